This is an optimization exercise on Yosys and OpenROAD, whose aim is small area and a short achievable clock period, not a production implementation.
Function was checked by simulation only, so behaviour that the tests miss may differ from the original.
Runs are listed by start time; runs that overlapped did not see each other's results, and the first one shown may already differ from the original design.
Not every run is shown, and edits may drop behaviour that the tests do not exercise.
No activity file was given, so power comes from the tool's default toggle rates.

## flow/design.v

```verilog
package qsof_pkg;
    localparam int AMP_WIDTH_DEF = 32;
    localparam int N_QUBIT_DEF   = 5;
    typedef enum logic [1:0] {
        IDLE    = 2'd0,
        COLLECT = 2'd1,
        DONE    = 2'd2
    } collector_state_e;
    typedef struct packed {
        logic signed [AMP_WIDTH_DEF-1:0] re;
        logic signed [AMP_WIDTH_DEF-1:0] im;
    } amp_pair_t;
endpackage
module statevec_ram #(
    parameter int WIDTH  = 2 * qsof_pkg::AMP_WIDTH_DEF,
    parameter int ADDR_W = qsof_pkg::N_QUBIT_DEF
) (
    input  logic              clk,
    input  logic              clk_en,
    input  logic              we_i,
    input  logic [ADDR_W-1:0] waddr_i,
    input  logic [WIDTH-1:0]  wdata_i,
    input  logic              re_i,
    input  logic [ADDR_W-1:0] raddr_i,
    output logic [WIDTH-1:0]  rdata_o
);
    localparam int DEPTH = 2 ** ADDR_W;
    logic [WIDTH-1:0] mem_q [DEPTH];
    logic [WIDTH-1:0] rdata_q;
    always_ff @(posedge clk) begin
        if (clk_en) begin
            if (we_i) begin
                mem_q[waddr_i] <= wdata_i;
            end
            if (re_i) begin
                rdata_q <= mem_q[raddr_i];
            end
        end
    end
    assign rdata_o = rdata_q;
endmodule
module statevec_collector #(
    parameter int AMP_WIDTH = qsof_pkg::AMP_WIDTH_DEF,
    parameter int N_QUBIT   = qsof_pkg::N_QUBIT_DEF
) (
    input  logic                        clk,
    input  logic                        aclr,
    input  logic                        clk_en,
    input  logic                        start,
    input  logic                        valid_in,
    input  logic signed [AMP_WIDTH-1:0] amp_in_real,
    input  logic signed [AMP_WIDTH-1:0] amp_in_img,
    input  logic        [N_QUBIT-1:0]   state_in,
    input  logic                        rd_en,
    input  logic        [N_QUBIT-1:0]   rd_addr,
    output logic signed [AMP_WIDTH-1:0] rd_amp_real,
    output logic signed [AMP_WIDTH-1:0] rd_amp_img,
    output logic                        rd_valid,
    output logic        [N_QUBIT:0]     count,
    output logic                        busy,
    output logic                        frame_done,
    output logic                        dup_err,
    output logic                        stray_err
);
    localparam int                 DEPTH   = 2 ** N_QUBIT;
    localparam logic [N_QUBIT:0]   DEPTH_C = (N_QUBIT + 1)'(DEPTH);
    qsof_pkg::collector_state_e state_q, state_d;
    logic [DEPTH-1:0]   occ_q, occ_d;
    logic [N_QUBIT:0]   count_q, count_d;
    logic               dup_q, dup_d;
    logic               stray_q, stray_d;
    logic               rd_valid_q;
    logic               rd_occ_q;
    logic               we;
    logic [N_QUBIT:0]   count_inc;
    logic [2*AMP_WIDTH-1:0] rdata;
    assign count_inc = count_q + 1'b1;
    always_comb begin
        state_d = state_q;
        occ_d   = occ_q;
        count_d = count_q;
        dup_d   = dup_q;
        stray_d = stray_q;
        we      = 1'b0;
        if (start) begin
            state_d = qsof_pkg::COLLECT;
            occ_d   = '0;
            count_d = '0;
            dup_d   = 1'b0;
            stray_d = 1'b0;
        end else begin
            case (state_q)
                qsof_pkg::COLLECT: begin
                    if (valid_in) begin
                        if (occ_q[state_in]) begin
                            dup_d = 1'b1;
                        end else begin
                            we              = 1'b1;
                            occ_d[state_in] = 1'b1;
                            count_d         = count_inc;
                            if (count_inc == DEPTH_C) begin
                                state_d = qsof_pkg::DONE;
                            end
                        end
                    end
                end
                default: begin
                    if (valid_in) begin
                        stray_d = 1'b1;
                    end
                end
            endcase
        end
    end
    always_ff @(posedge clk) begin
        if (aclr) begin
            state_q    <= qsof_pkg::IDLE;
            occ_q      <= '0;
            count_q    <= '0;
            dup_q      <= 1'b0;
            stray_q    <= 1'b0;
            rd_valid_q <= 1'b0;
            rd_occ_q   <= 1'b0;
        end else if (clk_en) begin
            state_q    <= state_d;
            occ_q      <= occ_d;
            count_q    <= count_d;
            dup_q      <= dup_d;
            stray_q    <= stray_d;
            rd_valid_q <= rd_en;
            if (rd_en) begin
                rd_occ_q <= occ_q[rd_addr];
            end
        end
    end
    statevec_ram #(
        .WIDTH  (2 * AMP_WIDTH),
        .ADDR_W (N_QUBIT)
    ) u_ram (
        .clk     (clk),
        .clk_en  (clk_en),
        .we_i    (we & ~aclr),
        .waddr_i (state_in),
        .wdata_i ({amp_in_real, amp_in_img}),
        .re_i    (rd_en & ~aclr),
        .raddr_i (rd_addr),
        .rdata_o (rdata)
    );
    assign rd_amp_real = rd_occ_q ? rdata[2*AMP_WIDTH-1:AMP_WIDTH] : '0;
    assign rd_amp_img  = rd_occ_q ? rdata[AMP_WIDTH-1:0]           : '0;
    assign rd_valid    = rd_valid_q;
    assign count       = count_q;
    assign busy        = (state_q == qsof_pkg::COLLECT);
    assign frame_done  = (state_q == qsof_pkg::DONE);
    assign dup_err     = dup_q;
    assign stray_err   = stray_q;
endmodule
```

## flow/run.sh

```bash
#!/bin/bash
# synth_recipe.tcl (not shown) runs the flow's synth.tcl, then flattens the netlist and writes it again
# the make line also repeats each setting of config.mk as NAME=value (left out here)
make -C /OpenROAD-flow-scripts/flow DESIGN_CONFIG=/design/flow/config.mk WORK_HOME=/design/flow/orfs CLKGATE_MAP_FILE= SYNTH_SCRIPT=/design/flow/synth_recipe.tcl finish
```

## flow/config.mk

```make
export PLATFORM = sky130hd
export DESIGN_NAME = statevec_collector
export DESIGN_NICKNAME = statevec_collector
export VERILOG_FILES = /design/flow/design.v
export SDC_FILE = /design/flow/constraint.sdc
export NUM_CORES = 4
export LEC_CHECK = 0
export CAP_MARGIN = 20
export CORE_MARGIN = 2
export CORE_UTILIZATION = 40
export SLEW_MARGIN = 20
```

## flow/constraint.sdc

```tcl
create_clock -name core_clock -period 2.8 [get_ports {clk}]
set_input_delay 0.5600 -clock core_clock [delete_from_list [all_inputs] [get_ports {clk}]]
set_output_delay 0.5600 -clock core_clock [all_outputs]
set_load 0.01 [all_outputs]
```

==> qor.txt, run 1 <==
Tmin final -> 2.77 ns
fraction of final layout cells sized beyond drive strength 1 -> 35.8%
CP max FO -> 31
TritonCTS Buffers -> 212
Layout Nets -> 4019
Root Driver -> clkbuf_16
Slew Limit Fails -> 0
top cell type's share of synthesized area -> 76.9%
clk sink count -> 2156
fin crit share -> 99.0%
Hold Crit Class -> in2reg
Cell Rows -> 166
Synth cell types -> 54
FF+latch count, synth -> 2156
IO Pins -> 155
die area -> 0.210 mm²
Final Hold Viols -> 0
gr ovfl total -> 0
antenna violations before repair -> 4
Final Setup Violations -> 0
Worst Path Buf+Inv -> 2
commonest non-fill, non-tap cells in the layout -> edfxtp_1 (2112), mux4_2 (650), clkbuf_16 (222), buf_4 (213), buf_12 (158)
Post-DP HPWL -> 128000 µm
Syn. warnings -> 2
status -> no timing/DRC/antenna violations
post-synthesis sequential area ratio -> 78.0%
Worst EP arrival -> 2.21 ns
Final ANT Viol Nets -> 0
crit path kind -> reg2out
gr usage total -> 19.5%
FF-to-FF path depth -> 9
max-cap violations -> 0
commonest non-fill, non-tap cell in the layout -> edfxtp_1
dominant cell type by area after synthesis -> edfxtp_1
Critical-path top delay cell -> clkdlybuf4s50_1
clk latency of the worst-skew pair -> 0.87 ns
ys flop type -> edfxtp_1
Peak Freq -> 361 MHz
WL final -> 205000 µm
CTS Hold Bufs -> 0
CP endpoint kind -> output port
CTS tree -> built
Mean Syn Cell Area -> 24.5 µm²
Pwr per Cell Area -> 676 mW/mm²
Worst R2R Start -> occ_q[22]$_SDFFE_PP0P_
syn nets -> 3444
Hold EP -> u_ram.rdata_q[26]$_DFFE_PP_
Async S/R FF share, synth -> 0%
DRT iter0 DRCs -> 3661
Worst Min Path Start -> rd_addr[4]
RSZ-0062 raised after global routing -> yes
vias per cell -> 5.61
clk buf depth -> 3
flop2flop setup slack -> 0.19 ns
delay-heaviest family, CP -> buffers and inverters
first-pass GRT wire length -> 293000 µm
worst slew margin relative to its limit -> 58.4%
Hold Crit Depth -> 2
CP cell instances -> buf_12 -> and2_1 -> clkdlybuf4s50_1
vias in the first global route -> 39.3k
worst vdd ir -> 0.681 mV
synthesized area -> 0.0825 mm²
Vias -> 38.1k
CP Launch Type -> register
# fillers -> 16.4k
Initial DRT Pass Iterations -> 6
DRC -> 0
# H-tree levels -> 4
count of input and output buffers -> 154
Final Power -> 66.9 mW
Initial Util -> 40.3%
Post-synth EDFFs -> 2112
Max Clock Skew -> 0.0571 ns
CTS clk-pin slew, worst paths -> 0.06 ns
hold_ws -> 0.190 ns
die height -> 458 µm
gpl congestion -> 0.810
top cells by area, synth -> edfxtp_1 (77%), mux4_2 (18%), dfxtp_1 (1.1%)
Leak -> 31.4 nW
Die X -> 458 µm
Reg-to-Reg End -> u_ram.mem_q[2][11]$_DFFE_PP_
Core Box Area -> 0.205 mm²
Layout area overhead -> 20.1%
Syn Inst Count -> 3359
DR WL/cell -> 30.2 µm
Worst Path Required -> 2.24 ns
Max stage delay on crit path -> 0.54 ns
largest net degree at the start of global routing -> 52
Worst-Margin Slew -> 0.621 ns
-- cell families after synthesis --
family	after synthesis	share of synthesized area (%)
xor gates and xnor gates	3	0.0319
AOI/OAI and AO/OA	82	0.727
muxes	732	18.8
adders and majority gates	5	0.0759
DFF	2156	78.0
and+or+nand+nor	187	1.32
buffers and inverters	194	1.00
-- where the power goes --
part,internal [mW],switching [mW]
logic,1.52,1.81
registers,35.5,0.0152
clock network,15.8,12.3
total,52.8,14.1
-- stage by stage --
step | cell area, µm² | util (%) | std cells | setup slack (ns) | TNS, ns
CTS | 98400 | 48.1 | 6777 | -0.0880 | -1.86
global route | 99000 | 48.3 | 6800 | -0.0813 | -1.38
floorplan | 82700 | - | 3359 | -0.219 | -410.53
detailed placement | 91500 | 44.7 | 6386 | -0.828 | -1546.50
global placement | 91500 | 44.7 | 6386 | -0.839 | -1605.46
finish | 99000 | 48.3 | 6801 | 0.0268 | 0
-- worst max-delay path by stage --
stage,from,cells past startpoint,endpoint
2_1_floorplan,state_in[1],9,u_ram.mem_q[14][0]$_DFFE_PP_
3_3_place_gp,state_in[1],11,u_ram.mem_q[9][5]$_DFFE_PP_
3_5_place_dp,state_in[1],11,u_ram.mem_q[9][20]$_DFFE_PP_
4_1_cts,rd_occ_q$_SDFFE_PP0P_,3,rd_amp_img[27]
5_1_grt,rd_occ_q$_SDFFE_PP0P_,3,rd_amp_real[3]
6_report,rd_occ_q$_SDFFE_PP0P_,3,rd_amp_img[27]
-- state kept, by name (all words and copies together) (netlist names) --
| name | flops |
|---|---|
| occ_q | 32 |
| dup_q | 1 |
| stray_q | 1 |
| u_ram.rdata_q | 64 |
| count_q | 6 |
| state_q | 2 |
| u_ram.mem_q | 2048 |
| rd_occ_q | 1 |
| rd_valid_q | 1 |
-- final cells by class --
cell class	count	area (µm²)	area share, %
Multi-Input combinational cell	1009	17600	17.7
Tap cell	2688	3360	3.40
Inverter	12	45.0	0.0455
Timing Repair Buffer	543	6790	6.86
Antenna cell	2	5.00	0.00506
Clock buffer	260	5520	5.57
Sequential cell	2156	64300	65.0
Clock inverter	131	1410	1.42
-- routing by layer --
| metal | share of wire (%) | global-route usage, % |
|---|---|---|
| met4 | 2.2 | 4.79 |
| met1 | 41 | 26.5 |
| met5 | 0.0063 | 0 |
| met2 | 51 | 33.2 |
| met3 | 5.1 | 2.78 |
-- worst register-to-register path: stages, from the launching register on --
cell	delay [ns]
dfxtp_1	0.36
mux2i_1	0.19
o32ai_1	0.16
nor4_4	0.35
o211ai_2	0.19
nor2_4	0.14
buf_12	0.15
buf_12	0.14
and3_4	0.34
buf_12	0.25
-- synthesized netlist by cell type (11+ instances only) --
master and number:
a211oi_1 11, a21oi_1 13, and2_1 66, and3_1 35
buf_1 15, buf_2 63, clkbuf_1 100, dfxtp_1 44
edfxtp_1 2112, inv_1 12, mux2_2 65, mux2i_1 17
mux4_2 650, nand2_1 29, nor2_1 15, o21ai_1 12
-- repair_timing --
action,CTS,global route
resized for setup,21,33
pin swaps,3,7
setup endpoints to repair,53,252
cloned,0,10
setup buffers,0,12
==> run 2, diff against run 1 <==
==> flow/design.v (replaced) <==
package qsof_pkg;
    localparam int AMP_WIDTH_DEF = 32;
    localparam int N_QUBIT_DEF   = 5;
    typedef enum logic [1:0] {
        IDLE    = 2'd0,
        COLLECT = 2'd1,
        DONE    = 2'd2
    } collector_state_e;
    typedef struct packed {
        logic signed [AMP_WIDTH_DEF-1:0] re;
        logic signed [AMP_WIDTH_DEF-1:0] im;
    } amp_pair_t;
endpackage
module statevec_ram #(
    parameter int WIDTH  = 2 * qsof_pkg::AMP_WIDTH_DEF,
    parameter int ADDR_W = qsof_pkg::N_QUBIT_DEF
) (
    input  logic                  clk,
    input  logic [2**ADDR_W-1:0]  we_i,
    input  logic [WIDTH-1:0]      wdata_i,
    input  logic [2**ADDR_W-1:0]  rsel_i,
    output logic [WIDTH-1:0]      rdata_o
);
    localparam int DEPTH = 2 ** ADDR_W;
    logic [WIDTH-1:0] mem_q [DEPTH];
    always_ff @(posedge clk) begin
        for (int i = 0; i < DEPTH; i++) begin
            if (we_i[i]) begin
                mem_q[i] <= wdata_i;
            end
        end
    end
    always_comb begin
        rdata_o = '0;
        for (int i = 0; i < DEPTH; i++) begin
            rdata_o = rdata_o | (mem_q[i] & {WIDTH{rsel_i[i]}});
        end
    end
endmodule
module statevec_collector #(
    parameter int AMP_WIDTH = qsof_pkg::AMP_WIDTH_DEF,
    parameter int N_QUBIT   = qsof_pkg::N_QUBIT_DEF
) (
    input  logic                        clk,
    input  logic                        aclr,
    input  logic                        clk_en,
    input  logic                        start,
    input  logic                        valid_in,
    input  logic signed [AMP_WIDTH-1:0] amp_in_real,
    input  logic signed [AMP_WIDTH-1:0] amp_in_img,
    input  logic        [N_QUBIT-1:0]   state_in,
    input  logic                        rd_en,
    input  logic        [N_QUBIT-1:0]   rd_addr,
    output logic signed [AMP_WIDTH-1:0] rd_amp_real,
    output logic signed [AMP_WIDTH-1:0] rd_amp_img,
    output logic                        rd_valid,
    output logic        [N_QUBIT:0]     count,
    output logic                        busy,
    output logic                        frame_done,
    output logic                        dup_err,
    output logic                        stray_err
);
    localparam int DEPTH = 2 ** N_QUBIT;
    logic               busy_q;
    logic [DEPTH-1:0]   blk_q;
    logic [N_QUBIT:0]   count_q;
    logic               dup_q;
    logic               stray_q;
    logic               rd_valid_q;
    logic [2*AMP_WIDTH-1:0] rdata_q;
    logic [DEPTH-1:0]   wdec, rdec, we;
    logic               hit, last, readable;
    logic [2*AMP_WIDTH-1:0] rdata;
    always_comb begin
        for (int i = 0; i < DEPTH; i++) begin
            wdec[i] = (state_in == N_QUBIT'(i));
            rdec[i] = (rd_addr  == N_QUBIT'(i));
        end
    end
    assign hit      = |(wdec & blk_q);
    assign we       = {DEPTH{clk_en & ~aclr & ~start & valid_in}} & wdec & ~blk_q;
    assign last     = (count_q[N_QUBIT-1:0] == {N_QUBIT{1'b1}});
    assign readable = busy_q | count_q[N_QUBIT];
    always_ff @(posedge clk) begin
        if (aclr) begin
            busy_q     <= 1'b0;
            blk_q      <= '1;
            count_q    <= '0;
            dup_q      <= 1'b0;
            stray_q    <= 1'b0;
            rd_valid_q <= 1'b0;
        end else if (clk_en) begin
            rd_valid_q <= rd_en;
            if (start) begin
                busy_q  <= 1'b1;
                blk_q   <= '0;
                count_q <= '0;
                dup_q   <= 1'b0;
                stray_q <= 1'b0;
            end else if (valid_in) begin
                if (!busy_q) begin
                    stray_q <= 1'b1;
                end else if (hit) begin
                    dup_q <= 1'b1;
                end else begin
                    blk_q   <= blk_q | wdec;
                    count_q <= count_q + 1'b1;
                    if (last) busy_q <= 1'b0;
                end
            end
        end
    end
    always_ff @(posedge clk) begin
        if (clk_en & rd_en) begin
            rdata_q <= readable ? rdata : '0;
        end
    end
    statevec_ram #(
        .WIDTH  (2 * AMP_WIDTH),
        .ADDR_W (N_QUBIT)
    ) u_ram (
        .clk     (clk),
        .we_i    (we),
        .wdata_i ({amp_in_real, amp_in_img}),
        .rsel_i  (rdec & blk_q),
        .rdata_o (rdata)
    );
    assign rd_amp_real = rdata_q[2*AMP_WIDTH-1:AMP_WIDTH];
    assign rd_amp_img  = rdata_q[AMP_WIDTH-1:0];
    assign rd_valid    = rd_valid_q;
    assign count       = count_q;
    assign busy        = busy_q;
    assign frame_done  = count_q[N_QUBIT];
    assign dup_err     = dup_q;
    assign stray_err   = stray_q;
endmodule
--- a/flow/config.mk
+++ b/flow/config.mk
@@ -8,4 +8,5 @@
 export CAP_MARGIN = 20
 export CORE_MARGIN = 2
-export CORE_UTILIZATION = 40
+export CORE_UTILIZATION = 55
+export SETUP_SLACK_MARGIN = 0.8
 export SLEW_MARGIN = 20
==> run 2 against run 1 <==
  * Clock skew shrank 0.023 ns
  * Clock power is 7% lower
  * Synthesized cell count grew 19%
  * First-iteration DRC count increased to 2.6 times the previous value
  * Worst hold slack lost 0.023 ns
  * Wire length is 41% higher
  * Via count increased by 34%
  * Total power fell by 3.7%
  * Non-clock buffer count up 684
  * Sequential power is essentially flat
  * Critical path type is now reg2reg
  * Critical endpoint is now rdata_q[8]$_SDFFCE_PN0P_
  * Largest power group unchanged
  * Highest routed layer is now met4
==> qor.txt, run 2 <==
status -> no timing/DRC/antenna violations
post-synthesis sequential area ratio -> 83.5%
Final Power -> 64.4 mW
fin crit share -> 81.0%
Worst Path Required -> 3.34 ns
XOR/XNOR share of the synthesized area -> 0%
clk sink count -> 2154
Layout area overhead -> 32.9%
largest registers -> u_ram.mem_q (2048), rdata_q (64), blk_q (32)
Syn. warnings -> 3
vias in the first global route -> 47.8k
top cell type's share of synthesized area -> 82.4%
Final ANT Viol Nets -> 0
antenna violations before repair -> 5
main combinational cell family by area after synthesis -> compound AO/OA/AOI/OAI gates
Synth cell types -> 52
syn nets -> 4086
fraction of final layout cells sized beyond drive strength 1 -> 35.6%
gr usage total -> 39.7%
CTS Hold Bufs -> 0
Reg with most FFs -> u_ram.mem_q
worst vdd ir -> 0.592 mV
DRC -> 0
Core Box Area -> 0.139 mm²
CP endpoint kind -> register
Initial DRT Pass Iterations -> 5
Tmin final -> 2.27 ns
dominant cell type by area after synthesis -> edfxtp_1
Post-DP HPWL -> 169000 µm
die area -> 0.143 mm²
Largest register FFs -> 2048
Hold Crit Class -> in2reg
vias per cell -> 7.09
Die X -> 378 µm
WL final -> 289000 µm
FF+latch count, synth -> 2154
Syn Inst Count -> 4004
largest net degree at the start of global routing -> 35
clk buf depth -> 3
Post-synth EDFFs -> 2112
Worst-Margin Slew -> 0.754 ns
Peak Freq -> 441 MHz
Final Setup Violations -> 0
Leak -> 34.4 nW
Async S/R FF share, synth -> 0%
Final Hold Viols -> 0
Area after DPL -> 0.0898 mm²
clk latency of the worst-skew pair -> 0.85 ns
count of input and output buffers -> 154
CP max FO -> 11
max-cap violations -> 0
simple-gate share of the synthesized area -> 3.21%
top cells by area, synth -> edfxtp_1 (82%), a22oi_1 (4.5%), a22o_1 (3.2%)
Max Clock Skew -> 0.0338 ns
synthesized area -> 0.0770 mm²
CTS clk-pin slew, worst paths -> 0.06 ns
Pwr per Cell Area -> 630 mW/mm²
# fillers -> 8268
die height -> 378 µm
design area -> 0.102 mm²
most common cell in the synthesized netlist -> edfxtp_1
commonest non-fill, non-tap cell in the layout -> edfxtp_1
commonest non-fill, non-tap cells in the layout -> edfxtp_1 (2112), buf_4 (595), a22oi_1 (419), buf_12 (323), a22o_1 (278)
gpl congestion -> 0.878
Compound-Gate Fraction of Synth Area -> 11.8%
gr ovfl total -> 0
Cell Rows -> 137
Initial Util -> 55.3%
CTS tree -> built
worst slew margin relative to its limit -> 49.7%
TritonCTS Buffers -> 209
Mean Syn Cell Area -> 19.2 µm²
Root Driver -> clkbuf_16
# H-tree levels -> 4
Vias -> 51.2k
CP Launch Type -> register
mux share of post-synthesis cell area -> 0.119%
IO Pins -> 155
DRT iter0 DRCs -> 9403
DR WL/cell -> 39.9 µm
most frequent cells after synthesis -> edfxtp_1 (2112), a22oi_1 (464), a22o_1 (282)
Slew Limit Fails -> 0
Layout Nets -> 5275
RSZ-0062 raised after global routing -> yes
Worst EP arrival -> 2.81 ns
ys flop type -> edfxtp_1
Adder-Cell Fraction of Synth Area -> 0.0325%
crit path kind -> reg2reg
first-pass GRT wire length -> 386000 µm
run 2: final cells by class:
| type | count | area (µm²) | area share [%] |
|---|---|---|---|
| timing repair buffer | 1227 | 14600 | 14.3 |
| sequential | 2154 | 64400 | 63.0 |
| clock inverter | 106 | 706 | 0.690 |
| inverter | 6 | 22.5 | 0.0220 |
| multi-input combinational | 1595 | 14700 | 14.4 |
| antenna | 8 | 20.0 | 0.0196 |
| tap | 1876 | 2350 | 2.30 |
| clock buffer | 259 | 5460 | 5.34 |
run 2: final timing paths:
kind	startpoint	slack (ns)	to	cells after the start
min	state_in[3]	0.17	blk_q[20]$_SDFFE_PP1P_	4
min reg2reg	dup_q$_SDFFE_PP0P_	0.48	dup_q$_SDFFE_PP0P_	1
max	blk_q[30]$_SDFFE_PP1P_	0.53	rdata_q[8]$_SDFFCE_PN0P_	8
max reg2reg	blk_q[30]$_SDFFE_PP1P_	0.53	rdata_q[8]$_SDFFCE_PN0P_	8
run 2: per-layer routing:
layer | wire length (µm) | share of wire (%) | vias to the layer above | GRT usage [%]
li1 | - | - | 19700 | -
met1 | 103000 | 36 | 26200 | 56.1
met2 | 131000 | 45 | 4640 | 60.2
met3 | 41300 | 14 | 705 | 9.76
met4 | 13500 | 4.7 | 0 | 15.6
met5 | 0 | 0 | - | 0
run 2: worst max-delay path, stage by stage, from the launching register on:
cell and delay (ns):
dfxtp_4 0.36, and3_4 0.21, buf_12 0.17, buf_16 0.18, a22o_1 0.29, a221oi_4 0.26, nand4_1 0.22, nor3_2 0.16
nor2_1 0.09
run 2: metrics by stage:
| stage | util, % | hold slack [ns] | instances | setup WS [ns] | setup TNS, ns |
|---|---|---|---|---|---|
| floorplan | - | 0.505 | 4004 | -0.819 | -1189.21 |
| global placement | 64.5 | 0.466 | 6576 | -0.755 | -248.28 |
| detailed placement | 64.5 | 0.488 | 6576 | -0.818 | -262.39 |
| CTS | 72.4 | 0.168 | 7175 | 0.556 | 0 |
| global route | 73.5 | 0.155 | 7223 | 0.523 | 0 |
| finish | 73.5 | 0.167 | 7231 | 0.533 | 0 |
run 2: timing repair:
action	CTS	global route
setup endpoints to repair	1070	584
gates cloned	21	12
setup buffers	213	36
pin swaps	233	173
gates resized for setup	832	200
run 2: logic make-up after synthesis:
group,after synthesis
and+or+nand+nor,442
buffers and inverters,258
adders and majority gates,2
AOI/OAI and AO/OA,1139
muxes,9
DFF,2154
run 2: where the power goes:
part           internal [mW]  total [mW]  switching (mW)
Sequential              35.5        35.6          0.0963
Combinational           1.04        2.69            1.65
Clock                   14.3        26.2            11.8
==> run 3, diff against run 2 <==
--- a/flow/design.v
+++ b/flow/design.v
@@ -70,5 +70,5 @@
     logic [2*AMP_WIDTH-1:0] rdata_q;
     logic [DEPTH-1:0]   wdec, rdec, we;
-    logic               hit, last, readable;
+    logic               hit, last, rhit;
     logic [2*AMP_WIDTH-1:0] rdata;
     always_comb begin
@@ -81,5 +81,5 @@
     assign we       = {DEPTH{clk_en & ~aclr & ~start & valid_in}} & wdec & ~blk_q;
     assign last     = (count_q[N_QUBIT-1:0] == {N_QUBIT{1'b1}});
-    assign readable = busy_q | count_q[N_QUBIT];
+    assign rhit     = |(rdec & blk_q) & (busy_q | count_q[N_QUBIT]);
     always_ff @(posedge clk) begin
         if (aclr) begin
@@ -113,5 +113,5 @@
     always_ff @(posedge clk) begin
         if (clk_en & rd_en) begin
-            rdata_q <= readable ? rdata : '0;
+            rdata_q <= rhit ? rdata : '0;
         end
     end
@@ -123,5 +123,5 @@
         .we_i    (we),
         .wdata_i ({amp_in_real, amp_in_img}),
-        .rsel_i  (rdec & blk_q),
+        .rsel_i  (rdec),
         .rdata_o (rdata)
     );
--- a/flow/config.mk
+++ b/flow/config.mk
@@ -9,4 +9,4 @@
 export CORE_MARGIN = 2
 export CORE_UTILIZATION = 55
-export SETUP_SLACK_MARGIN = 0.8
+export SETUP_SLACK_MARGIN = 1.0
 export SLEW_MARGIN = 20
==> run 3 against run 2 <==
  * Still clean
  * Clock power increased by 3%
  * Sequential share of layout area up 2.0 points
  * Clock skew increased by 0.0051 ns
  * Cell count shrank 0.72%
  * Die area grew 0.60%
  * Sequential power about the same
  * Global-route usage shrank 1.8 points
  * Fmax down 13%
  * Critical path depth rose by 2
  * Non-clock buffer count decreased by 120
  * Register-to-register slack lost 0.33 ns
  * Wire length fell by 3.1%
  * Largest power group unchanged
==> qor.txt, run 3 <==
Post-synth EDFFs -> 2112
top cell type's share of synthesized area -> 81.9%
Hold Crit Depth -> 4
Worst R2R Start -> blk_q[14]$_SDFFE_PP1P_
DRT iter0 DRCs -> 8230
Critical-path top delay cell -> mux4_2
WL final -> 280000 µm
Worst-Margin Slew -> 0.949 ns
most frequent cells after synthesis -> edfxtp_1 (2112), a22oi_1 (483), a221oi_1 (273), a22o_1 (273), nand4_1 (154)
Hold Crit Class -> in2reg
top cells by area, synth -> edfxtp_1 (82%), a22oi_1 (4.7%), a221oi_1 (3.1%)
Vias -> 50.1k
most common cell in the synthesized netlist -> edfxtp_1
Die X -> 379 µm
FF-to-FF path depth -> 10
Syn Inst Count -> 4064
fin crit share -> 92.7%
Pwr per Cell Area -> 659 mW/mm²
Peak Freq -> 385 MHz
count of input and output buffers -> 154
Core Box Area -> 0.140 mm²
Layout Nets -> 5211
vias per cell -> 6.99
Slew Limit Fails -> 0
flop2flop setup slack -> 0.20 ns
design area -> 0.0990 mm²
Max stage delay on crit path -> 0.46 ns
CTS clk-pin slew, worst paths -> 0.06 ns
Hold EP -> blk_q[9]$_SDFFE_PP1P_
die height -> 379 µm
Max Clock Skew -> 0.0389 ns
gr ovfl total -> 0
gpl congestion -> 0.876
Worst Setup SP -> blk_q[14]$_SDFFE_PP1P_
Reg with most FFs -> u_ram.mem_q
CP most frequent cell -> buf_12
worst slew margin relative to its limit -> 36.6%
largest net degree at the start of global routing -> 39
vias in the first global route -> 46.9k
antenna violations before repair -> 3
commonest non-fill, non-tap cell in the layout -> edfxtp_1
Root Driver -> clkbuf_16
CTS Hold Bufs -> 0
CP cell instances -> mux4_2 -> nor4bb_4 -> nor4_2 -> nand3_1 -> o32ai_4 -> buf_6 -> buf_12 -> buf_4 -> buf_12 -> nor2_1
Tmin final -> 2.60 ns
Initial Util -> 55.4%
clk latency of the worst-skew pair -> 0.84 ns
Non-Filler Instances -> 7179
FF+latch count, synth -> 2154
Post-Place Cells -> 6692
clk sink count -> 2154
Reg-to-Reg End -> rdata_q[37]$_SDFFCE_PN0P_
max-cap violations -> 0
crit path kind -> reg2reg
die area -> 0.144 mm²
IO Pins -> 155
synthesized area -> 0.0774 mm²
Cell Rows -> 137
gr usage total -> 38.0%
CP max FO -> 7
Final ANT Viol Nets -> 0
commonest non-fill, non-tap cells in the layout -> edfxtp_1 (2112), buf_4 (600), a22oi_1 (482), a22o_1 (273), a221oi_1 (273)
Syn. warnings -> 3
Async S/R FF share, synth -> 0%
RSZ-0062 raised after global routing -> yes
clk buf depth -> 3
CTS tree -> built
Worst Min Path Start -> start
post-synthesis sequential area ratio -> 83.0%
CP Launch Type -> register
Largest register FFs -> 2048
first-pass GRT wire length -> 373000 µm
Leak -> 33.0 nW
Final Setup Violations -> 0
Initial DRT Pass Iterations -> 6
CP endpoint kind -> register
DRC -> 0
Final Power -> 65.3 mW
Worst Path Required -> 3.37 ns
Mean Syn Cell Area -> 19.1 µm²
status -> no timing/DRC/antenna violations
worst vdd ir -> 0.559 mV
# H-tree levels -> 4
syn nets -> 4146
Layout area overhead -> 27.9%
Worst EP arrival -> 3.16 ns
TritonCTS Buffers -> 206
fraction of final layout cells sized beyond drive strength 1 -> 28.4%
Final Hold Viols -> 0
setup_tns -> 0 ns
Synth cell types -> 66
Post-DP HPWL -> 171000 µm
largest registers -> u_ram.mem_q (2048), rdata_q (64), blk_q (32)
hold_ws -> 0.222 ns
DR WL/cell -> 39.0 µm
ys flop type -> edfxtp_1
Area after DPL -> 0.0906 mm²
dominant cell type by area after synthesis -> edfxtp_1
==> run 3: cell types whose count changed after synthesis, sizes merged, moves of 19 or more <==
cell / change
a22oi: +19
o31ai: +24
and3: -35
o31a: -23
o21ai: -24
nor2: +54
==> run 3: layer usage <==
| metal | vias up | share of wire, % | GRT usage, % |
|---|---|---|---|
| met2 | 4076 | 46 | 58.7 |
| li1 | 19600 | - | - |
| met3 | 672 | 13 | 7.53 |
| met5 | - | 0.0082 | 0 |
| met1 | 25800 | 37 | 54.1 |
| met4 | 4 | 4.7 | 14.2 |
==> run 3: worst max path at each step <==
stage	to	slack [ns]	depth (start not counted)
2_1_floorplan	u_ram.mem_q[8][0]$_DFFE_PP_	-1.19	7
3_3_place_gp	rdata_q[36]$_SDFFCE_PN0P_	-0.87	9
3_5_place_dp	rdata_q[9]$_SDFFCE_PN0P_	-0.86	9
4_1_cts	rdata_q[13]$_SDFFCE_PN0P_	0.19	10
5_1_grt	rdata_q[37]$_SDFFCE_PN0P_	0.17	10
6_report	rdata_q[37]$_SDFFCE_PN0P_	0.20	10
==> run 3: repair_timing <==
action / 4_1_cts / 5_1_grt
endpoints found under the setup margin: 2191 / 2120
gates cloned: 10 / 26
pin swaps: 35 / 33
hold endpoints to repair: 0 / 0
resized for setup: 417 / 121
setup buffers: 33 / 36
==> run 3: cells by family (layout without fill, tap and decap cells) <==
| logic type | count (synthesis) | after routing | share of synthesized area, % |
|---|---|---|---|
| buf+inv | 253 | 1488 | 1.42 |
| compound gates | 1127 | 1127 | 11.8 |
| other cells | 0 | 2 | 0 |
| fa+ha+maj | 2 | 2 | 0.0323 |
| flops | 2154 | 2154 | 83.0 |
| mux | 16 | 16 | 0.254 |
| simple gates | 512 | 514 | 3.54 |
==> run 3: area by class of cell <==
| type | instances | area (µm²) |
|---|---|---|
| Antenna cell | 2 | 5.00 |
| Clock buffer | 252 | 5390 |
| Clock inverter | 128 | 1020 |
| Fill cell | 8861 | 40700 |
| Inverter | 1 | 3.75 |
| Multi-Input combinational cell | 1659 | 13200 |
| Sequential cell | 2154 | 64300 |
| Tap cell | 1876 | 2350 |
| Timing Repair Buffer | 1107 | 12800 |
==> run 3: worst max-delay path: cells and delay by family, from the launching register on <==
family / cells / cell delay, ns
AO/OA/AOI/OAI: 1 / 0.35
AND/OR/NAND/NOR: 4 / 0.58
buffers and inverters: 4 / 0.60
multiplexers: 1 / 0.46
flip-flops: 1 / 0.35
==> run 3: per-stage QoR <==
| stage | setup WS, ns | utilization [%] |
|---|---|---|
| 2_1_floorplan | -1.19 | - |
| 3_3_place_gp | -0.870 | 64.9 |
| 6_report | 0.203 | 70.9 |
| 3_5_place_dp | -0.858 | 64.9 |
| 5_1_grt | 0.174 | 70.9 |
| 4_1_cts | 0.192 | 69.9 |
==> run 3: power by group <==
part | total [mW] | switching (mW) | internal, mW | leakage (nW)
logic | 2.79 | 1.71 | 1.08 | 10.4
registers | 35.5 | 0.0953 | 35.4 | 19.4
clock network | 26.9 | 12.0 | 14.9 | 3.16
==> run 4, diff against run 3 <==
--- a/flow/config.mk
+++ b/flow/config.mk
@@ -9,4 +9,6 @@
 export CORE_MARGIN = 2
 export CORE_UTILIZATION = 55
+export CTS_CLUSTER_DIAMETER = 100
+export CTS_CLUSTER_SIZE = 30
 export SETUP_SLACK_MARGIN = 1.0
 export SLEW_MARGIN = 20
==> run 4 against run 3 <==
  * Fmax decreased by 1.4%
  * Core utilization fell by 0.52 points
  * Setup slack worse by 0.036 ns
  * First-iteration DRC count rose by 23%
  * Area after synthesis unchanged
  * Clock skew is 0.0064 ns lower
  * Combinational power rose by 3%
  * Critical path type unchanged
  * Critical endpoint is now rdata_q[48]$_SDFFCE_PN0P_
  * Largest cell class unchanged
==> qor.txt, run 4 <==
status -> no timing/DRC/antenna violations
largest registers -> u_ram.mem_q (2048), rdata_q (64), blk_q (32)
Sw Share -> 21.3%
CP max FO -> 8
Initial Util -> 55.4%
post-synthesis sequential area ratio -> 83.0%
syn nets -> 4146
vias in the first global route -> 45.7k
Worst EP arrival -> 3.16 ns
Hold Crit Depth -> 3
antenna violations before repair -> 5
Async S/R FF share, synth -> 0%
most frequent cells after synthesis -> edfxtp_1 (2112), a22oi_1 (483), a221oi_1 (273), a22o_1 (273), nand4_1 (154)
Vias -> 50.5k
Worst Min Path Start -> state_in[0]
Worst R2R Start -> blk_q[14]$_SDFFE_PP1P_
vias per cell -> 7.16
first-pass GRT wire length -> 369000 µm
Layout area overhead -> 26.9%
clock power share -> 28.3%
CTS clk-pin slew, worst paths -> 0.11 ns
die area -> 0.144 mm²
Reg with most FFs -> u_ram.mem_q
ys flop type -> edfxtp_1
Area after DPL -> 0.0906 mm²
Hold Crit Class -> in2reg
Max Clock Skew -> 0.0326 ns
FF-to-FF path depth -> 10
DRC -> 0
# fillers -> 8799
count of input and output buffers -> 154
Tmin final -> 2.63 ns
gpl congestion -> 0.876
Layout Nets -> 5248
Die X -> 379 µm
Post-synth EDFFs -> 2112
Post-DP HPWL -> 171000 µm
Final Power -> 53.5 mW
Mean Syn Cell Area -> 19.1 µm²
Pwr per Cell Area -> 544 mW/mm²
Ant. Diodes -> 0
design area -> 0.0983 mm²
IO Pins -> 155
gr ovfl total -> 0
worst vdd ir -> 0.498 mV
Worst-Margin Slew -> 0.776 ns
most common cell in the synthesized netlist -> edfxtp_1
sw power -> 11.4 mW
max-cap violations -> 0
clk buf depth -> 3
die height -> 379 µm
top cell type's share of synthesized area -> 81.9%
flop2flop setup slack -> 0.17 ns
synthesized area -> 0.0774 mm²
Final Hold Viols -> 0
Initial DRT Pass Iterations -> 6
Post-Place Cells -> 6692
Syn. warnings -> 3
CP endpoint kind -> register
Core Box Area -> 0.140 mm²
Synth cell types -> 66
Reg-to-Reg End -> rdata_q[48]$_SDFFCE_PN0P_
CTS tree -> built
dominant cell type by area after synthesis -> edfxtp_1
WL final -> 291000 µm
Slew Limit Fails -> 0
Largest register FFs -> 2048
clk latency of the worst-skew pair -> 0.77 ns
Comb pwr share -> 5.4%
DRT iter0 DRCs -> 10.1k
RSZ-0062 raised after global routing -> yes
top cells by area, synth -> edfxtp_1 (82%), a22oi_1 (4.7%), a221oi_1 (3.1%)
Final ANT Viol Nets -> 0
Seq pwr share -> 66.4%
Non-Filler Instances -> 7055
FF+latch count, synth -> 2154
CTS Hold Bufs -> 0
Hold EP -> blk_q[7]$_SDFFE_PP1P_
largest net degree at the start of global routing -> 39
Cell Rows -> 137
CP Launch Type -> register
TritonCTS Buffers -> 82
gr usage total -> 37.6%
# H-tree levels -> 3
clk sink count -> 2154
fin crit share -> 94.0%
Syn Inst Count -> 4064
crit path kind -> reg2reg
P_int -> 42.1 mW
Worst Path Required -> 3.33 ns
Final Setup Violations -> 0
fraction of final layout cells sized beyond drive strength 1 -> 28.8%
Root Driver -> clkbuf_16
worst slew margin relative to its limit -> 48.1%
Peak Freq -> 380 MHz
commonest non-fill, non-tap cell in the layout -> edfxtp_1
Leak -> 32.4 nW
commonest non-fill, non-tap cells in the layout -> edfxtp_1 (2112), buf_4 (610), a22oi_1 (481), a22o_1 (273), a221oi_1 (272)
DR WL/cell -> 41.3 µm
-- run 4: cell counts after synthesis --
No cell type changed its count.
-- run 4: how the worst max path moves through the flow --
stage                                       from                     endpoint  slack (ns)
after floorplan                           clk_en  u_ram.mem_q[8][0]$_DFFE_PP_       -1.19
after global placement                rd_addr[1]    rdata_q[36]$_SDFFCE_PN0P_       -0.87
after detailed placement              rd_addr[1]     rdata_q[9]$_SDFFCE_PN0P_       -0.86
after CTS                 blk_q[14]$_SDFFE_PP1P_    rdata_q[48]$_SDFFCE_PN0P_        0.15
after global routing      blk_q[14]$_SDFFE_PP1P_    rdata_q[31]$_SDFFCE_PN0P_        0.15
final                     blk_q[14]$_SDFFE_PP1P_    rdata_q[48]$_SDFFCE_PN0P_        0.17
-- run 4: through the flow --
stage	worst slack [ns]	setup TNS [ns]	util [%]	hold slack [ns]
after detailed placement	-0.858	-316.67	64.9	0.466
after CTS	0.147	0	67.5	0.246
final	0.167	0	70.4	0.272
after global placement	-0.870	-327.63	64.9	0.451
after floorplan	-1.19	-1873.22	-	0.505
after global routing	0.151	0	70.4	0.267
-- run 4: power groups by stage --
stage	registers, mW	clock network [mW]	logic, mW
after floorplan	36.2	0	0.819
after global placement	36.2	0	2.43
after detailed placement	36.2	0	2.46
after CTS	35.5	15.0	2.67
after global routing	35.5	16.0	2.97
final	35.5	15.1	2.87
-- run 4: repair_timing --
item	in CTS	in global routing
setup buffers	66	94
cloned	19	87
pin swaps	44	58
setup endpoints to repair	2227	1571
resized for setup	398	297
-- run 4: cell families after synthesis --
logic type               share of synthesized area, %
AND/OR/NAND/NOR                                  3.54
adder cells (fa/ha/maj)                        0.0323
multiplexers                                    0.254
buffers and inverters                            1.42
flip-flops                                       83.0
AO/OA/AOI/OAI                                    11.8
-- run 4: worst max-delay path, cell delays in order, from the launching register on --
cell and delay [ns]:
dfxtp_4 0.37, mux4_2 0.47, nor4bb_4 0.17, nor4_2 0.20, nand3_1 0.17, o32ai_4 0.34, buf_6 0.17, buf_12 0.17
buf_12 0.13, buf_16 0.16, nor2_2 0.05
-- run 4: layout make-up --
class                           count  area [µm²]  area share (%)
Tap cell                         1876        2350            2.39
Clock buffer                       88        2120            2.15
Multi-Input combinational cell   1658       13400            13.6
Timing Repair Buffer             1269       16000            16.3
Sequential cell                  2154       64300            65.4
Inverter                            1        3.75         0.00382
Clock inverter                      9         106           0.108
-- run 4: layer usage --
metal | track usage (%) | vias up | share of wire (%)
li1 | - | 19500 | -
met1 | 54.2 | 26000 | 36
met2 | 58.4 | 4270 | 46
met3 | 6.41 | 642 | 14
met4 | 13.9 | 4 | 4.9
met5 | 0 | - | 0.0062
==> run 5, diff against run 4 <==
--- a/flow/design.v
+++ b/flow/design.v
@@ -63,4 +63,5 @@
     localparam int DEPTH = 2 ** N_QUBIT;
     logic               busy_q;
+    logic               idle_q;      
     logic [DEPTH-1:0]   blk_q;
     logic [N_QUBIT:0]   count_q;
@@ -81,8 +82,9 @@
     assign we       = {DEPTH{clk_en & ~aclr & ~start & valid_in}} & wdec & ~blk_q;
     assign last     = (count_q[N_QUBIT-1:0] == {N_QUBIT{1'b1}});
-    assign rhit     = |(rdec & blk_q) & (busy_q | count_q[N_QUBIT]);
+    assign rhit     = |(rdec & blk_q) & ~idle_q;
     always_ff @(posedge clk) begin
         if (aclr) begin
             busy_q     <= 1'b0;
+            idle_q     <= 1'b1;
             blk_q      <= '1;
             count_q    <= '0;
@@ -94,4 +96,5 @@
             if (start) begin
                 busy_q  <= 1'b1;
+                idle_q  <= 1'b0;
                 blk_q   <= '0;
                 count_q <= '0;
--- a/flow/config.mk
+++ b/flow/config.mk
@@ -11,4 +11,5 @@
 export CTS_CLUSTER_DIAMETER = 100
 export CTS_CLUSTER_SIZE = 30
-export SETUP_SLACK_MARGIN = 1.0
+export SETUP_SLACK_MARGIN = 0.9
 export SLEW_MARGIN = 20
+export TNS_END_PERCENT = 5
==> run 5 against run 4 <==
  * Sequential power barely moved
  * Cell area fell by 3.8%
  * Still clean
  * Total power fell by 0.54%
  * Setup slack improved by 0.26 ns
  * Combinational power fell by 9.4%
  * Worst hold slack improved by 0.033 ns
  * Non-clock buffer count fell by 274
  * Clock power barely moved
  * Critical path depth rose by 4
  * Synthesized cell count rose by 6.6%
  * Count of clock-buffer cells in the layout fell by 2
==> qor.txt, run 5 <==
commonest non-fill, non-tap cell in the layout -> edfxtp_1
Worst EP arrival -> 2.86 ns
Core Box Area -> 0.140 mm²
Cell Rows -> 137
FF+latch count, synth -> 2155
first-pass GRT wire length -> 367000 µm
setup_tns -> 0 ns
vias in the first global route -> 45.6k
Final ANT Viol Nets -> 0
most common cell in the synthesized netlist -> edfxtp_1
design area -> 0.0946 mm²
Final Setup Violations -> 0
commonest non-fill, non-tap cells in the layout -> edfxtp_1 (2112), a22oi_1 (1030), buf_4 (492), nand2_1 (343), buf_12 (314)
max-cap violations -> 0
top cells by area, synth -> edfxtp_1 (82%), a22oi_1 (10%), nand2_1 (1.7%)
clk buf depth -> 3
Syn Inst Count -> 4331
flop2flop setup slack -> 0.46 ns
fin crit share -> 84.6%
antenna violations before repair -> 2
die area -> 0.144 mm²
vias per cell -> 6.96
CTS Hold Bufs -> 0
crit path kind -> in2reg
Slew Limit Fails -> 0
worst slew margin relative to its limit -> 61.3%
gr ovfl total -> 0
Hold Crit Depth -> 4
Tmin final -> 2.37 ns
DRT iter0 DRCs -> 9124
hold_ws -> 0.305 ns
Area after DPL -> 0.0910 mm²
Leak -> 31.3 nW
synthesized area -> 0.0777 mm²
dominant cell type by area after synthesis -> edfxtp_1
Worst-Margin Slew -> 0.576 ns
clk latency of the worst-skew pair -> 0.77 ns
Layout Nets -> 5239
gr usage total -> 36.6%
clk sink count -> 2155
CTS tree -> built
Reg-to-Reg End -> rdata_q[48]$_SDFFCE_PN0P_
Vias -> 49.0k
RSZ-0062 raised after global routing -> yes
Max stage delay on crit path -> 0.32 ns
Syn. warnings -> 3
Hold EP -> blk_q[23]$_SDFFE_PP1P_
CP Launch Type -> input port
Die X -> 380 µm
Layout area overhead -> 21.8%
gpl congestion -> 0.874
TritonCTS Buffers -> 82
# H-tree levels -> 3
worst setup margin -> 0.431 ns
Peak Freq -> 422 MHz
largest net degree at the start of global routing -> 48
Worst Min Path Start -> state_in[2]
Initial Util -> 55.5%
Post-synth EDFFs -> 2112
Worst Path Required -> 3.29 ns
status -> no timing/DRC/antenna violations
CP cell instances -> dlygate4sd2_1 -> buf_4 -> nand2_4 -> buf_6 -> buf_4 -> nor2_4 -> a22oi_1 -> nand3_1 -> o41ai_4 -> buf_6 -> buf_12 -> buf_12 -> buf_16 -> a21oi_2
Final Power -> 53.2 mW
syn nets -> 4413
DRC -> 0
die height -> 380 µm
largest registers -> u_ram.mem_q (2048), rdata_q (64), blk_q (32)
Hold Crit Class -> in2reg
Reg with most FFs -> u_ram.mem_q
Critical-path top delay cell -> o41ai_4
Max Clock Skew -> 0.0433 ns
post-synthesis sequential area ratio -> 82.8%
Largest register FFs -> 2048
count of input and output buffers -> 154
Pwr per Cell Area -> 562 mW/mm²
Initial DRT Pass Iterations -> 8
WL final -> 269000 µm
top cell type's share of synthesized area -> 81.7%
Async S/R FF share, synth -> 0%
Synth cell types -> 60
ys flop type -> edfxtp_1
CP max FO -> 7
FF-to-FF path depth -> 11
Final Hold Viols -> 0
IO Pins -> 155
most frequent cells after synthesis -> edfxtp_1 (2112), a22oi_1 (1034), nand2_1 (346)
Mean Syn Cell Area -> 17.9 µm²
CP endpoint kind -> register
worst vdd ir -> 0.567 mV
fraction of final layout cells sized beyond drive strength 1 -> 22.0%
Post-DP HPWL -> 168000 µm
worst slack, placed -> -0.617 ns
CTS clk-pin slew, worst paths -> 0.11 ns
Root Driver -> clkbuf_16
DR WL/cell -> 38.2 µm
Worst R2R Start -> blk_q[15]$_SDFFE_PP1P_
## run 5: cell types whose count changed after synthesis, sizes merged, moves of 25 or more
| cell | before | now |
|---|---|---|
| nand3 | 66 | 14 |
| nor4 | 17 | 70 |
| nand2 | 30 | 346 |
| a31oi | 2 | 35 |
| and4 | 0 | 33 |
| a22o | 273 | 0 |
| nand4 | 154 | 66 |
| a221oi | 273 | 0 |
| a22oi | 483 | 1034 |
| clkbuf | 151 | 205 |
| a221o | 0 | 25 |
| nor3 | 88 | 49 |
| buf | 101 | 48 |
## run 5: area by class of cell
class	instances	area [µm²]
repair buffers	995	12000
well taps	1876	2350
clock buffers	86	2150
flip-flops and latches	2155	64300
multi-input cells	1906	13600
diodes	1	2.50
clock inverters	7	100
fillers	9449	45300
inverters	17	66.3
## run 5: logic make-up after synthesis
group | Yosys count | synth area share, %
and+or+nand+nor | 732 | 4.56
DFF | 2155 | 82.8
buffers and inverters | 270 | 1.35
muxes | 7 | 0.111
AOI/OAI and AO/OA | 1165 | 11.2
adders and majority gates | 2 | 0.0322
## run 5: through the flow
step	instances	util (%)
floorplan	4331	-
detailed placement	6908	65.1
CTS	7039	67.2
global placement	6908	65.1
finish	7043	67.6
global route	7043	67.6
## run 5: how the worst max path moves through the flow
stage                                              to  slack [ns]  cells after the start                 startpoint
after floorplan           u_ram.mem_q[9][0]$_DFFE_PP_       -0.99                      4                       aclr
after global placement      rdata_q[34]$_SDFFCE_PN0P_       -0.66                     10                 rd_addr[3]
after detailed placement    rdata_q[62]$_SDFFCE_PN0P_       -0.62                     10                 rd_addr[2]
after CTS                              rd_amp_real[9]        0.44                      1  rdata_q[41]$_SDFFCE_PN0P_
after global routing        rdata_q[60]$_SDFFCE_PN0P_        0.38                     14                 rd_addr[1]
final                       rdata_q[48]$_SDFFCE_PN0P_        0.43                     14                 rd_addr[1]
## run 5: critical path: cells and delay by family
family | cells | cell delay [ns]
buf+inv | 8 | 1.38
compound gates | 3 | 0.59
simple gates | 3 | 0.31
## run 5: where the power goes
group / switching, mW / leakage (nW) / internal, mW
sequential: 0.102 / 19.4 / 35.4
combinational: 1.63 / 10.8 / 0.971
clock: 9.44 / 1.10 / 5.62
## run 5: layer usage
metal | track usage (%) | vias to the layer above | wire length [µm]
met3 | 5.51 | 417 | 33300
met5 | 0 | - | 0
met4 | 9.63 | 0 | 8220
met2 | 56.5 | 3795 | 124000
li1 | - | 19500 | -
met1 | 55.3 | 25300 | 104000
## run 5: what timing repair did
| action | CTS | global route |
|---|---|---|
| pin swaps | 50 | 14 |
| resized for setup | 148 | 117 |
| setup endpoints to repair | 2218 | 1762 |
| gates cloned | 5 | 1 |
| hold endpoints to repair | 0 | 0 |
| setup buffers | 33 | 2 |
==> run 6, diff against run 5 <==
--- a/flow/design.v
+++ b/flow/design.v
@@ -63,5 +63,4 @@
     localparam int DEPTH = 2 ** N_QUBIT;
     logic               busy_q;
-    logic               idle_q;      
     logic [DEPTH-1:0]   blk_q;
     logic [N_QUBIT:0]   count_q;
@@ -71,6 +70,6 @@
     logic [2*AMP_WIDTH-1:0] rdata_q;
     logic [DEPTH-1:0]   wdec, rdec, we;
-    logic               hit, last, rhit;
-    logic [2*AMP_WIDTH-1:0] rdata;
+    logic               hit, last, clr;
+    logic [2*AMP_WIDTH-1:0] wdata, rdata;
     always_comb begin
         for (int i = 0; i < DEPTH; i++) begin
@@ -79,12 +78,12 @@
         end
     end
-    assign hit      = |(wdec & blk_q);
-    assign we       = {DEPTH{clk_en & ~aclr & ~start & valid_in}} & wdec & ~blk_q;
-    assign last     = (count_q[N_QUBIT-1:0] == {N_QUBIT{1'b1}});
-    assign rhit     = |(rdec & blk_q) & ~idle_q;
+    assign clr   = aclr | (clk_en & start);
+    assign hit   = |(wdec & blk_q);
+    assign we    = {DEPTH{clr}} | ({DEPTH{clk_en & valid_in}} & wdec & ~blk_q);
+    assign wdata = clr ? '0 : {amp_in_real, amp_in_img};
+    assign last  = (count_q[N_QUBIT-1:0] == {N_QUBIT{1'b1}});
     always_ff @(posedge clk) begin
         if (aclr) begin
             busy_q     <= 1'b0;
-            idle_q     <= 1'b1;
             blk_q      <= '1;
             count_q    <= '0;
@@ -96,5 +95,4 @@
             if (start) begin
                 busy_q  <= 1'b1;
-                idle_q  <= 1'b0;
                 blk_q   <= '0;
                 count_q <= '0;
@@ -102,4 +100,5 @@
                 stray_q <= 1'b0;
             end else if (valid_in) begin
+                blk_q <= blk_q | wdec;
                 if (!busy_q) begin
                     stray_q <= 1'b1;
@@ -107,5 +106,4 @@
                     dup_q <= 1'b1;
                 end else begin
-                    blk_q   <= blk_q | wdec;
                     count_q <= count_q + 1'b1;
                     if (last) busy_q <= 1'b0;
@@ -116,5 +114,5 @@
     always_ff @(posedge clk) begin
         if (clk_en & rd_en) begin
-            rdata_q <= rhit ? rdata : '0;
+            rdata_q <= rdata;
         end
     end
@@ -125,5 +123,5 @@
         .clk     (clk),
         .we_i    (we),
-        .wdata_i ({amp_in_real, amp_in_img}),
+        .wdata_i (wdata),
         .rsel_i  (rdec),
         .rdata_o (rdata)
--- a/flow/config.mk
+++ b/flow/config.mk
@@ -10,5 +10,5 @@
 export CORE_UTILIZATION = 55
 export CTS_CLUSTER_DIAMETER = 100
-export CTS_CLUSTER_SIZE = 30
+export CTS_CLUSTER_SIZE = 24
 export SETUP_SLACK_MARGIN = 0.9
 export SLEW_MARGIN = 20
==> run 6 against run 5 <==
  * Synthesized cell count fell by 0.60%
  * Register-to-register slack improved by 0.38 ns
  * Still clean on timing, DRC and antenna
  * Count of clock-buffer cells in the layout increased by 21
==> qor.txt, run 6 <==
status -> no timing/DRC/antenna violations
CTS Hold Bufs -> 0
Layout area overhead -> 21.8%
Slew Limit Fails -> 0
Syn. warnings -> 3
DRC -> 0
Max Clock Skew -> 0.0324 ns
CP Launch Type -> register
most frequent cells after synthesis -> edfxtp_1 (2112), a22oi_1 (976), nand2_1 (268)
worst vdd ir -> 0.579 mV
CP cell instances -> dlygate4sd2_1
FF+latch count, synth -> 2154
clk buf depth -> 3
TritonCTS Buffers -> 100
count of input and output buffers -> 154
largest registers -> u_ram.mem_q (2048), rdata_q (64), blk_q (32)
Max stage delay on crit path -> 0.42 ns
Initial DRT Pass Iterations -> 6
Comb pwr share -> 8.6%
Worst Setup SP -> rdata_q[52]$_DFFE_PP_
most common cell in the synthesized netlist -> edfxtp_1
gr usage total -> 35.4%
Peak Freq -> 487 MHz
sw power -> 13.9 mW
syn nets -> 4387
CTS clk-pin slew, worst paths -> 0.09 ns
Layout Nets -> 5147
Core Box Area -> 0.141 mm²
P_int -> 47.6 mW
DR WL/cell -> 37.6 µm
WL final -> 262000 µm
Final ANT Viol Nets -> 0
fraction of final layout cells sized beyond drive strength 1 -> 20.3%
Reg with most FFs -> u_ram.mem_q
worst setup margin -> 0.746 ns
Root Driver -> clkbuf_16
Critical-path top delay cell -> edfxtp_1
Final Core Density -> 67.4%
gpl congestion -> 0.878
Die X -> 381 µm
commonest non-fill, non-tap cell in the layout -> edfxtp_1
CP max FO -> 1
Worst EP arrival -> 1.49 ns
IO Pins -> 155
Tmin final -> 2.05 ns
gr ovfl total -> 0
antenna violations before repair -> 2
Seq pwr share -> 64.8%
Async S/R FF share, synth -> 0%
fin crit share -> 73.3%
die height -> 381 µm
Final Setup Violations -> 0
Post-synth EDFFs -> 2112
Worst R2R Start -> u_ram.mem_q[19][24]$_DFFE_PP_
clk sink count -> 2154
commonest non-fill, non-tap cells in the layout -> edfxtp_1 (2112), a22oi_1 (967), buf_12 (384), buf_4 (311), nand2_1 (263)
Vias -> 47.9k
Pwr per Cell Area -> 646 mW/mm²
Synth cell types -> 61
synthesized area -> 0.0782 mm²
Worst Path Buf+Inv -> 1
Worst Path Required -> 2.24 ns
RSZ-0062 raised after global routing -> yes
worst slew margin relative to its limit -> 53.3%
clock power share -> 26.6%
DRT iter0 DRCs -> 7809
top cells by area, synth -> edfxtp_1 (81%), a22oi_1 (9.4%), nand2_1 (1.3%)
Final Hold Viols -> 0
dominant cell type by area after synthesis -> edfxtp_1
Worst Min Path Start -> clk_en
vias in the first global route -> 45.4k
largest net degree at the start of global routing -> 45
Largest register FFs -> 2048
Post-DP HPWL -> 161000 µm
CTS tree -> built
Worst-Margin Slew -> 0.698 ns
delay-heaviest family, CP -> flip-flops
Cell Rows -> 138
Initial Util -> 55.3%
max-cap violations -> 0
top cell type's share of synthesized area -> 81.1%
Syn Inst Count -> 4305
# H-tree levels -> 3
ys flop type -> edfxtp_1
first-pass GRT wire length -> 357000 µm
clk latency of the worst-skew pair -> 0.77 ns
worst slack, placed -> -0.586 ns
crit path kind -> reg2out
Hold Crit Class -> in2reg
die area -> 0.145 mm²
Leak -> 33.6 nW
Mean Syn Cell Area -> 18.2 µm²
Sw Share -> 22.7%
vias per cell -> 6.88
post-synthesis sequential area ratio -> 82.2%
CP endpoint kind -> output port
[run 6: cell types whose count changed after synthesis, moves of 46 or more]
cell      previous run  this run
buf_2                5       142
nand2_1            346       268
nand4_1             66       154
clkbuf_1           205        59
and2_1               1        68
nor4_1              70        16
nor2_1             104        58
a22oi_1           1034       976
[run 6: repair_timing]
item / in CTS / in global routing
pin swaps: 36 / 9
endpoints found under the setup margin: 1691 / 2670
endpoints found under the hold margin: 0 / 0
cloned: 5 / 13
resized for setup: 270 / 40
setup buffers: 39 / 30
[run 6: area by class of cell]
cell class                      count  area (µm²)
Timing Repair Buffer              898       12400
Sequential cell                  2154       64300
Multi-Input combinational cell   1906       13500
Fill cell                        9411       46000
Inverter                            5        18.8
Clock buffer                      107        2550
Tap cell                         1890        2360
Clock inverter                      9         140
Antenna cell                        2        5.00
[run 6: logic make-up (layout without fill, tap and decap cells)]
family | Yosys count | count (layout) | synth area share [%]
adders and majority gates | 2 | 2 | 0.0320
and+or+nand+nor | 746 | 747 | 5.07
DFF | 2154 | 2154 | 82.2
other | 0 | 2 | 0
muxes | 17 | 17 | 0.218
AOI/OAI and AO/OA | 1140 | 1140 | 10.8
buffers and inverters | 246 | 1019 | 1.65
[run 6: per-layer routing]
layer  track usage [%]  routed length [µm]
met2              56.6              125000
met4              12.2               10400
met5                 0                   0
met3              5.19               28500
met1              50.3               98700
[run 6: worst paths after layout]
path / to / slack, ns / cells after the start
min: rd_valid_q$_SDFFE_PP0P_ / 0.44 / 5
max: rd_amp_real[20] / 0.75 / 1
max reg2reg: rdata_q[24]$_DFFE_PP_ / 0.84 / 6
min reg2reg: stray_q$_SDFFE_PP0P_ / 0.48 / 1
[run 6: power groups by stage]
stage	Clock (mW)	Combinational, mW	Sequential, mW
2_1_floorplan	0	1.71	40.4
3_3_place_gp	0	4.93	40.5
3_5_place_dp	0	4.97	40.6
4_1_cts	16.4	5.03	39.9
5_1_grt	17.4	5.42	40.1
6_report	16.4	5.28	39.9
[run 6: through the flow]
stage	cells	TNS (ns)	hold slack, ns	area [µm²]	power [mW]
6_report	6971	0	0.437	95200	61.5
5_1_grt	6969	0	0.475	95200	62.9
4_1_cts	6926	0	0.491	94400	61.3
3_5_place_dp	6766	-49.99	0.471	91000	45.6
3_3_place_gp	6765	-47.01	0.458	90900	45.4
2_1_floorplan	4305	-122.49	0.470	78600	42.1
==> run 7, diff against run 6 <==
--- a/flow/config.mk
+++ b/flow/config.mk
@@ -11,5 +11,4 @@
 export CTS_CLUSTER_DIAMETER = 100
 export CTS_CLUSTER_SIZE = 24
-export SETUP_SLACK_MARGIN = 0.9
+export SETUP_SLACK_MARGIN = 1.2
 export SLEW_MARGIN = 20
-export TNS_END_PERCENT = 5
==> run 7 against run 6 <==
  * Via count increased by 9.3%
  * Combinational power rose by 25%
  * Still clean on timing, DRC and antenna
  * Global-route usage up 3.6 points
  * Fmax decreased by 0.95%
  * Clock power hardly changed
  * Total power rose by 2.2%
  * Cell area grew 9.7%
  * Area after synthesis did not move
  * Die area did not move
  * Core utilization rose by 6.6 points
==> qor.txt, run 7 <==
Hold EP -> rd_valid_q$_SDFFE_PP0P_
XOR/XNOR share of the synthesized area -> 0%
Syn Inst Count -> 4305
worst slew margin relative to its limit -> 56.0%
vias per cell -> 6.99
Post-Place Cells -> 6852
die height -> 381 µm
IO Pins -> 155
met2 global-route usage -> 60.7%
RSZ-0062 raised after global routing -> yes
setup_tns -> 0 ns
antenna violations before repair -> 8
gr ovfl total -> 0
Die X -> 381 µm
Worst-Margin Slew -> 0.659 ns
ys flop type -> edfxtp_1
sw power -> 14.7 mW
gr usage total -> 39.0%
hold_ws -> 0.337 ns
# H-tree levels -> 3
Worst EP arrival -> 1.51 ns
Final Power -> 62.9 mW
Seq pwr share -> 63.7%
Reg-to-Reg End -> rdata_q[51]$_DFFE_PP_
CTS tree -> built
Largest register FFs -> 2048
DR WL/cell -> 39.7 µm
status -> no timing/DRC/antenna violations
delay-heaviest family, CP -> flip-flops
Non-Filler Instances -> 7500
Final Hold Viols -> 0
mux share of post-synthesis cell area -> 0.218%
Adder-Cell Fraction of Synth Area -> 0.0320%
fraction of final layout cells sized beyond drive strength 1 -> 35.0%
Worst Path Required -> 2.24 ns
top cells by area, synth -> edfxtp_1 (81%), a22oi_1 (9.4%), nand2_1 (1.3%)
vias in the first global route -> 48.6k
most frequent cells after synthesis -> edfxtp_1 (2112), a22oi_1 (976), nand2_1 (268)
die area -> 0.145 mm²
Sw Share -> 23.3%
Leak -> 37.8 nW
P_int -> 48.2 mW
largest registers -> u_ram.mem_q (2048), rdata_q (64), blk_q (32)
Hold Crit Depth -> 5
global-route met1 utilization -> 53.0%
WL final -> 298000 µm
worst slack, placed -> -0.513 ns
TritonCTS Buffers -> 99
worst setup margin -> 0.727 ns
flop2flop setup slack -> 0.77 ns
Final Core Density -> 74.0%
met3 usage -> 7.83%
synthesized area -> 0.0782 mm²
Initial DRT Pass Iterations -> 8
clk sink count -> 2154
most common cell in the synthesized netlist -> edfxtp_1
Post-synth EDFFs -> 2112
dominant cell type by area after synthesis -> edfxtp_1
Cell Rows -> 138
clock power share -> 25.7%
Reg with most FFs -> u_ram.mem_q
Peak Freq -> 482 MHz
Post-DP HPWL -> 160000 µm
Slew Limit Fails -> 0
syn nets -> 4387
design area -> 0.104 mm²
Synth cell types -> 61
Final ANT Viol Nets -> 0
fin crit share -> 74.0%
Async S/R FF share, synth -> 0%
CP cell instances -> buf_2
CP endpoint kind -> output port
FF+latch count, synth -> 2154
clk buf depth -> 3
commonest non-fill, non-tap cells in the layout -> edfxtp_1 (2112), a22oi_1 (727), buf_4 (494), buf_12 (453), a22oi_2 (249)
Critical-path top delay cell -> edfxtp_1
Tmin final -> 2.07 ns
Comb pwr share -> 10.5%
Worst Path Buf+Inv -> 1
Vias -> 52.4k
count of input and output buffers -> 154
first-pass GRT wire length -> 390000 µm
grt peak-use layer -> met2
simple-gate share of the synthesized area -> 5.07%
Root Driver -> clkbuf_16
CP max FO -> 1
Hold Crit Class -> in2reg
FF-to-FF path depth -> 7
Max stage delay on crit path -> 0.54 ns
DRT iter0 DRCs -> 9402
Final Setup Violations -> 0
post-synthesis sequential area ratio -> 82.2%
Pwr per Cell Area -> 602 mW/mm²
Layout area overhead -> 33.6%
gpl congestion -> 0.867
main combinational cell family by area after synthesis -> compound AO/OA/AOI/OAI gates
commonest non-fill, non-tap cell in the layout -> edfxtp_1
clk latency of the worst-skew pair -> 0.76 ns
CTS clk-pin slew, worst paths -> 0.10 ns
Mean Syn Cell Area -> 18.2 µm²
Area after DPL -> 0.0914 mm²
CTS Hold Bufs -> 0
CP Launch Type -> register
Worst Min Path Start -> clk_en
max-cap violations -> 0
DRC -> 0
largest net degree at the start of global routing -> 41
Initial Util -> 55.3%
top cell type's share of synthesized area -> 81.1%
worst vdd ir -> 0.614 mV
Worst R2R Start -> u_ram.mem_q[19][51]$_DFFE_PP_
Max Clock Skew -> 0.0349 ns
Compound-Gate Fraction of Synth Area -> 10.8%
Core Box Area -> 0.141 mm²
Syn. warnings -> 3
Layout Nets -> 5665
crit path kind -> reg2out
## run 7: cell counts after synthesis
No cell type changed its count.
## run 7: area by class of cell
type | instances | area (µm²)
clock inverters | 3 | 25.0
flip-flops and latches | 2154 | 64300
multi-input cells | 1906 | 15300
diodes | 5 | 12.5
well taps | 1890 | 2360
repair buffers | 1417 | 19800
clock buffers | 120 | 2600
fillers | 8261 | 36800
inverters | 5 | 18.8
## run 7: worst max-delay path by stage
| stage | slack (ns) | from | end | cells past startpoint |
|---|---|---|---|---|
| 6_report | 0.73 | rdata_q[10]$_DFFE_PP_ | rd_amp_img[10] | 1 |
| 3_5_place_dp | -0.51 | rd_addr[3] | rdata_q[1]$_DFFE_PP_ | 10 |
| 4_1_cts | 0.73 | rdata_q[10]$_DFFE_PP_ | rd_amp_img[10] | 1 |
| 2_1_floorplan | -0.30 | state_in[0] | u_ram.mem_q[26][0]$_DFFE_PP_ | 3 |
| 3_3_place_gp | -0.52 | rd_addr[3] | rdata_q[1]$_DFFE_PP_ | 10 |
| 5_1_grt | 0.70 | rdata_q[10]$_DFFE_PP_ | rd_amp_img[10] | 1 |
## run 7: what timing repair did
action	CTS	global route
gates resized for setup	897	333
endpoints found under the hold margin	0	0
gates cloned	64	39
pin swaps	283	210
endpoints found under the setup margin	4246	812
setup buffers	340	77
## run 7: power groups by stage
stage / Combinational (mW) / Sequential (mW) / Clock, mW
final: 6.62 / 40.1 / 16.2
after global routing: 6.70 / 40.3 / 17.1
after CTS: 5.87 / 39.9 / 16.1
after detailed placement: 4.97 / 40.6 / 0
after global placement: 4.92 / 40.4 / 0
after floorplan: 1.71 / 40.4 / 0
## run 7: metal layers
layer  up-vias  part of all wire (%)
met4        12                   6.9
met1     26600                    34
met3       933                    13
met2      4511                    46
li1      20300                     -
met5         -                 0.026
## run 7: logic make-up after synthesis
kind of cell,Yosys count
AND/OR/NAND/NOR,746
AO/OA/AOI/OAI,1140
flip-flops,2154
adder cells (fa/ha/maj),2
buffers and inverters,246
multiplexers,17
==> run 8, diff against run 7 <==
--- a/flow/config.mk
+++ b/flow/config.mk
@@ -8,7 +8,8 @@
 export CAP_MARGIN = 20
 export CORE_MARGIN = 2
-export CORE_UTILIZATION = 55
+export CORE_UTILIZATION = 70
 export CTS_CLUSTER_DIAMETER = 100
 export CTS_CLUSTER_SIZE = 24
-export SETUP_SLACK_MARGIN = 1.2
+export SETUP_SLACK_MARGIN = 0.9
 export SLEW_MARGIN = 20
+export TNS_END_PERCENT = 5
==> run 8 against run 7 <==
  * Still clean on timing, DRC and antenna
  * Core utilization is 11 points higher
  * First-iteration DRC count is 10% higher
  * Combinational power is 23% lower
  * Cell area is 10% lower
  * Clock power hardly changed
  * Fmax is 0.19% higher
  * Die area is 21% lower
  * Largest power group unchanged
==> qor.txt, run 8 <==
DR WL/cell -> 38.6 µm
area of the multi-input gates -> 0.0134 mm²
Worst R2R Start -> u_ram.mem_q[10][46]$_DFFE_PP_
WL final -> 254000 µm
CTS clk-pin slew, worst paths -> 0.09 ns
worst vdd ir -> 0.845 mV
commonest non-fill, non-tap cells in the layout -> edfxtp_1 (2112), a22oi_1 (969), buf_4 (361), buf_12 (359), nand2_1 (267)
CP Launch Type -> register
clk buf depth -> 3
Worst Path Required -> 2.24 ns
Initial DRT Pass Iterations -> 6
worst slew margin relative to its limit -> 53.5%
commonest non-fill, non-tap cell in the layout -> edfxtp_1
Core Box Area -> 0.111 mm²
Initial Util -> 70.6%
Final Core Density -> 84.9%
count of input and output buffers -> 154
Worst Path Buf+Inv -> 1
Reg with most FFs -> u_ram.mem_q
RSZ-0062 raised after global routing -> yes
Worst Setup SP -> rdata_q[61]$_DFFE_PP_
FF+latch count, synth -> 2154
die area -> 0.114 mm²
Slew Limit Fails -> 0
gr ovfl total -> 0
Async S/R FF share, synth -> 0%
Worst EP arrival -> 1.51 ns
CTS Hold Bufs -> 0
Root Driver -> clkbuf_16
Post-synth EDFFs -> 2112
CTS tree -> built
Pwr per Cell Area -> 649 mW/mm²
top sig layer -> met5
Cell Rows -> 122
largest registers -> u_ram.mem_q (2048), rdata_q (64), blk_q (32)
synthesized area -> 0.0782 mm²
Synth cell types -> 61
top cells by area, synth -> edfxtp_1 (81%), a22oi_1 (9.4%), nand2_1 (1.3%)
DRC -> 0
cell count along the critical path -> 1
most frequent cells after synthesis -> edfxtp_1 (2112), a22oi_1 (976), nand2_1 (268)
Syn. warnings -> 3
flop2flop setup slack -> 0.87 ns
Worst Setup EP -> rd_amp_real[29]
Largest register FFs -> 2048
Mean Syn Cell Area -> 18.2 µm²
hold_ws -> 0.429 ns
Die X -> 338 µm
DRT iter0 DRCs -> 10.4k
FF-to-FF path depth -> 6
Layout Nets -> 5157
IO Pins -> 155
max-cap violations -> 0
Hold Crit Class -> in2reg
Worst-Margin Slew -> 0.697 ns
largest net degree at the start of global routing -> 43
Max stage delay on crit path -> 0.55 ns
Reg-to-Reg End -> rdata_q[46]$_DFFE_PP_
Final ANT Viol Nets -> 0
FF/Latch Area -> 0.0643 mm²
fin crit share -> 73.9%
# H-tree levels -> 3
Post-DP HPWL -> 154000 µm
Critical-path top delay cell -> edfxtp_1
DR WL met2 -> 117000 µm
post-synthesis sequential area ratio -> 82.2%
top cell type's share of synthesized area -> 81.1%
Final Hold Viols -> 0
Routed met3 length -> 39700 µm
delay-heaviest family, CP -> flip-flops
CP cell instances -> buf_2
Metal-1 WL -> 80800 µm
ys flop type -> edfxtp_1
Vias -> 50.0k
Final Setup Violations -> 0
Tmin final -> 2.07 ns
crit path kind -> reg2out
Peak Freq -> 483 MHz
fraction of final layout cells sized beyond drive strength 1 -> 19.9%
Ant. Diodes -> 0
Layout area overhead -> 20.2%
gpl congestion -> 0.896
Leak -> 33.4 nW
first-pass GRT wire length -> 355000 µm
gr usage total -> 44.5%
clk sink count -> 2154
syn nets -> 4387
die height -> 338 µm
vias per cell -> 7.59
TritonCTS Buffers -> 99
vias in the first global route -> 48.1k
Max Clock Skew -> 0.0192 ns
antenna violations before repair -> 3
CP endpoint kind -> output port
CP max FO -> 1
# fillers -> 4930
most common cell in the synthesized netlist -> edfxtp_1
status -> no timing/DRC/antenna violations
clk latency of the worst-skew pair -> 0.75 ns
Syn Inst Count -> 4305
dominant cell type by area after synthesis -> edfxtp_1
## run 8: final cells by class
| cell class | instances | share of cell area, % |
|---|---|---|
| Clock buffer | 119 | 2.76 |
| Tap cell | 1488 | 1.98 |
| Timing Repair Buffer | 907 | 12.6 |
| Sequential cell | 2154 | 68.4 |
| Inverter | 5 | 0.0200 |
| Clock inverter | 3 | 0.0280 |
| Multi-Input combinational cell | 1908 | 14.2 |
## run 8: worst min path at each step
stage,from,to,cells after the start
2_1_floorplan,dup_q$_SDFFE_PP0P_,dup_q$_SDFFE_PP0P_,2
3_3_place_gp,dup_q$_SDFFE_PP0P_,dup_q$_SDFFE_PP0P_,2
3_5_place_dp,dup_q$_SDFFE_PP0P_,dup_q$_SDFFE_PP0P_,2
4_1_cts,dup_q$_SDFFE_PP0P_,dup_q$_SDFFE_PP0P_,2
5_1_grt,valid_in,blk_q[26]$_SDFFE_PP1P_,5
6_report,valid_in,blk_q[26]$_SDFFE_PP1P_,5
## run 8: timing repair
| action | 4_1_cts | 5_1_grt |
|---|---|---|
| gates resized for setup | 283 | 13 |
| setup buffers | 83 | 8 |
| gates cloned | 9 | 1 |
| setup endpoints to repair | 1826 | 1912 |
| pin swaps | 34 | 3 |
## run 8: metrics by stage
stage	worst slack [ns]	cell area [µm²]	cells	power (mW)	setup TNS, ns
2_1_floorplan	-0.302	78600	4305	42.1	-122.49
3_3_place_gp	-0.415	89900	6361	45.2	-19.49
3_5_place_dp	-0.488	89900	6361	45.4	-22.87
4_1_cts	0.746	93800	6575	60.6	0
5_1_grt	0.702	94000	6584	62.1	0
6_report	0.731	94000	6584	61.0	0
## run 8: metal layers
| layer | vias to the layer above | track usage (%) |
|---|---|---|
| li1 | 19200 | - |
| met1 | 24500 | 61.0 |
| met2 | 5269 | 68.6 |
| met3 | 973 | 9.68 |
| met4 | 4 | 23.3 |
| met5 | - | 0 |
## run 8: cells by family (layout without fill, tap and decap cells)
family                   count (synthesis)  count (layout)  synth area share, %
AO/OA/AOI/OAI                         1140            1140                 10.8
adder cells (fa/ha/maj)                  2               2               0.0320
buffers and inverters                  246            1034                 1.65
flip-flops                            2154            2154                 82.2
multiplexers                            17              17                0.218
AND/OR/NAND/NOR                        746             749                 5.07
## run 8: power breakdown
group	total (mW)	internal, mW	switching [mW]
Clock	15.9	6.55	9.35
Sequential	40.0	38.9	1.07
Combinational	5.13	1.84	3.29
==> run 9, diff against run 8 <==
--- a/flow/design.v
+++ b/flow/design.v
@@ -112,8 +112,14 @@
         end
     end
+    logic [2*AMP_WIDTH-1:0] rhold_q;
+    logic                   rload;
+    assign rload = clk_en & rd_en;
     always_ff @(posedge clk) begin
-        if (clk_en & rd_en) begin
-            rdata_q <= rdata;
+        if (clk_en) begin
+            if (rd_en) rhold_q <= rdata;
         end
+    end
+    always_ff @(posedge clk) begin
+        rdata_q <= rload ? rdata : rhold_q;
     end
     statevec_ram #(
--- a/flow/config.mk
+++ b/flow/config.mk
@@ -8,8 +8,8 @@
 export CAP_MARGIN = 20
 export CORE_MARGIN = 2
-export CORE_UTILIZATION = 70
+export CORE_UTILIZATION = 55
 export CTS_CLUSTER_DIAMETER = 100
 export CTS_CLUSTER_SIZE = 24
-export SETUP_SLACK_MARGIN = 0.9
+export SETUP_SLACK_MARGIN = 1.0
 export SLEW_MARGIN = 20
 export TNS_END_PERCENT = 5
==> run 9 against run 8 <==
  * Critical path depth grew 6
  * Wire length increased by 8.1%
  * Count of clock-buffer cells in the layout grew 60
  * Sequential power grew 3%
  * Clock skew up 0.023 ns
  * Fmax fell by 4.4%
  * Non-clock buffer count rose by 111
  * Combinational power grew 12%
  * Critical endpoint is now count_q[0]$_SDFFE_PP0P_
  * Highest routed layer is now met4
==> qor.txt, run 9 <==
Worst Setup SP -> blk_q[22]$_SDFFE_PP1P_
post-synthesis sequential area ratio -> 82.5%
crit path kind -> reg2reg
DRC -> 0
syn nets -> 4587
Vias -> 50.3k
Largest register FFs -> 2048
worst slew margin relative to its limit -> 62.8%
TritonCTS Buffers -> 102
Final Setup Violations -> 0
largest registers -> u_ram.mem_q (2048), rdata_q (64), rhold_q (64)
Tmin final -> 2.17 ns
Max Clock Skew -> 0.0424 ns
Initial DRT Pass Iterations -> 9
worst setup margin -> 0.635 ns
Cell Rows -> 139
gr usage total -> 36.5%
CP Launch Type -> register
FF-to-FF path depth -> 7
clk latency of the worst-skew pair -> 0.78 ns
commonest non-fill, non-tap cells in the layout -> edfxtp_1 (2112), a22oi_1 (961), buf_4 (387), buf_12 (376), nand2_1 (243)
Post-Place Cells -> 7011
design area -> 0.0994 mm²
Syn Inst Count -> 4505
Worst Setup EP -> count_q[0]$_SDFFE_PP0P_
Synth cell types -> 53
Root Driver -> clkbuf_16
# H-tree levels -> 3
Mean Syn Cell Area -> 17.6 µm²
DR WL/cell -> 37.3 µm
IO Pins -> 155
gpl congestion -> 0.865
CTS Hold Bufs -> 0
# fillers -> 9224
Final Hold Viols -> 0
DRT iter0 DRCs -> 7952
first-pass GRT wire length -> 370000 µm
worst slack, placed -> -0.515 ns
CP max FO -> 3
top cell type's share of synthesized area -> 79.8%
die height -> 384 µm
Post-DP HPWL -> 165000 µm
fraction of final layout cells sized beyond drive strength 1 -> 24.7%
Slew Limit Fails -> 0
Layout area overhead -> 25.0%
FF+latch count, synth -> 2218
fin crit share -> 77.3%
antenna violations before repair -> 0
Hold Crit Depth -> 4
synthesized area -> 0.0795 mm²
Non-Filler Instances -> 7361
ys flop type -> edfxtp_1
Reg-to-Reg End -> count_q[0]$_SDFFE_PP0P_
Die X -> 384 µm
Initial Util -> 55.4%
die area -> 0.148 mm²
Worst Path Required -> 3.48 ns
Final ANT Viol Nets -> 0
flop2flop setup slack -> 0.63 ns
CTS clk-pin slew, worst paths -> 0.09 ns
WL final -> 275000 µm
clk buf depth -> 3
Worst R2R Start -> blk_q[22]$_SDFFE_PP1P_
dominant cell type by area after synthesis -> edfxtp_1
RSZ-0062 raised after global routing -> yes
Worst-Margin Slew -> 0.557 ns
status -> no timing/DRC/antenna violations
top cells by area, synth -> edfxtp_1 (80%), a22oi_1 (9.5%), dfxtp_1 (2.7%)
Async S/R FF share, synth -> 0%
most common cell in the synthesized netlist -> edfxtp_1
CTS tree -> built
Final Power -> 64.1 mW
Worst EP arrival -> 2.84 ns
Syn. warnings -> 3
setup_tns -> 0 ns
most frequent cells after synthesis -> edfxtp_1 (2112), a22oi_1 (1002), nand2_1 (262)
worst vdd ir -> 0.675 mV
max-cap violations -> 0
Layout Nets -> 5459
Hold Crit Class -> in2reg
Post-synth EDFFs -> 2112
vias in the first global route -> 46.8k
CP endpoint kind -> register
Core Box Area -> 0.143 mm²
Area after DPL -> 0.0928 mm²
Peak Freq -> 462 MHz
count of input and output buffers -> 154
clk sink count -> 2218
vias per cell -> 6.83
commonest non-fill, non-tap cell in the layout -> edfxtp_1
Reg with most FFs -> u_ram.mem_q
Worst Min Path Start -> valid_in
largest net degree at the start of global routing -> 40
gr ovfl total -> 0
Leak -> 35.2 nW
Pwr per Cell Area -> 645 mW/mm²
==> run 9: cell count changes after synthesis, sizes merged, moves of 7 or more <==
cell,previous run,this run
nand4,154,172
dfxtp,42,106
nor4,16,7
a21oi,37,44
a22o,14,4
nor2,85,166
mux2i,17,9
a31oi,5,66
a221oi,12,2
a22oi,976,1002
and4,13,2
clkbuf,59,235
buf,182,15
==> run 9: worst max-delay path, stage by stage, from the launching register on <==
cell,delay (ns)
dfxtp_2,0.33
nor4bb_1,0.12
a311o_1,0.33
a311o_1,0.38
a2111oi_4,0.31
nand2_2,0.10
or4_1,0.40
a21oi_1,0.12
==> run 9: timing repair <==
item                        CTS  global route
setup buffers                98            33
setup endpoints to repair  3866          3990
gates cloned                 22            12
pin swaps                    84            64
gates resized for setup     444           214
==> run 9: layer usage <==
| metal | global-route usage, % | share of wire (%) | vias to the layer above |
|---|---|---|---|
| li1 | - | - | 20200 |
| met1 | 50.7 | 36 | 26000 |
| met2 | 59.3 | 48 | 3572 |
| met3 | 5.69 | 11 | 517 |
| met4 | 12.8 | 4.3 | 0 |
| met5 | 0 | 0 | - |
==> run 9: cells by family (layout without fill, tap and decap cells) <==
logic type	after synthesis	in the layout	share of synthesized area (%)
flops	2218	2218	82.5
mux	15	15	0.198
buf+inv	257	1208	1.25
compound gates	1209	1209	11.1
fa+ha+maj	2	2	0.0315
simple gates	804	804	4.91
other cells	0	2	0
==> run 9: cell type report <==
type                       count  area, µm²  share of cell area [%]
antenna                        2       5.00                 0.00504
clock buffer                 179       2930                    2.95
clock inverter                 4       77.6                  0.0781
inverter                       7       26.3                  0.0264
multi-input combinational   2030      14400                    14.5
sequential                  2218      65700                    66.1
tap                         1903       2380                    2.40
timing repair buffer        1018      13900                    14.0
==> run 9: stage by stage <==
step,hold slack [ns],utilization (%)
after floorplan,0.449,-
after global placement,0.452,64.7
after detailed placement,0.460,64.7
after CTS,0.415,68.6
after global routing,0.465,69.2
final,0.424,69.3
==> run 9: where the power goes <==
group          switching (mW)  leakage, nW  internal (mW)  total [mW]
Combinational            3.59         11.5           2.17        5.77
Clock                    10.0         1.43           7.27        17.3
Sequential               1.06         22.3           40.0        41.0
==> run 9: worst min path at each step <==
stage                     slack (ns)              endpoint
after global placement          0.45  stray_q$_SDFFE_PP0P_
after detailed placement        0.46   rdata_q[62]$_DFF_P_
after floorplan                 0.45   rdata_q[14]$_DFF_P_
after global routing            0.46  stray_q$_SDFFE_PP0P_
final                           0.42  stray_q$_SDFFE_PP0P_
after CTS                       0.42  stray_q$_SDFFE_PP0P_
==> run 10, diff against run 9 <==
--- a/flow/config.mk
+++ b/flow/config.mk
@@ -11,5 +11,5 @@
 export CTS_CLUSTER_DIAMETER = 100
 export CTS_CLUSTER_SIZE = 24
-export SETUP_SLACK_MARGIN = 1.0
+export SETUP_SLACK_MARGIN = 0.9
 export SLEW_MARGIN = 20
 export TNS_END_PERCENT = 5
==> run 10 against run 9 <==
  * Clock skew shrank 0.0029 ns
  * Sequential power about the same
  * Still clean
  * Total power fell by 0.67%
  * Via count down 1.8%
  * Cell area fell by 2.6%
  * Flip-flop and latch count did not move
  * Count of clock-buffer cells in the layout did not move
  * Critical endpoint is now rd_amp_img[2]
  * Sequential share of layout area rose by 1.7 points
  * Critical path depth shrank 6
==> qor.txt, run 10 <==
status -> no timing/DRC/antenna violations
clk latency of the worst-skew pair -> 0.78 ns
most common cell in the synthesized netlist -> edfxtp_1
worst slack, placed -> -0.515 ns
most frequent cells after synthesis -> edfxtp_1 (2112), a22oi_1 (1002), nand2_1 (262)
Final Setup Violations -> 0
worst slew margin relative to its limit -> 62.9%
Hold Crit Class -> in2reg
Tmin final -> 2.20 ns
crit path kind -> reg2out
Worst EP arrival -> 1.64 ns
commonest non-fill, non-tap cell in the layout -> edfxtp_1
hold_ws -> 0.332 ns
DRT iter0 DRCs -> 7359
ys flop type -> edfxtp_1
syn nets -> 4587
DR WL/cell -> 36.3 µm
Peak Freq -> 455 MHz
post-synthesis sequential area ratio -> 82.5%
Async S/R FF share, synth -> 0%
Syn. warnings -> 3
design area -> 0.0968 mm²
Post-Place Cells -> 7011
largest net degree at the start of global routing -> 40
Synth cell types -> 53
commonest non-fill, non-tap cells in the layout -> edfxtp_1 (2112), a22oi_1 (996), buf_4 (375), buf_12 (359), nand2_1 (248)
Max Clock Skew -> 0.0395 ns
Core Box Area -> 0.143 mm²
Hold EP -> rd_valid_q$_SDFFE_PP0P_
Worst-Margin Slew -> 0.556 ns
synthesized area -> 0.0795 mm²
Die X -> 384 µm
Hold Crit Depth -> 4
Final Hold Viols -> 0
top cell type's share of synthesized area -> 79.8%
Non-Filler Instances -> 7259
Post-synth EDFFs -> 2112
fin crit share -> 78.6%
cell count along the critical path -> 1
DRC -> 0
max-cap violations -> 0
antenna violations before repair -> 4
Root Driver -> clkbuf_16
CP max FO -> 1
Area after DPL -> 0.0928 mm²
dominant cell type by area after synthesis -> edfxtp_1
vias per cell -> 6.80
worst setup margin -> 0.600 ns
Cell Rows -> 139
Max stage delay on crit path -> 0.54 ns
Initial Util -> 55.4%
flop2flop setup slack -> 0.63 ns
die area -> 0.148 mm²
delay-heaviest family, CP -> buffers and inverters
CP endpoint kind -> output port
clk sink count -> 2218
Initial DRT Pass Iterations -> 8
vias in the first global route -> 46.4k
RSZ-0062 raised after global routing -> yes
Reg with most FFs -> u_ram.mem_q
Pwr per Cell Area -> 658 mW/mm²
CP Launch Type -> register
gpl congestion -> 0.865
Critical-path top delay cell -> clkdlybuf4s50_1
Worst R2R Start -> blk_q[22]$_SDFFE_PP1P_
Layout Nets -> 5358
CP cell instances -> clkdlybuf4s50_1
clk buf depth -> 3
first-pass GRT wire length -> 362000 µm
Final ANT Viol Nets -> 0
CTS tree -> built
worst vdd ir -> 0.670 mV
count of input and output buffers -> 154
Vias -> 49.4k
die height -> 384 µm
Worst Path Required -> 2.24 ns
Reg-to-Reg End -> count_q[0]$_SDFFE_PP0P_
TritonCTS Buffers -> 102
WL final -> 264000 µm
gr ovfl total -> 0
FF+latch count, synth -> 2218
largest registers -> u_ram.mem_q (2048), rdata_q (64), rhold_q (64)
# H-tree levels -> 3
Slew Limit Fails -> 0
Largest register FFs -> 2048
Layout area overhead -> 21.8%
gr usage total -> 35.4%
Worst Min Path Start -> clk_en
fraction of final layout cells sized beyond drive strength 1 -> 20.0%
FF-to-FF path depth -> 7
Syn Inst Count -> 4505
Mean Syn Cell Area -> 17.6 µm²
IO Pins -> 155
setup_tns -> 0 ns
Worst Path Buf+Inv -> 1
top cells by area, synth -> edfxtp_1 (80%), a22oi_1 (9.5%), dfxtp_1 (2.7%)
CTS clk-pin slew, worst paths -> 0.09 ns
Post-DP HPWL -> 165000 µm
Leak -> 34.2 nW
## run 10: cell count changes in the layout (fill, tap and decap cells not counted), moves of 22 or more
cell	previous run	this run
dfxtp_1	54	78
buf_2	5	27
a22oi_2	41	6
nor3_1	31	59
clkdlybuf4s50_1	67	103
nor3_2	38	11
a22oi_1	961	996
buf_16	32	2
clkbuf_2	27	1
buf_6	86	20
## run 10: kinds of logic (layout without fill, tap and decap cells)
group | Yosys count | after routing | synth area share, %
compound gates | 1209 | 1209 | 11.1
fa+ha+maj | 2 | 2 | 0.0315
buf+inv | 257 | 1107 | 1.25
flops | 2218 | 2218 | 82.5
mux | 15 | 15 | 0.198
other cells | 0 | 1 | 0
simple gates | 804 | 804 | 4.91
## run 10: layer usage
layer / GRT usage (%) / up-vias / part of all wire [%]
li1: - / 20000 / -
met1: 49.8 / 25500 / 38
met2: 57.8 / 3398 / 48
met3: 4.65 / 467 / 11
met4: 11.7 / 4 / 3.7
met5: 0 / - / 0.0072
## run 10: worst max path at each step
stage	start	endpoint	slack, ns
after floorplan	state_in[1]	u_ram.mem_q[10][0]$_DFFE_PP_	-0.04
after global placement	rd_addr[1]	rdata_q[37]$_DFF_P_	-0.54
after detailed placement	rd_addr[1]	rdata_q[37]$_DFF_P_	-0.52
after CTS	rdata_q[2]$_DFF_P_	rd_amp_img[2]	0.55
after global routing	blk_q[22]$_SDFFE_PP1P_	count_q[5]$_SDFFE_PP0P_	0.53
final	rdata_q[2]$_DFF_P_	rd_amp_img[2]	0.60
## run 10: report_power, final
part | total (mW) | internal [mW] | leakage, nW | switching (mW)
Combinational | 5.44 | 1.98 | 10.4 | 3.46
Sequential | 41.0 | 40.0 | 22.3 | 1.02
Clock | 17.3 | 7.27 | 1.43 | 9.99
## run 10: cell type report
class	instances	area [µm²]
clock buffer	179	2930
fill	9533	46700
sequential	2218	65600
antenna	1	2.50
inverter	7	26.3
multi-input combinational	2030	13900
clock inverter	4	77.6
timing repair buffer	917	11900
tap	1903	2380
## run 10: timing repair
item                       in CTS  in global routing
setup endpoints to repair    2202               3789
gates resized for setup       244                 17
hold buffers                    0                  0
cloned                          6                  4
setup buffers                  41                 13
pin swaps                      34                  7
## run 10: stage by stage
step | power [mW] | util [%]
after floorplan | 43.2 | -
after global routing | 65.2 | 67.5
final | 63.7 | 67.5
after detailed placement | 46.9 | 64.7
after global placement | 46.7 | 64.7
after CTS | 63.5 | 67.3
==> run 11, diff against run 10 <==
--- a/flow/design.v
+++ b/flow/design.v
@@ -112,14 +112,8 @@
         end
     end
-    logic [2*AMP_WIDTH-1:0] rhold_q;
-    logic                   rload;
-    assign rload = clk_en & rd_en;
     always_ff @(posedge clk) begin
-        if (clk_en) begin
-            if (rd_en) rhold_q <= rdata;
+        if (clk_en & rd_en) begin
+            rdata_q <= rdata;
         end
-    end
-    always_ff @(posedge clk) begin
-        rdata_q <= rload ? rdata : rhold_q;
     end
     statevec_ram #(
==> flow/flow/run.sh (new file) <==
#!/bin/bash
# The standard layout (standard.sh: ORFS synthesis through finish, with
# config.mk's settings), with two make variables added on its command line:
#  - BUFFER_PORTS_ARGS: every input and output port still gets its own buffer,
#    but a buf_4 instead of the slow delay cell port buffering otherwise picks;
#  - DONT_USE_CELLS: the platform's don't-use list plus the largest plain buffers,
#    so fanout trees are built from smaller buffers.
# make's output goes to orfs_make.log here (ORFS's own logs are under orfs/logs).
set -euo pipefail
DU="sky130_fd_sc_hd__probe_p_8 sky130_fd_sc_hd__probec_p_8 sky130_fd_sc_hd__lpflow_bleeder_1 sky130_fd_sc_hd__lpflow_clkbufkapwr_1 sky130_fd_sc_hd__lpflow_clkbufkapwr_16 sky130_fd_sc_hd__lpflow_clkbufkapwr_2 sky130_fd_sc_hd__lpflow_clkbufkapwr_4 sky130_fd_sc_hd__lpflow_clkbufkapwr_8 sky130_fd_sc_hd__lpflow_clkinvkapwr_1 sky130_fd_sc_hd__lpflow_clkinvkapwr_16 sky130_fd_sc_hd__lpflow_clkinvkapwr_2 sky130_fd_sc_hd__lpflow_clkinvkapwr_4 sky130_fd_sc_hd__lpflow_clkinvkapwr_8 sky130_fd_sc_hd__lpflow_decapkapwr_12 sky130_fd_sc_hd__lpflow_decapkapwr_3 sky130_fd_sc_hd__lpflow_decapkapwr_4 sky130_fd_sc_hd__lpflow_decapkapwr_6 sky130_fd_sc_hd__lpflow_decapkapwr_8 sky130_fd_sc_hd__lpflow_inputiso0n_1 sky130_fd_sc_hd__lpflow_inputiso0p_1 sky130_fd_sc_hd__lpflow_inputiso1n_1 sky130_fd_sc_hd__lpflow_inputiso1p_1 sky130_fd_sc_hd__lpflow_inputisolatch_1 sky130_fd_sc_hd__lpflow_isobufsrc_1 sky130_fd_sc_hd__lpflow_isobufsrc_16 sky130_fd_sc_hd__lpflow_isobufsrc_2 sky130_fd_sc_hd__lpflow_isobufsrc_4 sky130_fd_sc_hd__lpflow_isobufsrc_8 sky130_fd_sc_hd__lpflow_isobufsrckapwr_16 sky130_fd_sc_hd__lpflow_lsbuf_lh_hl_isowell_tap_1 sky130_fd_sc_hd__lpflow_lsbuf_lh_hl_isowell_tap_2 sky130_fd_sc_hd__lpflow_lsbuf_lh_hl_isowell_tap_4 sky130_fd_sc_hd__lpflow_lsbuf_lh_isowell_4 sky130_fd_sc_hd__lpflow_lsbuf_lh_isowell_tap_1 sky130_fd_sc_hd__lpflow_lsbuf_lh_isowell_tap_2 sky130_fd_sc_hd__lpflow_lsbuf_lh_isowell_tap_4  sky130_fd_sc_hd__buf_12 sky130_fd_sc_hd__buf_16"
bash standard.sh "BUFFER_PORTS_ARGS=-buffer_cell sky130_fd_sc_hd__buf_4" "DONT_USE_CELLS=$DU" finish > orfs_make.log 2>&1
==> flow/standard.sh (new file) <==
#!/bin/bash
# synth_recipe.tcl (not shown) runs the flow's synth.tcl, then flattens the netlist and writes it again
# the make line also repeats each setting of config.mk as NAME=value (left out here)
make -C /OpenROAD-flow-scripts/flow DESIGN_CONFIG=/design/flow/config.mk WORK_HOME=/design/flow/orfs CLKGATE_MAP_FILE= SYNTH_SCRIPT=/design/flow/synth_recipe.tcl "${@:-finish}"
removed: flow/run.sh
==> run 11 against run 10 <==
  * Critical path type unchanged
  * Register-to-register slack improved by 0.19 ns
  * Highest routed layer unchanged
  * Count of clock-buffer cells in the layout fell by 69
  * Flip-flop and latch count fell by 64
  * Still clean on timing, DRC and antenna
  * Worst hold slack got worse by 0.17 ns
  * Sequential share of layout area rose by 4.2 points
==> qor.txt, run 11 <==
Critical-path top delay cell -> edfxtp_1
Final ANT Viol Nets -> 0
worst setup margin -> 0.707 ns
Post-Place Cells -> 6861
# fillers -> 10.3k
most frequent cells after synthesis -> edfxtp_1 (2112), a22oi_1 (976), nand2_1 (268)
ys flop type -> edfxtp_1
fraction of final layout cells sized beyond drive strength 1 -> 23.5%
delay-heaviest family, CP -> flip-flops
FF-to-FF path depth -> 5
Vias -> 48.2k
Async S/R FF share, synth -> 0%
largest registers -> u_ram.mem_q (2048), rdata_q (64), blk_q (32)
Worst EP arrival -> 1.53 ns
most common cell in the synthesized netlist -> edfxtp_1
dominant cell type by area after synthesis -> edfxtp_1
CP cell instances -> buf_6
commonest non-fill, non-tap cell in the layout -> edfxtp_1
Peak Freq -> 478 MHz
DR WL/cell -> 37.6 µm
Worst Path Buf+Inv -> 1
antenna violations before repair -> 6
Max Clock Skew -> 0.0217 ns
vias in the first global route -> 45.3k
top cell type's share of synthesized area -> 81.2%
die height -> 381 µm
post-synthesis sequential area ratio -> 82.3%
Non-Filler Instances -> 7053
RSZ-0062 raised after global routing -> yes
worst slew margin relative to its limit -> 44.4%
Hold Crit Depth -> 2
FF/Latch Area -> 0.0643 mm²
count of input and output buffers -> 154
WL final -> 265000 µm
FF+latch count, synth -> 2154
hold_ws -> 0.164 ns
commonest non-fill, non-tap cells in the layout -> edfxtp_1 (2112), a22oi_1 (961), buf_4 (519), buf_2 (389), nand2_1 (266)
Initial DRT Pass Iterations -> 5
fin crit share -> 74.7%
Reg with most FFs -> u_ram.mem_q
die area -> 0.145 mm²
CTS clk-pin slew, worst paths -> 0.09 ns
worst slack, placed -> -0.316 ns
Die X -> 381 µm
Hold Crit Class -> in2reg
vias per cell -> 6.84
Worst Path Required -> 2.24 ns
IO Pins -> 155
Largest register FFs -> 2048
Syn Inst Count -> 4305
Mean Syn Cell Area -> 18.1 µm²
Root Driver -> clkbuf_16
Max stage delay on crit path -> 0.57 ns
crit path kind -> reg2out
max-cap violations -> 0
Layout Nets -> 5228
CP max FO -> 1
clk buf depth -> 3
Slew Limit Fails -> 0
Leak -> 32.1 nW
TritonCTS Buffers -> 100
clk sink count -> 2154
DRC -> 0
syn nets -> 4387
synthesized area -> 0.0781 mm²
largest net degree at the start of global routing -> 47
Synth cell types -> 60
gr usage total -> 36.0%
Initial Util -> 55.3%
DRT iter0 DRCs -> 8018
worst vdd ir -> 0.596 mV
Tmin final -> 2.09 ns
Syn. warnings -> 3
design area -> 0.0893 mm²
cell count along the critical path -> 1
Layout area overhead -> 14.4%
Post-DP HPWL -> 172000 µm
Cell Rows -> 138
status -> no timing/DRC/antenna violations
gr ovfl total -> 0
first-pass GRT wire length -> 361000 µm
CP Launch Type -> register
Post-synth EDFFs -> 2112
Final Hold Viols -> 0
CTS tree -> built
# H-tree levels -> 3
clk latency of the worst-skew pair -> 0.76 ns
CP endpoint kind -> output port
top cells by area, synth -> edfxtp_1 (81%), a22oi_1 (9.4%), nand2_1 (1.3%)
gpl congestion -> 0.874
Core Box Area -> 0.141 mm²
Pwr per Cell Area -> 678 mW/mm²
Area after DPL -> 0.0857 mm²
area of the multi-input gates -> 0.0134 mm²
Worst-Margin Slew -> 0.834 ns
Final Setup Violations -> 0
[run 11: final cells by class]
| cell class | count | area share [%] |
|---|---|---|
| sequential | 2154 | 72.0 |
| multi-input combinational | 1906 | 15.0 |
| timing repair buffer | 979 | 7.44 |
| clock buffer | 110 | 2.92 |
| tap | 1890 | 2.65 |
| clock inverter | 5 | 0.0546 |
| inverter | 5 | 0.0210 |
| antenna | 4 | 0.0112 |
[run 11: worst reg2reg max path: cells and delay by family, from the launching register on]
kind            cells  cell delay, ns
mux                 1            0.22
compound gates      1            0.20
simple gates        3            0.88
flops               1            0.42
[run 11: cells by family after synthesis]
kind of cell / Yosys count / share of synthesized area (%)
DFF: 2154 / 82.3
AOI/OAI and AO/OA: 1140 / 10.8
and+or+nand+nor: 746 / 5.05
buffers and inverters: 246 / 1.56
muxes: 17 / 0.218
adders and majority gates: 2 / 0.0320
[run 11: per-layer routing]
| metal | global-route usage [%] | part of all wire, % | vias to the layer above |
|---|---|---|---|
| met3 | 5.30 | 11 | 527 |
| met1 | 51.2 | 37 | 24800 |
| li1 | - | - | 19400 |
| met2 | 57.2 | 47 | 3500 |
| met4 | 13.1 | 4.1 | 4 |
| met5 | 0 | 0.013 | - |
[run 11: power by group]
group / internal [mW] / switching (mW)
registers: 38.9 / 0.982
clock network: 6.63 / 9.69
logic: 1.12 / 3.19
total: 46.7 / 13.9
[run 11: repair_timing]
action                                  4_1_cts  5_1_grt
hold buffers                                  0        0
endpoints found under the setup margin      417     1168
cloned                                        1        1
gates resized for setup                      35      119
pin swaps                                    16       23
setup buffers                                40       31
[run 11: metrics by stage]
stage | total power, mW | utilization [%] | TNS (ns)
after floorplan | 42.1 | - | -142.73
final | 60.6 | 63.2 | 0
after global routing | 61.9 | 63.2 | 0
after detailed placement | 44.8 | 60.7 | -16.71
after global placement | 44.6 | 60.7 | -14.86
after CTS | 60.4 | 62.8 | 0
[run 11: path summary, 6_finish.rpt]
check | from | endpoint | slack [ns]
setup / recovery | rdata_q[30]$_DFFE_PP_ | rd_amp_img[30] | 0.71
hold / removal | amp_in_real[24] | u_ram.mem_q[23][56]$_DFFE_PP_ | 0.16
setup reg to reg | u_ram.mem_q[10][46]$_DFFE_PP_ | rdata_q[46]$_DFFE_PP_ | 0.82
hold reg to reg | dup_q$_SDFFE_PP0P_ | dup_q$_SDFFE_PP0P_ | 0.46
==> run 12, diff against run 11 <==
==> flow/flow/run.sh (replaced) <==
#!/bin/bash
# The standard layout (standard.sh: ORFS synthesis through finish, with
# config.mk's settings), with two make variables added on its command line:
#  - BUFFER_PORTS_ARGS: every input and output port still gets its own buffer,
#    but a buf_4 instead of the slow delay cell port buffering otherwise picks;
#  - DONT_USE_CELLS: the platform's don't-use list plus the three largest plain buffers,
#    so fanout trees are built from smaller buffers.
# make's output goes to orfs_make.log here (ORFS's own logs are under orfs/logs).
set -euo pipefail
DU="sky130_fd_sc_hd__probe_p_8 sky130_fd_sc_hd__probec_p_8 sky130_fd_sc_hd__lpflow_bleeder_1 sky130_fd_sc_hd__lpflow_clkbufkapwr_1 sky130_fd_sc_hd__lpflow_clkbufkapwr_16 sky130_fd_sc_hd__lpflow_clkbufkapwr_2 sky130_fd_sc_hd__lpflow_clkbufkapwr_4 sky130_fd_sc_hd__lpflow_clkbufkapwr_8 sky130_fd_sc_hd__lpflow_clkinvkapwr_1 sky130_fd_sc_hd__lpflow_clkinvkapwr_16 sky130_fd_sc_hd__lpflow_clkinvkapwr_2 sky130_fd_sc_hd__lpflow_clkinvkapwr_4 sky130_fd_sc_hd__lpflow_clkinvkapwr_8 sky130_fd_sc_hd__lpflow_decapkapwr_12 sky130_fd_sc_hd__lpflow_decapkapwr_3 sky130_fd_sc_hd__lpflow_decapkapwr_4 sky130_fd_sc_hd__lpflow_decapkapwr_6 sky130_fd_sc_hd__lpflow_decapkapwr_8 sky130_fd_sc_hd__lpflow_inputiso0n_1 sky130_fd_sc_hd__lpflow_inputiso0p_1 sky130_fd_sc_hd__lpflow_inputiso1n_1 sky130_fd_sc_hd__lpflow_inputiso1p_1 sky130_fd_sc_hd__lpflow_inputisolatch_1 sky130_fd_sc_hd__lpflow_isobufsrc_1 sky130_fd_sc_hd__lpflow_isobufsrc_16 sky130_fd_sc_hd__lpflow_isobufsrc_2 sky130_fd_sc_hd__lpflow_isobufsrc_4 sky130_fd_sc_hd__lpflow_isobufsrc_8 sky130_fd_sc_hd__lpflow_isobufsrckapwr_16 sky130_fd_sc_hd__lpflow_lsbuf_lh_hl_isowell_tap_1 sky130_fd_sc_hd__lpflow_lsbuf_lh_hl_isowell_tap_2 sky130_fd_sc_hd__lpflow_lsbuf_lh_hl_isowell_tap_4 sky130_fd_sc_hd__lpflow_lsbuf_lh_isowell_4 sky130_fd_sc_hd__lpflow_lsbuf_lh_isowell_tap_1 sky130_fd_sc_hd__lpflow_lsbuf_lh_isowell_tap_2 sky130_fd_sc_hd__lpflow_lsbuf_lh_isowell_tap_4  sky130_fd_sc_hd__buf_8 sky130_fd_sc_hd__buf_12 sky130_fd_sc_hd__buf_16"
bash standard.sh "BUFFER_PORTS_ARGS=-buffer_cell sky130_fd_sc_hd__buf_4" "DONT_USE_CELLS=$DU" finish > orfs_make.log 2>&1
==> run 12 against run 11 <==
  * Die area hardly changed
  * Still clean
  * Global-route usage grew 0.25 points
  * Cell count up 7.6%
  * Critical path depth up 3
==> qor.txt, run 12 <==
Post-Place Cells -> 7339
Reg-to-Reg End -> u_ram.mem_q[10][38]$_DFFE_PP_
Sw Share -> 22.8%
clk buf depth -> 3
RSZ-0062 raised after global routing -> yes
Slew Limit Fails -> 0
Largest register FFs -> 2048
delay-heaviest family, CP -> buffers and inverters
Worst-Margin Slew -> 0.850 ns
Mean Syn Cell Area -> 18.1 µm²
first-pass GRT wire length -> 366000 µm
die height -> 381 µm
met3 usage -> 5.02%
# fillers -> 10.3k
cell count along the critical path -> 4
Hold Crit Class -> in2reg
top cells by area, synth -> edfxtp_1 (81%), a22oi_1 (9.4%), nand2_1 (1.3%)
Synth cell types -> 60
count of input and output buffers -> 154
Worst EP arrival -> 2.57 ns
Max stage delay on crit path -> 0.79 ns
CP cell instances -> buf_4 -> nand4bb_4 -> o31ai_4 -> buf_2
Initial DRT Pass Iterations -> 6
top cell type's share of synthesized area -> 81.2%
dominant cell type by area after synthesis -> edfxtp_1
Seq pwr share -> 65.9%
Layout Nets -> 5762
Initial Util -> 55.3%
WL final -> 266000 µm
Hold EP -> u_ram.mem_q[26][62]$_DFFE_PP_
Tmin final -> 2.19 ns
Pwr per Cell Area -> 663 mW/mm²
Async S/R FF share, synth -> 0%
antenna violations before repair -> 15
DRT iter0 DRCs -> 8410
sw power -> 13.8 mW
Worst Path Required -> 3.18 ns
Worst Min Path Start -> amp_in_real[30]
synthesized area -> 0.0781 mm²
fraction of final layout cells sized beyond drive strength 1 -> 31.1%
DRC -> 0
worst vdd ir -> 0.521 mV
Non-Filler Instances -> 7589
Syn Inst Count -> 4305
Critical-path top delay cell -> o31ai_4
Root Driver -> clkbuf_16
worst slew margin relative to its limit -> 43.3%
max-cap violations -> 0
commonest non-fill, non-tap cells in the layout -> edfxtp_1 (2112), buf_2 (1218), a22oi_1 (955), nand2_1 (266), buf_4 (234)
Final Hold Viols -> 0
hold_ws -> 0.153 ns
grt peak-use layer -> met2
Final ANT Viol Nets -> 0
vias in the first global route -> 47.9k
Worst R2R Start -> blk_q[10]$_SDFFE_PP1P_
die area -> 0.145 mm²
FF+latch count, synth -> 2154
worst slack, placed -> -0.474 ns
DR WL/cell -> 35.1 µm
ys flop type -> edfxtp_1
P_int -> 46.8 mW
gpl congestion -> 0.920
IO Pins -> 155
Vias -> 50.5k
vias per cell -> 6.66
Worst Path Buf+Inv -> 2
largest net degree at the start of global routing -> 41
syn nets -> 4387
clk latency of the worst-skew pair -> 0.75 ns
CP Launch Type -> input port
Reg with most FFs -> u_ram.mem_q
Layout area overhead -> 17.0%
met2 global-route usage -> 57.7%
global-route met1 utilization -> 51.6%
area of the multi-input gates -> 0.0135 mm²
FF-to-FF path depth -> 2
setup_tns -> 0 ns
Syn. warnings -> 3
Peak Freq -> 457 MHz
CP endpoint kind -> register
flop2flop setup slack -> 0.66 ns
CTS clk-pin slew, worst paths -> 0.10 ns
Die X -> 381 µm
worst setup margin -> 0.611 ns
Leak -> 34.5 nW
clock power share -> 26.6%
most frequent cells after synthesis -> edfxtp_1 (2112), a22oi_1 (976), nand2_1 (268)
gr ovfl total -> 0
gr usage total -> 36.2%
FF/Latch Area -> 0.0643 mm²
largest registers -> u_ram.mem_q (2048), rdata_q (64), blk_q (32)
CP max FO -> 16
Post-DP HPWL -> 186000 µm
TritonCTS Buffers -> 99
CTS tree -> built
fin crit share -> 78.2%
Post-synth EDFFs -> 2112
Comb pwr share -> 7.5%
most common cell in the synthesized netlist -> edfxtp_1
# H-tree levels -> 3
Final Power -> 60.6 mW
CTS Hold Bufs -> 0
Hold Crit Depth -> 2
commonest non-fill, non-tap cell in the layout -> edfxtp_1
Core Box Area -> 0.141 mm²
status -> no timing/DRC/antenna violations
clk sink count -> 2154
crit path kind -> in2reg
Final Setup Violations -> 0
Max Clock Skew -> 0.0217 ns
post-synthesis sequential area ratio -> 82.3%
Cell Rows -> 138
==> run 12: kinds of logic (layout without fill, tap and decap cells) <==
family | Yosys count | count (layout) | share of synthesized area, %
buf+inv | 246 | 1631 | 1.57
mux | 17 | 17 | 0.218
compound gates | 1140 | 1140 | 10.8
simple gates | 746 | 748 | 5.03
fa+ha+maj | 2 | 2 | 0.0320
flops | 2154 | 2154 | 82.3
other cells | 0 | 7 | 0
==> run 12: worst max path at each step <==
stage | startpoint | end | slack, ns
6_report | state_in[0] | u_ram.mem_q[10][38]$_DFFE_PP_ | 0.61
5_1_grt | state_in[3] | u_ram.mem_q[9][37]$_DFFE_PP_ | 0.71
4_1_cts | rdata_q[18]$_DFFE_PP_ | rd_amp_img[18] | 0.70
3_5_place_dp | rd_addr[4] | rdata_q[31]$_DFFE_PP_ | -0.47
3_3_place_gp | rd_addr[4] | rdata_q[47]$_DFFE_PP_ | -0.43
2_1_floorplan | state_in[0] | u_ram.mem_q[26][0]$_DFFE_PP_ | -0.30
==> run 12: repair_timing <==
action | CTS | global route
pin swaps | 39 | 27
gates resized for setup | 184 | 96
setup buffers | 96 | 29
endpoints found under the setup margin | 1563 | 1530
cloned | 4 | 1
==> run 12: worst reg2reg max path, delay by kind of cell (launching register included) <==
kind	cells	cell delay, ns
DFF	1	0.35
AOI/OAI and AO/OA	1	0.69
buffers and inverters	1	0.73
==> run 12: layer usage <==
metal  part of all wire, %  vias up  wire [µm]
li1                      -    20500          -
met1                    38    26000     101000
met2                    47     3534     125000
met3                    11      510      29100
met4                   4.2        4      11100
met5                 0.020        -         52
==> run 12: layout make-up <==
cell class / instances / area share [%]
Sequential cell: 2154 / 70.3
Multi-Input combinational cell: 1907 / 14.8
Timing Repair Buffer: 1513 / 9.33
Clock buffer: 111 / 2.85
Tap cell: 1890 / 2.59
Inverter: 5 / 0.0205
Antenna cell: 7 / 0.0192
Clock inverter: 2 / 0.0178
==> run 12: power groups by stage <==
stage | registers (mW) | logic, mW | clock network, mW
final | 39.9 | 4.57 | 16.1
after global routing | 40.2 | 4.71 | 17.1
after global placement | 40.5 | 4.22 | 0
after CTS | 39.9 | 4.41 | 16.2
after floorplan | 40.4 | 1.69 | 0
after detailed placement | 40.6 | 4.28 | 0
==> run 12: stage by stage <==
stage               util (%)  area [µm²]
finish                  64.7       91400
global route            64.7       91300
CTS                     64.3       90900
detailed placement      61.7       87100
global placement        61.7       87100
floorplan                  -       78500
==> run 13, diff against run 12 <==
==> flow/flow/run.sh (replaced) <==
#!/bin/bash
# The standard layout (standard.sh: ORFS synthesis through finish, with
# config.mk's settings), with two make variables added on its command line:
#  - BUFFER_PORTS_ARGS: every input and output port still gets its own buffer,
#    but a buf_4 instead of the slow delay cell port buffering otherwise picks;
#  - DONT_USE_CELLS: the platform's don't-use list plus the largest plain buffers,
#    so fanout trees are built from smaller buffers.
# make's output goes to orfs_make.log here (ORFS's own logs are under orfs/logs).
set -euo pipefail
DU="sky130_fd_sc_hd__probe_p_8 sky130_fd_sc_hd__probec_p_8 sky130_fd_sc_hd__lpflow_bleeder_1 sky130_fd_sc_hd__lpflow_clkbufkapwr_1 sky130_fd_sc_hd__lpflow_clkbufkapwr_16 sky130_fd_sc_hd__lpflow_clkbufkapwr_2 sky130_fd_sc_hd__lpflow_clkbufkapwr_4 sky130_fd_sc_hd__lpflow_clkbufkapwr_8 sky130_fd_sc_hd__lpflow_clkinvkapwr_1 sky130_fd_sc_hd__lpflow_clkinvkapwr_16 sky130_fd_sc_hd__lpflow_clkinvkapwr_2 sky130_fd_sc_hd__lpflow_clkinvkapwr_4 sky130_fd_sc_hd__lpflow_clkinvkapwr_8 sky130_fd_sc_hd__lpflow_decapkapwr_12 sky130_fd_sc_hd__lpflow_decapkapwr_3 sky130_fd_sc_hd__lpflow_decapkapwr_4 sky130_fd_sc_hd__lpflow_decapkapwr_6 sky130_fd_sc_hd__lpflow_decapkapwr_8 sky130_fd_sc_hd__lpflow_inputiso0n_1 sky130_fd_sc_hd__lpflow_inputiso0p_1 sky130_fd_sc_hd__lpflow_inputiso1n_1 sky130_fd_sc_hd__lpflow_inputiso1p_1 sky130_fd_sc_hd__lpflow_inputisolatch_1 sky130_fd_sc_hd__lpflow_isobufsrc_1 sky130_fd_sc_hd__lpflow_isobufsrc_16 sky130_fd_sc_hd__lpflow_isobufsrc_2 sky130_fd_sc_hd__lpflow_isobufsrc_4 sky130_fd_sc_hd__lpflow_isobufsrc_8 sky130_fd_sc_hd__lpflow_isobufsrckapwr_16 sky130_fd_sc_hd__lpflow_lsbuf_lh_hl_isowell_tap_1 sky130_fd_sc_hd__lpflow_lsbuf_lh_hl_isowell_tap_2 sky130_fd_sc_hd__lpflow_lsbuf_lh_hl_isowell_tap_4 sky130_fd_sc_hd__lpflow_lsbuf_lh_isowell_4 sky130_fd_sc_hd__lpflow_lsbuf_lh_isowell_tap_1 sky130_fd_sc_hd__lpflow_lsbuf_lh_isowell_tap_2 sky130_fd_sc_hd__lpflow_lsbuf_lh_isowell_tap_4  sky130_fd_sc_hd__buf_12 sky130_fd_sc_hd__buf_16"
bash standard.sh "BUFFER_PORTS_ARGS=-buffer_cell sky130_fd_sc_hd__buf_4" "DONT_USE_CELLS=$DU" finish > orfs_make.log 2>&1
--- a/flow/config.mk
+++ b/flow/config.mk
@@ -11,5 +11,5 @@
 export CTS_CLUSTER_DIAMETER = 100
 export CTS_CLUSTER_SIZE = 24
-export SETUP_SLACK_MARGIN = 0.9
+export SETUP_SLACK_MARGIN = 1.1
 export SLEW_MARGIN = 20
 export TNS_END_PERCENT = 5
==> run 13 against run 12 <==
  * Setup slack improved by 0.089 ns
  * Clock power barely moved
  * Global-route usage grew 0.25 points
  * Critical path depth down 3
  * Total power grew 0.25%
  * First-iteration DRC count down 0.25%
  * Sequential power hardly changed
  * Core utilization is 0.19 points lower
  * Cell area down 0.29%
  * Die area barely moved
==> qor.txt, run 13 <==
Post-DP HPWL -> 172000 µm
worst vdd ir -> 0.600 mV
CTS clk-pin slew, worst paths -> 0.09 ns
Core Box Area -> 0.141 mm²
gr ovfl total -> 0
post-synthesis sequential area ratio -> 82.3%
DRC -> 0
Largest register FFs -> 2048
CTS Hold Bufs -> 0
clk sink count -> 2154
Worst EP arrival -> 1.54 ns
DRT iter0 DRCs -> 8389
clk buf depth -> 3
ys flop type -> edfxtp_1
Area after DPL -> 0.0857 mm²
setup_tns -> 0 ns
crit path kind -> reg2out
Critical-path top delay cell -> edfxtp_1
Vias -> 48.9k
Final Power -> 60.8 mW
synthesized area -> 0.0781 mm²
Post-synth EDFFs -> 2112
Pwr per Cell Area -> 667 mW/mm²
fin crit share -> 75.0%
die height -> 381 µm
first-pass GRT wire length -> 365000 µm
commonest non-fill, non-tap cells in the layout -> edfxtp_1 (2112), a22oi_1 (923), buf_4 (474), buf_2 (428), nand2_1 (266)
Leak -> 32.9 nW
gpl congestion -> 0.874
CTS tree -> built
Synth cell types -> 60
met2 global-route usage -> 58.1%
Seq pwr share -> 65.8%
Worst-Margin Slew -> 0.862 ns
worst slew margin relative to its limit -> 42.5%
RSZ-0062 raised after global routing -> yes
Hold Crit Class -> in2reg
hold_ws -> 0.169 ns
Die X -> 381 µm
Async S/R FF share, synth -> 0%
status -> no timing/DRC/antenna violations
Reg with most FFs -> u_ram.mem_q
met3 usage -> 5.82%
clk latency of the worst-skew pair -> 0.77 ns
Worst Path Buf+Inv -> 1
# H-tree levels -> 3
largest registers -> u_ram.mem_q (2048), rdata_q (64), blk_q (32)
Syn. warnings -> 3
dominant cell type by area after synthesis -> edfxtp_1
WL final -> 269000 µm
top cells by area, synth -> edfxtp_1 (81%), a22oi_1 (9.4%), nand2_1 (1.3%)
sw power -> 13.9 mW
max-cap violations -> 0
fraction of final layout cells sized beyond drive strength 1 -> 26.2%
Max Clock Skew -> 0.0253 ns
CP endpoint kind -> output port
top cell type's share of synthesized area -> 81.2%
Final Setup Violations -> 0
Syn Inst Count -> 4305
grt peak-use layer -> met2
Max stage delay on crit path -> 0.58 ns
vias per cell -> 6.84
CP cell instances -> buf_6
P_int -> 46.8 mW
Comb pwr share -> 7.4%
global-route met1 utilization -> 51.4%
largest net degree at the start of global routing -> 47
Initial DRT Pass Iterations -> 6
FF+latch count, synth -> 2154
Root Driver -> clkbuf_16
count of input and output buffers -> 154
delay-heaviest family, CP -> flip-flops
Final Hold Viols -> 0
Sw Share -> 22.9%
most common cell in the synthesized netlist -> edfxtp_1
DR WL/cell -> 37.6 µm
Layout Nets -> 5327
Worst Path Required -> 2.24 ns
Peak Freq -> 476 MHz
Layout area overhead -> 16.7%
gr usage total -> 36.5%
Mean Syn Cell Area -> 18.1 µm²
commonest non-fill, non-tap cell in the layout -> edfxtp_1
die area -> 0.145 mm²
Initial Util -> 55.3%
antenna violations before repair -> 6
Tmin final -> 2.10 ns
CP Launch Type -> register
syn nets -> 4387
Slew Limit Fails -> 0
most frequent cells after synthesis -> edfxtp_1 (2112), a22oi_1 (976), nand2_1 (268)
CP max FO -> 1
Cell Rows -> 138
design area -> 0.0911 mm²
clock power share -> 26.8%
# fillers -> 10.1k
IO Pins -> 155
vias in the first global route -> 46.0k
TritonCTS Buffers -> 100
Final ANT Viol Nets -> 0
run 13: changes by cell type in the layout (fill, tap and decap cells not counted), moves of 5 or more:
cell       change
a22oi_1       -32
a22oi_2       +32
buf_2        -790
buf_4        +240
buf_6         +66
buf_8         +42
bufbuf_16      +8
clkbuf_16      +5
clkbuf_4       -5
dfxtp_1        -6
diode_2        -6
run 13: cells by family after synthesis:
| logic type | count (synthesis) | share of synthesized area (%) |
|---|---|---|
| buffers and inverters | 246 | 1.56 |
| muxes | 17 | 0.218 |
| DFF | 2154 | 82.3 |
| AOI/OAI and AO/OA | 1140 | 10.8 |
| adders and majority gates | 2 | 0.0320 |
| and+or+nand+nor | 746 | 5.05 |
run 13: cell type report:
class	count	area [µm²]	area share [%]
diodes	1	2.50	0.00275
clock buffers	110	2600	2.86
clock inverters	5	48.8	0.0536
inverters	5	22.5	0.0247
multi-input cells	1906	13700	15.0
flip-flops and latches	2154	64300	70.6
well taps	1890	2360	2.60
repair buffers	1078	8090	8.88
run 13: timing repair:
item | in CTS | in global routing
setup buffers | 125 | 34
pin swaps | 101 | 21
setup endpoints to repair | 1677 | 3266
gates resized for setup | 305 | 93
gates cloned | 9 | 4
run 13: power groups by stage:
stage | combinational (mW) | sequential [mW] | clock (mW)
after floorplan | 1.70 | 40.4 | 0
after global placement | 4.10 | 40.5 | 0
after detailed placement | 4.14 | 40.6 | 0
after CTS | 4.31 | 39.9 | 16.3
after global routing | 4.64 | 40.2 | 17.3
final | 4.52 | 40.0 | 16.3
run 13: layer usage:
metal / part of all wire (%) / up-vias
met4: 4.2 / 2
met2: 47 / 3606
met3: 11 / 552
li1: - / 19600
met1: 37 / 25200
met5: 0.0048 / -
run 13: final timing paths:
| check | depth (start not counted) | from | slack (ns) | endpoint |
|---|---|---|---|---|
| setup / recovery | 1 | rdata_q[30]$_DFFE_PP_ | 0.70 | rd_amp_img[30] |
| hold / removal | 2 | amp_in_real[24] | 0.17 | u_ram.mem_q[23][56]$_DFFE_PP_ |
| setup reg to reg | 6 | blk_q[13]$_SDFFE_PP1P_ | 0.89 | count_q[2]$_SDFFE_PP0P_ |
| hold reg to reg | 2 | dup_q$_SDFFE_PP0P_ | 0.46 | dup_q$_SDFFE_PP0P_ |
run 13: through the flow:
stage	setup slack (ns)	cells	utilization, %
2_1_floorplan	-0.298	4305	-
3_3_place_gp	-0.304	6861	60.7
3_5_place_dp	-0.316	6861	60.7
4_1_cts	0.683	7110	64.1
5_1_grt	0.722	7148	64.5
6_report	0.700	7149	64.5

## what the ideal ports hide
Ports are ideal in the flow. The routed layouts listed here were re-timed in OpenROAD.
Step 1 (the two cells are an assumption about what drives the block):
set clk [get_ports {clk}]
set_driving_cell -lib_cell sky130_fd_sc_hd__clkbuf_16 $clk
set_driving_cell -lib_cell sky130_fd_sc_hd__buf_2 [delete_from_list [all_inputs] $clk]
Step 2 also shifts input and output timing later by t, the mid clock arrival at the registers, as if the neighbouring blocks saw the same clock.
Slacks: ideal / step 1 / step 2; pairs: ideal / step 1.
run | shift t [ns] | slack for setup (ns) | clock arrival spread, ns | cell pins on the clock port's net
run 1 | 0.931 | 0.027 / -0.064 / -0.757 | 0.062 / 0.062 | 1
run 2 | 0.922 | 0.533 / 0.533 / -0.262 | 0.034 / 0.034 | 1
run 3 | 0.904 | 0.203 / 0.203 / -0.559 | 0.040 / 0.040 | 1
run 4 | 0.831 | 0.167 / 0.167 / -0.602 | 0.038 / 0.038 | 1
run 5 | 0.819 | 0.431 / 0.425 / -0.331 | 0.047 / 0.048 | 1
run 6 | 0.841 | 0.746 / 0.660 / 0.016 | 0.039 / 0.039 | 1
run 7 | 0.833 | 0.727 / 0.643 / -0.028 | 0.042 / 0.042 | 1
run 8 | 0.814 | 0.731 / 0.653 / -0.017 | 0.027 / 0.027 | 1
run 9 | 0.837 | 0.635 / 0.635 / -0.038 | 0.043 / 0.043 | 1
run 10 | 0.839 | 0.600 / 0.522 / -0.039 | 0.040 / 0.039 | 1
run 11 | 0.833 | 0.707 / 0.629 / -0.055 | 0.029 / 0.029 | 1
run 12 | 0.835 | 0.611 / 0.649 / -0.162 | 0.027 / 0.027 | 1
run 13 | 0.832 | 0.700 / 0.621 / -0.006 | 0.032 / 0.032 | 1
With both steps, setup timing fails in 12 of these runs, where it was met with ideal ports. For run 2, which loses most, drivers alone change the setup slack by 0.000 ns; drivers and shift together by -0.795 ns.
